Background: an optimization exercise with open tools, aiming at small area and a short achievable clock period. Do not read the settings as production practice.
In this exercise RTL edits were held to simulation tests only and were not proved equivalent to the original.
Runs are listed by start time; runs that overlapped did not see each other's results, and the first one shown may already differ from the original design.
Not every run is shown, and edits may drop behaviour that the tests do not exercise.
Power and IR drop assume default switching activity.

[flow/config.mk]
export PLATFORM = sky130hd
export DESIGN_NAME = array_ram_writer
export DESIGN_NICKNAME = array_ram_writer
export VERILOG_FILES = /design/flow/design.v
export SDC_FILE = /design/flow/constraint.sdc
export NUM_CORES = 4
export LEC_CHECK = 0
export CAP_MARGIN = 20
export CORE_MARGIN = 2
export CORE_UTILIZATION = 40
export SLEW_MARGIN = 20
[flow/constraint.sdc]
create_clock -name core_clock -period 10.0 [get_ports {clk}]
set_input_delay 2.0000 -clock core_clock [delete_from_list [all_inputs] [get_ports {clk}]]
set_output_delay 2.0000 -clock core_clock [all_outputs]
set_load 0.01 [all_outputs]
[flow/design.v]
module array_ram_writer #(
    parameter int NUM_PORTS = 8,
    parameter int WIN_SIZE  = 25,
    parameter int DEPTH     = 200,
    parameter int AW        = 8,
    parameter int DW        = 8
) (
    input  logic                    clk,
    input  logic                    rst_n,
    input  logic [NUM_PORTS-1:0]    wr_req,
    input  logic [NUM_PORTS*AW-1:0] wr_addr,
    input  logic [NUM_PORTS*DW-1:0] wr_data,
    output logic [NUM_PORTS-1:0]    wr_ack,
    output logic [NUM_PORTS-1:0]    wr_err,
    input  logic [AW-1:0]           rd_addr,
    output logic [DW-1:0]           rd_data,
    output logic [15:0]             wr_count
);
    localparam int ABS_W = $clog2(DEPTH) + 1;
    localparam int IW    = (DEPTH > 1) ? $clog2(DEPTH) : 1;
    localparam int PW    = (NUM_PORTS > 1) ? $clog2(NUM_PORTS) : 1;
    generate
        if (NUM_PORTS * WIN_SIZE > DEPTH) begin : g_depth_check
            $error("array_ram_writer: NUM_PORTS*WIN_SIZE exceeds DEPTH");
        end
    endgenerate
    logic [DW-1:0]        mem [DEPTH];
    logic [AW-1:0]        loc_addr [NUM_PORTS];
    logic [DW-1:0]        loc_data [NUM_PORTS];
    logic [NUM_PORTS-1:0] elig;
    logic [PW-1:0]        rr_ptr_q, rr_ptr_d;
    logic [PW-1:0]        scan_idx, gnt_idx;
    logic                 gnt_valid, gnt_err, mem_we;
    logic [DW-1:0]        gnt_data;
    logic [ABS_W-1:0]     wr_abs, rd_abs;
    logic [NUM_PORTS-1:0] wr_ack_q, wr_ack_d;
    logic [NUM_PORTS-1:0] wr_err_q, wr_err_d;
    logic [DW-1:0]        rd_data_q, rd_data_d;
    logic [15:0]          wr_count_q, wr_count_d;
    genvar gi;
    generate
        for (gi = 0; gi < NUM_PORTS; gi++) begin : g_port
            assign loc_addr[gi] = wr_addr[AW*gi +: AW];
            assign loc_data[gi] = wr_data[DW*gi +: DW];
            assign wr_ack_d[gi] = gnt_valid && (gnt_idx == PW'(gi));
            assign wr_err_d[gi] = wr_ack_d[gi] && gnt_err;
        end
    endgenerate
    assign elig = wr_req & ~wr_ack_q;
    always_comb begin
        gnt_valid = 1'b0;
        gnt_idx   = '0;
        scan_idx  = '0;
        for (int k = NUM_PORTS - 1; k >= 0; k--) begin
            scan_idx = PW'((int'(rr_ptr_q) + k) % NUM_PORTS);
            if (elig[scan_idx]) begin
                gnt_valid = 1'b1;
                gnt_idx   = scan_idx;
            end
        end
    end
    always_comb begin
        gnt_err  = (int'(loc_addr[gnt_idx]) >= WIN_SIZE);
        gnt_data = loc_data[gnt_idx];
        wr_abs   = ABS_W'(WIN_SIZE * int'(gnt_idx)) + ABS_W'(loc_addr[gnt_idx]);
        mem_we   = gnt_valid && !gnt_err;
        rr_ptr_d = rr_ptr_q;
        if (gnt_valid) begin
            rr_ptr_d = (gnt_idx == PW'(NUM_PORTS - 1)) ? '0 : gnt_idx + 1'b1;
        end
        wr_count_d = wr_count_q;
        if (mem_we && (wr_count_q != 16'hFFFF)) begin
            wr_count_d = wr_count_q + 16'd1;
        end
        rd_abs    = ABS_W'(rd_addr);
        rd_data_d = '0;
        if (rd_abs < ABS_W'(DEPTH)) begin
            rd_data_d = mem[rd_abs[IW-1:0]];
        end
    end
    always_ff @(posedge clk or negedge rst_n) begin
        if (!rst_n) begin
            rr_ptr_q   <= '0;
            wr_ack_q   <= '0;
            wr_err_q   <= '0;
            rd_data_q  <= '0;
            wr_count_q <= '0;
        end else begin
            rr_ptr_q   <= rr_ptr_d;
            wr_ack_q   <= wr_ack_d;
            wr_err_q   <= wr_err_d;
            rd_data_q  <= rd_data_d;
            wr_count_q <= wr_count_d;
        end
    end
    always_ff @(posedge clk) begin
        if (rst_n && mem_we) begin
            mem[wr_abs[IW-1:0]] <= gnt_data;
        end
    end
    assign wr_ack   = wr_ack_q;
    assign wr_err   = wr_err_q;
    assign rd_data  = rd_data_q;
    assign wr_count = wr_count_q;
endmodule
[flow/run.sh]
#!/bin/bash
# synth_recipe.tcl (not shown) runs the flow's synth.tcl, then flattens the netlist and writes it again
# the make line also repeats each setting of config.mk as NAME=value (left out here)
make -C /OpenROAD-flow-scripts/flow DESIGN_CONFIG=/design/flow/config.mk WORK_HOME=/design/flow/orfs CLKGATE_MAP_FILE= SYNTH_SCRIPT=/design/flow/synth_recipe.tcl finish
==> metrics.cfg, run 1 <==
[clock_tree]
clock_latency_ns = 0.80
hold_buffers = 0
cts.sinks = 1643
htreeDepth = 4
cts_buffers = 164
clk_path_buf_depth = 3
root_buffer = clkbuf_16
cts_tree = done
clk_pin_slew_worst_paths_ns = 0.06
post_cts_buffers = 0
ctsResizeCount = 0

[drt]
postRouteWirelength_mm = 168
vias_per_cell = 5.72
drc = 0
ant_nets = 0
first_pass_iters = 5
avgRoutedWirePerCell_um = 28.7
dr_total_vias = 33600
drtIter0Drc = 3926

[logic_synthesis]
synth_area_um2 = 66100
synth_common_cells = edfxtp_1 (1600), mux4_2 (476), nor3_1 (206)
synth_cell_types = 73
netlist.area_leader.share_pct = 72.7
yosysMostFrequentCell = edfxtp_1
synth-seq-cells = 1643
syn_area_per_cell_um2 = 20.9
synth_nets = 3335
synth_ff_type = edfxtp_1
synth_edf_count = 1600
synth_area_leader_cell = edfxtp_1
yosys_warnings = 3
async_flop_share_pct = 2.62
syn-instance-count = 3164
synthTopCellsByArea = edfxtp_1 (73%), mux4_2 (16%), dfrtp_1 (1.6%), nor3_1 (1.6%), mux2i_1 (1.0%)
yosysSeqAreaShare_pct = 74.3

[status]
run_status = finished clean

[timing]
finalClockSkew_ns = 0.0221
tightest_slew_ns = 1.15
min_period_ns = 9.37
hold_viol = 0
min_period_over_period_pct = 93.7
setup_viol = 0
report.final.slew_viol_count = 0
rsz0062_at_grt = false
fin_ws_ns = 0.629
finalSetupTns_ns = 0
fmax_mhz = 107
relSlewSlack_pct = 22.7

[worst_setup_path]
cp-start-kind = input pin
worstPathRequired_ns = 10.41
worst_path_max_delay_cell = nor3_1
end_kind = flop
cp_max_fo = 59
startpoint = wr_req[3]
crit_family = simple AND/OR/NAND/NOR gates
crit_path_frequent_cell = a21oi_1
cpPeakStageDelay_ns = 0.92
critical_path_class = input pin to flop
cp.arrival_ns = 9.78
path_buf_inv = 3
r2r-start = rr_ptr_q[1]

[flow_run]
drv_cap = 0

[finish]
drive_gt1_share_pct = 29.6
area.growth.synth_to_final_pct = 17.8
final.fill_count = 13500
design_area_um2 = 77800
finalNetCount = 3708
multi_input_area_um2 = 16500
regArea_um2 = 49100
num_antenna_cells = 0

[floorplanning]
die_height_um = 411
core-area_um2 = 165000
start_util_pct = 40.2
dieArea_um2 = 169000
num_io_pins = 186
die_x_um = 411
rows = 149

[global_routing]
grt_pass1_vias = 33800
grt_first_pass_wirelength_mm = 244
antenna_found_initial = 4
grt_overflow = 0
grt_usage_pct = 20.0
grt_max_degree = 201

[hold_path]
hp-start = wr_count_q[9]
hold_class = flop to flop

[placement]
hpwlAfterDp_mm = 102
portBuffers = 185
gp_congestion = 0.866
dpl_cell_area_um2 = 72100
place_ws_ns = -0.00231

[sequential cells by signal, summed over array words and instances (netlist names)]
register	cells
rd_data_q	8
rr_ptr_q	3
wr_err_q	8
mem	1600
wr_count_q	16
wr_ack_q	8
[through the flow]
step	util, %	hold WS, ns	std cells
2_1_floorplan	-	0.519	3164
3_3_place_gp	43.8	0.486	5553
3_5_place_dp	43.8	0.486	5554
4_1_cts	47.1	0.508	5858
5_1_grt	47.3	0.535	5864
6_report	47.3	0.503	5864
[final cells by class]
type / count / share of cell area, %
clock buffer: 202 / 5.53
clock inverter: 102 / 1.43
inverter: 21 / 0.101
multi-input combinational: 1278 / 21.3
sequential: 1643 / 63.1
tap: 2189 / 3.52
timing repair buffer: 429 / 5.05
[layer usage]
layer / GRT usage (%) / vias to the layer above / part of all wire [%]
li1: - / 14200 / -
met1: 28.7 / 17700 / 42
met2: 31.1 / 1437 / 47
met3: 4.70 / 206 / 8.3
met4: 5.09 / 2 / 2.1
met5: 0 / - / 0.012
[final timing paths]
path	to	slack (ns)	depth (start not counted)
max reg2reg	mem[137][1]	1.02	31
min in group asynchronous	wr_count_q[5]	1.35	2
min reg2reg	wr_count_q[9]	0.50	1
min	wr_count_q[9]	0.50	1
max in group asynchronous	rd_data_q[4]	8.06	2
max	mem[137][1]	0.63	30
[logic make-up (layout without fill, tap and decap cells)]
| logic type | count (synthesis) | after routing | share of synthesized area, % |
|---|---|---|---|
| flip-flops | 1643 | 1643 | 74.3 |
| multiplexers | 569 | 569 | 17.7 |
| AND/OR/NAND/NOR | 427 | 427 | 3.39 |
| buffers and inverters | 243 | 754 | 1.44 |
| AO/OA/AOI/OAI | 231 | 231 | 2.35 |
| XOR/XNOR | 26 | 26 | 0.345 |
| adder cells (fa/ha/maj) | 25 | 25 | 0.496 |
[placed cells by master (no fill, tap or decap), types with 7 or more instances in the layout]
cell / n
clkbuf_16: 165
mux2_2: 23
clkinvlp_4: 7
clkinv_1: 38
nor3_1: 165
a222oi_1: 14
clkbuf_1: 33
dfrtp_1: 43
edfxtp_1: 1600
nand2b_1: 12
inv_1: 16
buf_2: 7
xnor2_1: 18
clkinv_2: 23
o22ai_1: 19
nor2b_1: 11
mux4_2: 476
bufinv_16: 18
o21ai_0: 46
ha_1: 23
a211oi_1: 9
nand3_1: 28
and3_1: 9
a22oi_1: 8
mux2i_1: 69
buf_12: 18
nor4_1: 12
nand3_2: 8
nor3_2: 41
clkdlybuf4s50_1: 178
nor2_1: 35
a21oi_1: 59
and2_1: 7
buf_4: 220
nor4_2: 22
a21oi_4: 8
clkinv_8: 9
o221ai_1: 14
nand2_1: 39
Power of run 1 is not shown: default switching activity piles up to over one toggle a cycle in this logic, so the estimate is an artifact.
==> run 2: changes to the inputs <==
==> flow/design.v (replaced) <==
module array_ram_writer #(
    parameter int NUM_PORTS = 8,
    parameter int WIN_SIZE  = 25,
    parameter int DEPTH     = 200,
    parameter int AW        = 8,
    parameter int DW        = 8
) (
    input  logic                    clk,
    input  logic                    rst_n,
    input  logic [NUM_PORTS-1:0]    wr_req,
    input  logic [NUM_PORTS*AW-1:0] wr_addr,
    input  logic [NUM_PORTS*DW-1:0] wr_data,
    output logic [NUM_PORTS-1:0]    wr_ack,
    output logic [NUM_PORTS-1:0]    wr_err,
    input  logic [AW-1:0]           rd_addr,
    output logic [DW-1:0]           rd_data,
    output logic [15:0]             wr_count
);
    localparam int PW = (NUM_PORTS > 1) ? $clog2(NUM_PORTS) : 1;
    localparam int LW = $clog2(WIN_SIZE);
    logic [DW-1:0]        mem [DEPTH];
    logic [NUM_PORTS-1:0] elig, gnt, err, hi_mask, gnt_hi, gnt_lo;
    logic [NUM_PORTS-1:0] wr_ack_q, wr_err_q;
    logic [PW-1:0]        rr_ptr_q, rr_ptr_d;
    logic                 mem_we;
    logic [DW-1:0]        rd_data_q, rd_data_d;
    logic [15:0]          wr_count_q;
    logic                 pend_we_q;
    logic [LW-1:0]        pend_loc_q, gnt_loc;
    logic [DW-1:0]        pend_data_q, gnt_data;
    logic [PW-1:0]        pend_port_q, gnt_port;
    logic [AW-1:0]        pend_abs;
    assign elig = wr_req & ~wr_ack_q;
    always_comb begin
        for (int i = 0; i < NUM_PORTS; i++) hi_mask[i] = (PW'(i) >= rr_ptr_q);
        for (int i = 0; i < NUM_PORTS; i++) begin
            gnt_hi[i] = elig[i] & hi_mask[i];
            gnt_lo[i] = elig[i];
            for (int j = 0; j < i; j++) begin
                gnt_hi[i] = gnt_hi[i] & ~(elig[j] & hi_mask[j]);
                gnt_lo[i] = gnt_lo[i] & ~elig[j];
            end
        end
        gnt = (|(elig & hi_mask)) ? gnt_hi : gnt_lo;
    end
    always_comb begin
        rr_ptr_d = rr_ptr_q;
        for (int i = 0; i < NUM_PORTS; i++)
            if (gnt[i]) rr_ptr_d = (i == NUM_PORTS - 1) ? '0 : PW'(i + 1);
    end
    always_comb begin
        gnt_loc  = '0;
        gnt_data = '0;
        for (int p = 0; p < NUM_PORTS; p++) begin
            err[p]   = (wr_addr[AW*p +: AW] >= AW'(WIN_SIZE));
            gnt_loc  = gnt_loc  | ({LW{gnt[p]}} & wr_addr[AW*p +: LW]);
            gnt_data = gnt_data | ({DW{gnt[p]}} & wr_data[DW*p +: DW]);
        end
        mem_we = |(gnt & ~err);
        gnt_port = '0;
        for (int p = 0; p < NUM_PORTS; p++)
            if (gnt[p]) gnt_port = gnt_port | PW'(p);
    end
    always_ff @(posedge clk) begin
        pend_we_q   <= rst_n && mem_we;
        pend_loc_q  <= gnt_loc;
        pend_data_q <= gnt_data;
        pend_port_q <= gnt_port;
    end
    assign pend_abs = AW'(WIN_SIZE) * AW'(pend_port_q) + AW'(pend_loc_q);
    genvar gp, gi;
    generate
        for (gp = 0; gp < NUM_PORTS; gp++) begin : g_port
            for (gi = 0; gi < WIN_SIZE; gi++) begin : g_byte
                always_ff @(posedge clk) begin
                    if (pend_we_q && (pend_port_q == PW'(gp)) && (pend_loc_q == LW'(gi)))
                        mem[WIN_SIZE*gp + gi] <= pend_data_q;
                end
            end
        end
    endgenerate
    logic [DW-1:0] rd_l1 [64];
    logic [DW-1:0] rd_l2 [16];
    logic [DW-1:0] rd_l3 [4];
    logic [DW-1:0] rd_arr;
    always_comb begin
        for (int j = 0; j < 64; j++) begin
            if (4*j + 3 < DEPTH) begin
                case (rd_addr[1:0])
                    2'd0: rd_l1[j] = mem[4*j];
                    2'd1: rd_l1[j] = mem[4*j+1];
                    2'd2: rd_l1[j] = mem[4*j+2];
                    default: rd_l1[j] = mem[4*j+3];
                endcase
            end else begin
                rd_l1[j] = '0;
            end
        end
        for (int j = 0; j < 16; j++) begin
            case (rd_addr[3:2])
                2'd0: rd_l2[j] = rd_l1[4*j];
                2'd1: rd_l2[j] = rd_l1[4*j+1];
                2'd2: rd_l2[j] = rd_l1[4*j+2];
                default: rd_l2[j] = rd_l1[4*j+3];
            endcase
        end
        for (int j = 0; j < 4; j++) begin
            case (rd_addr[5:4])
                2'd0: rd_l3[j] = rd_l2[4*j];
                2'd1: rd_l3[j] = rd_l2[4*j+1];
                2'd2: rd_l3[j] = rd_l2[4*j+2];
                default: rd_l3[j] = rd_l2[4*j+3];
            endcase
        end
        case (rd_addr[7:6])
            2'd0: rd_arr = rd_l3[0];
            2'd1: rd_arr = rd_l3[1];
            2'd2: rd_arr = rd_l3[2];
            default: rd_arr = rd_l3[3];
        endcase
        rd_data_d = (pend_we_q && (rd_addr == pend_abs)) ? pend_data_q : rd_arr;
    end
    always_ff @(posedge clk or negedge rst_n) begin
        if (!rst_n) begin
            rr_ptr_q   <= '0;
            wr_ack_q   <= '0;
            wr_err_q   <= '0;
            rd_data_q  <= '0;
            wr_count_q <= '0;
        end else begin
            rr_ptr_q   <= rr_ptr_d;
            wr_ack_q   <= gnt;
            wr_err_q   <= gnt & err;
            rd_data_q  <= rd_data_d;
            if (mem_we && (wr_count_q != 16'hFFFF)) wr_count_q <= wr_count_q + 16'd1;
        end
    end
    assign wr_ack   = wr_ack_q;
    assign wr_err   = wr_err_q;
    assign rd_data  = rd_data_q;
    assign wr_count = wr_count_q;
endmodule
==> flow/flow/run.sh (new file) <==
#!/bin/bash
# Standard ORFS layout with a denser core, a tighter setup target for the resizer and plain
# buffers (instead of delay cells) on the ports.
set -euo pipefail
bash standard.sh \
  CORE_UTILIZATION=65 \
  SETUP_SLACK_MARGIN=6.5 \
  BUFFER_PORTS_ARGS="-buffer_cell sky130_fd_sc_hd__buf_4" \
  finish > standard_make.log 2>&1
==> flow/standard.sh (new file) <==
#!/bin/bash
# synth_recipe.tcl (not shown) runs the flow's synth.tcl, then flattens the netlist and writes it again
# the make line also repeats each setting of config.mk as NAME=value (left out here)
make -C /OpenROAD-flow-scripts/flow DESIGN_CONFIG=/design/flow/config.mk WORK_HOME=/design/flow/orfs CLKGATE_MAP_FILE= SYNTH_SCRIPT=/design/flow/synth_recipe.tcl "${@:-finish}"
removed: flow/run.sh
==> run 2 against run 1 <==
Effect of this change:
- still clean on timing, DRC and antenna
- routed wire length grew 11%
- area after synthesis down 1.2%
- clock skew up 0.0080 ns
- core utilization rose by 29 points
- die area decreased by 39%
- sequential share of layout area rose by 2.0 points
- design area fell by 2.4%
- register-to-register slack better by 5.4 ns
- global-route usage increased by 17 points
- critical endpoint is now rd_data_q[0]
==> metrics.cfg, run 2 <==
[global_routing]
grt_overflow = 0  ; unchanged
grt_max_degree = 126  ; -37%
grt_pass1_vias = 35500  ; +5.0%
antenna_found_initial = 7  ; +3
grt_first_pass_wirelength_mm = 264  ; +7.9%
grt_usage_pct = 37.1  ; +17 points

[clock_tree]
clk_path_buf_depth = 3  ; unchanged
cts.sinks = 1660  ; +1.0%
cts_buffers = 163  ; -0.61%
clk_pin_slew_worst_paths_ns = 0.06  ; about the same
root_buffer = clkbuf_16
htreeDepth = 4  ; unchanged
hold_buffers = 0  ; unchanged
clock_latency_ns = 0.79  ; about the same
cts_tree = done

[floorplanning]
dieArea_um2 = 103000  ; -39%
num_io_pins = 186  ; unchanged
die_height_um = 321  ; -22%
die_x_um = 321  ; -22%
rows = 116  ; -22%
core-area_um2 = 99900  ; -39%
start_util_pct = 65.4  ; +25 points

[placement]
hpwlAfterDp_mm = 105  ; +2.5%
portBuffers = 185  ; unchanged
dpl_cell_area_um2 = 68100  ; -5.5%
gp_congestion = 0.971  ; +12%
place_ws_ns = 4.17  ; +4.18 ns

[drt]
drc = 0  ; unchanged
drtIter0Drc = 5541  ; +41%
met3_wirelength_mm = 22.2  ; +60%
dr_total_vias = 35400  ; +5.4%
wl_met1_mm = 66.6  ; -6.4%
ant_nets = 0  ; unchanged
first_pass_iters = 8  ; +3
wl_met2_mm = 86.8  ; +8.8%
vias_per_cell = 7.19  ; +26%
top_layer_used = met5
postRouteWirelength_mm = 186  ; +11%
avgRoutedWirePerCell_um = 37.8  ; +32%

[finish]
utilization_pct = 76.1  ; +29 points
final_common_cell = edfxtp_1
finalNetCount = 3653  ; -1.5%
final_cell_mix = edfxtp_1 (1600), mux4_2 (417), buf_4 (251)
area.growth.synth_to_final_pct = 16.4
drive_gt1_share_pct = 31.5  ; +1.9 points
final.fill_count = 5407  ; -60%
largest_register_ffs = 1600  ; unchanged
design_area_um2 = 76000  ; -2.4%

[worst_setup_path]
critical_path_class = input pin to flop
worstPathRequired_ns = 10.67  ; +0.26 ns
end_kind = flop
cp-start-kind = input pin
reg2reg_depth = 3  ; -90%
cp.arrival_ns = 4.54  ; -5.24 ns
cp_max_fo = 12  ; -80%

[timing]
relSlewSlack_pct = 9.76  ; -13 points
finalClockSkew_ns = 0.0301  ; +0.00802 ns
worst_hold_slack_ns = 0.503  ; +0.000130 ns
hold_viol = 0  ; unchanged
setup_viol = 0  ; unchanged
min_period_over_period_pct = 38.7  ; -55 points
tightest_slew_ns = 1.35  ; +0.199 ns
fin_ws_ns = 6.13  ; +5.50 ns
report.final.slew_viol_count = 0  ; unchanged
min_period_ns = 3.87  ; -5.50 ns
rsz0062_at_grt = true
finalSetupTns_ns = 0  ; unchanged
fmax_mhz = 258  ; +140%

[power]
pwr-share-clk_pct = 34.4
swShare_pct = 27.0
netSwitchingPower_mw = 4.81
comb_power_share_pct = 14.5
p_seq_share_pct = 51.1
leakage_nw = 24.5
cellPowerDensity_nw_per_um2 = 234
peakVddDrop_mv = 0.401
intPower_mw = 13.0

[logic_synthesis]
netlist.area_leader.share_pct = 73.6  ; +0.91 points
synth_area_leader_cell = edfxtp_1
synth_ff_type = edfxtp_1
synth_common_cells = edfxtp_1 (1600), mux4_2 (417), nor2_1 (237)
synth_edf_count = 1600  ; unchanged
syn-instance-count = 3160  ; -0.13%
synth_cell_types = 71  ; -2.7%
async_flop_share_pct = 2.59  ; -0.027 points
yosysMostFrequentCell = edfxtp_1
synth_nets = 3326  ; -0.27%
synthTopCellsByArea = edfxtp_1 (74%), mux4_2 (14%), dfrtp_1 (1.6%), nor2_1 (1.4%), a22oi_1 (0.93%)
syn_area_per_cell_um2 = 20.7  ; -1.1%
synth-seq-cells = 1660  ; +1.0%
synth_area_um2 = 65300  ; -1.2%
yosys_warnings = 5  ; +2
yosysSeqAreaShare_pct = 75.8  ; +1.5 points

[status]
run_status = finished clean

[hold_path]
hold_class = flop to flop
hold_depth = 1  ; unchanged

[flow_run]
drv_cap = 0  ; unchanged

run 2: changes by cell type in the layout (fill, tap and decap cells not counted), sizes merged, moves of 59 or more:
cell / delta
a22oi: +73
buf: +71
clkdlybuf4s50: -178
mux4: -59
nor2: +202
nor3: -176
run 2: layout make-up:
| class | count | area, µm² | share of cell area, % |
|---|---|---|---|
| clock inverter | 98 | 1050 | 1.38 |
| antenna | 3 | 7.51 | 0.00988 |
| inverter | 23 | 106 | 0.140 |
| sequential | 1660 | 49500 | 65.1 |
| clock buffer | 201 | 4260 | 5.61 |
| timing repair buffer | 335 | 3840 | 5.06 |
| tap | 1298 | 1620 | 2.14 |
| multi-input combinational | 1304 | 15600 | 20.5 |
run 2: power by group through the flow:
stage,combinational [mW],sequential (mW),clock [mW]
2_1_floorplan,0.954,9.55,0
3_3_place_gp,2.13,9.23,0
3_5_place_dp,2.24,9.27,0
4_1_cts,2.38,9.13,6.14
5_1_grt,2.69,9.11,6.44
6_report,2.57,9.08,6.11
run 2: cells by family (layout without fill, tap and decap cells):
| family | count (synthesis) | in the layout | share of synthesized area [%] |
|---|---|---|---|
| buffers and inverters | 196 | 657 | 1.51 |
| adders and majority gates | 20 | 20 | 0.395 |
| and+or+nand+nor | 516 | 516 | 3.60 |
| muxes | 475 | 475 | 15.3 |
| DFF | 1660 | 1660 | 75.8 |
| xor gates and xnor gates | 26 | 26 | 0.349 |
| AOI/OAI and AO/OA | 267 | 267 | 3.07 |
| other | 0 | 3 | 0 |
run 2: timing repair:
action,in CTS,in global routing
pin swaps,21,20
resized for setup,128,50
setup buffers,36,25
hold endpoints to repair,0,0
setup endpoints to repair,26,62
cloned,31,3
run 2: per-layer routing:
layer / up-vias / track usage, %
li1: 13900 / -
met4: 4 / 18.7
met1: 18500 / 51.2
met3: 485 / 9.53
met2: 2523 / 56.1
met5: - / 0
run 2: stage by stage:
stage                     total power, mW  cells
after detailed placement             11.5   4522
after CTS                            17.6   4888
after floorplan                      10.5   3160
after global placement               11.4   4521
final                                17.8   4922
after global routing                 18.2   4919
run 2: final timing paths:
| check | slack [ns] | start | endpoint |
|---|---|---|---|
| max | 6.13 | rd_addr[0] | rd_data_q[0] |
| min in group asynchronous | 1.26 | rst_n | wr_count_q[0] |
| min | 0.50 | wr_count_q[9] | wr_count_q[9] |
| max in group asynchronous | 8.23 | rst_n | wr_count_q[6] |
| min reg2reg | 0.50 | wr_count_q[9] | wr_count_q[9] |
| max reg2reg | 6.47 | pend_loc_q[1] | mem[78][2] |
run 2: worst max-delay path, cell delays in order:
cell	delay, ns
buf_16	0.15
buf_16	0.20
buf_16	0.18
mux4_2	0.54
mux4_2	0.51
o211ai_1	0.39
o41ai_1	0.16
a211oi_1	0.21
mux2i_1	0.13
==> run 3: changes to the inputs <==
==> flow/run.sh (new file) <==
#!/bin/bash
# synth_recipe.tcl (not shown) runs the flow's synth.tcl, then flattens the netlist and writes it again
# the make line also repeats each setting of config.mk as NAME=value (left out here)
make -C /OpenROAD-flow-scripts/flow DESIGN_CONFIG=/design/flow/config.mk WORK_HOME=/design/flow/orfs CLKGATE_MAP_FILE= SYNTH_SCRIPT=/design/flow/synth_recipe.tcl finish
--- a/flow/config.mk
+++ b/flow/config.mk
@@ -7,5 +7,6 @@
 export LEC_CHECK = 0
 export CAP_MARGIN = 20
 export CORE_MARGIN = 2
-export CORE_UTILIZATION = 40
+export CORE_UTILIZATION = 65
+export SETUP_SLACK_MARGIN = 5
 export SLEW_MARGIN = 20
removed: flow/flow/run.sh
removed: flow/standard.sh
==> run 3 against run 2 <==
Effect of this change:
- critical path depth is 1 higher
- sequential share of layout area is 1.9 points higher
- die area stayed put
- sequential power hardly changed
- design area is 2.8% lower
- area after synthesis stayed put
- core utilization is 2.1 points lower
- synthesized cell count stayed put
==> metrics.cfg, run 3 <==
[status]
run_status = finished clean

[global_routing]
grt_overflow = 0  ; unchanged
antenna_found_initial = 3  ; -4
grt_pass1_vias = 34600  ; -2.3%
grt_usage_pct = 35.1  ; -2.0 points
grt_first_pass_wirelength_mm = 252  ; -4.3%
grt_max_degree = 113  ; -10%

[floorplanning]
die_x_um = 321  ; unchanged
num_io_pins = 186  ; unchanged
die_height_um = 321  ; unchanged
dieArea_um2 = 103000  ; unchanged
core-area_um2 = 99900  ; unchanged
start_util_pct = 65.4  ; unchanged
rows = 116  ; unchanged

[power]
netSwitchingPower_mw = 4.70  ; -2.1%
p_seq_share_pct = 51.8  ; +0.7 points
peakVddDrop_mv = 0.209  ; -48%
pwr-share-clk_pct = 34.4  ; about the same
cellPowerDensity_nw_per_um2 = 238  ; +1.6%
comb_power_share_pct = 13.8  ; -0.7 points
leakage_nw = 23.3  ; -5.1%
intPower_mw = 12.8  ; -0.98%
swShare_pct = 26.8  ; -0.23 points

[logic_synthesis]
synth_nets = 3326  ; unchanged
syn_area_per_cell_um2 = 20.7  ; unchanged
synth_cell_types = 71  ; unchanged
synth-seq-cells = 1660  ; unchanged
yosysSeqAreaShare_pct = 75.8  ; unchanged
async_flop_share_pct = 2.59  ; unchanged
netlist.area_leader.share_pct = 73.6  ; unchanged
synth_common_cells = edfxtp_1 (1600), mux4_2 (417), nor2_1 (237)
synth_edf_count = 1600  ; unchanged
yosys_warnings = 5  ; unchanged
synthTopCellsByArea = edfxtp_1 (74%), mux4_2 (14%), dfrtp_1 (1.6%), nor2_1 (1.4%), a22oi_1 (0.93%)
synth_area_um2 = 65300  ; unchanged
syn-instance-count = 3160  ; unchanged
yosysMostFrequentCell = edfxtp_1
synth_area_leader_cell = edfxtp_1
synth_ff_type = edfxtp_1

[finish]
final_cell_mix = edfxtp_1 (1600), mux4_2 (417), nor2_1 (233)
final_common_cell = edfxtp_1
finalNetCount = 3565  ; -2.4%
drive_gt1_share_pct = 21.3  ; -10 points
area.growth.synth_to_final_pct = 13.1
largest_register_ffs = 1600  ; unchanged
fin_cells = 4834  ; -1.8%
final.fill_count = 5771  ; +6.7%

[clock_tree]
htreeDepth = 4  ; unchanged
clk_pin_slew_worst_paths_ns = 0.06  ; about the same
post_cts_buffers = 0  ; -100%
cts.sinks = 1660  ; unchanged
cts_buffers = 158  ; -3.1%
hold_buffers = 0  ; unchanged
clk_path_buf_depth = 3  ; unchanged
cts_tree = done
root_buffer = clkbuf_16
clock_latency_ns = 0.78  ; about the same

[flow_run]
drv_cap = 0  ; unchanged

[worst_setup_path]
end_kind = flop
path_cells = buf_8 -> buf_4 -> mux4_2 -> mux2_2 -> a221oi_1 -> a311oi_1 -> o211ai_1 -> o41ai_1 -> a211oi_1 -> mux2i_1
cpPeakStageDelay_ns = 0.57  ; +0.03 ns
critical_path_class = input pin to flop
cp_max_fo = 74  ; +62
worst_path_max_delay_cell = buf_4
cp.arrival_ns = 5.53  ; +0.99 ns
rrSetupSlack_ns = 6.34  ; -0.13 ns
cp-start-kind = input pin
worstPathRequired_ns = 10.60  ; -0.07 ns

[timing]
setup_viol = 0  ; unchanged
min_period_over_period_pct = 49.3  ; +11 points
finalSetupTns_ns = 0  ; unchanged
fin_ws_ns = 5.07  ; -1.06 ns
tightest_slew_ns = 1.27  ; -0.0792 ns
report.final.slew_viol_count = 0  ; unchanged
fmax_mhz = 203  ; -22%
relSlewSlack_pct = 15.1  ; +5.3 points
hold_viol = 0  ; unchanged
rsz0062_at_grt = false
finalClockSkew_ns = 0.0275  ; -0.00260 ns
min_period_ns = 4.93  ; +1.06 ns

[hold_path]
hold_class = flop to flop

[drt]
vias_per_cell = 7.15  ; -0.55%
ant_nets = 0  ; unchanged
first_pass_iters = 12  ; +4
drtIter0Drc = 5425  ; -2.1%
dr_total_vias = 34600  ; -2.3%
drc = 0  ; unchanged
avgRoutedWirePerCell_um = 36.6  ; -3.3%
postRouteWirelength_mm = 177  ; -5.0%

[placement]
hpwlAfterDp_mm = 110  ; +5.0%
gp_congestion = 1.02  ; +4.9%
portBuffers = 185  ; unchanged
place_ws_ns = 4.14  ; -0.0367 ns
dpl.cell_count = 4536  ; +0.31%

## run 3: cell counts after synthesis
Identical to the previous run, type by type.
## run 3: layout make-up
cell class,instances,area (µm²),share of cell area (%)
Antenna cell,4,10.0,0.0136
Clock buffer,207,4280,5.80
Timing Repair Buffer,252,2520,3.41
Tap cell,1298,1620,2.20
Inverter,23,88.8,0.120
Sequential cell,1660,49500,67.0
Clock inverter,86,936,1.27
Multi-Input combinational cell,1304,14900,20.2
## run 3: layer usage
metal / global-route usage [%] / wire (µm) / vias up
met3: 8.05 / 19700 / 369
met2: 53.3 / 84000 / 2300
met1: 51.0 / 66100 / 18200
li1: - / - / 13700
met5: 0 / 13 / -
met4: 13.5 / 6880 / 2
## run 3: cell families (layout without fill, tap and decap cells)
| logic type | Yosys count | count (layout) | share of synthesized area (%) |
|---|---|---|---|
| other cells | 0 | 4 | 0 |
| compound gates | 267 | 267 | 3.07 |
| xor+xnor | 26 | 26 | 0.349 |
| flops | 1660 | 1660 | 75.8 |
| mux | 475 | 475 | 15.3 |
| simple gates | 516 | 516 | 3.60 |
| buf+inv | 196 | 568 | 1.51 |
| fa+ha+maj | 20 | 20 | 0.395 |
## run 3: power groups by stage
stage | sequential (mW) | clock [mW] | combinational (mW)
global placement | 9.19 | 0 | 2.25
global route | 9.11 | 6.33 | 2.55
floorplan | 9.55 | 0 | 0.890
CTS | 9.08 | 6.05 | 2.37
finish | 9.08 | 6.03 | 2.43
detailed placement | 9.22 | 0 | 2.37
## run 3: path summary, 6_finish.rpt
| check | start | to | cells after the start |
|---|---|---|---|
| worst min-delay path | wr_count_q[15] | wr_count_q[15] | 1 |
| worst max-delay path | rd_addr[1] | rd_data_q[0] | 10 |
| min in group asynchronous | rst_n | wr_count_q[12] | 2 |
| worst max register to register | rr_ptr_q[2] | wr_count_q[12] | 7 |
| max in group asynchronous | rst_n | rd_data_q[0] | 2 |
| worst min register to register | wr_count_q[15] | wr_count_q[15] | 1 |
## run 3: stage by stage
step                      util [%]  power, mW  cell area, µm²  hold slack [ns]
final                         74.0       17.5           73900            0.501
after global routing          73.9       18.0           73800            0.528
after CTS                     73.9       17.5           73700            0.506
after detailed placement      68.6       11.6           68500            0.491
after global placement        68.6       11.4           68500            0.491
after floorplan                  -       10.4           65300            0.518
## run 3: critical path, delay by kind of cell
family / cells / cell delay [ns]
AO/OA/AOI/OAI: 5 / 1.54
buffers and inverters: 2 / 1.07
multiplexers: 3 / 0.83
## run 3: timing repair
item / in CTS / in global routing
resized for setup: 1 / 9
pin swaps: 0 / 1
setup endpoints to repair: 3 / 8
gates cloned: 0 / 1
endpoints found under the hold margin: 0 / 0
==> run 4: changes to the inputs <==
==> flow/flow/run.sh (new file) <==
#!/bin/bash
# Standard ORFS layout with a denser core, a tighter setup target for the resizer, free
# resizing across cell footprints and plain buffers (instead of delay cells) on the ports.
set -euo pipefail
bash standard.sh \
  CORE_UTILIZATION=65 \
  SETUP_SLACK_MARGIN=7.0 \
  MATCH_CELL_FOOTPRINT=0 \
  BUFFER_PORTS_ARGS="-buffer_cell sky130_fd_sc_hd__buf_2" \
  finish > standard_make.log 2>&1
==> flow/standard.sh (new file) <==
#!/bin/bash
# synth_recipe.tcl (not shown) runs the flow's synth.tcl, then flattens the netlist and writes it again
# the make line also repeats each setting of config.mk as NAME=value (left out here)
make -C /OpenROAD-flow-scripts/flow DESIGN_CONFIG=/design/flow/config.mk WORK_HOME=/design/flow/orfs CLKGATE_MAP_FILE= SYNTH_SCRIPT=/design/flow/synth_recipe.tcl "${@:-finish}"
--- a/flow/config.mk
+++ b/flow/config.mk
@@ -7,6 +7,5 @@
 export LEC_CHECK = 0
 export CAP_MARGIN = 20
 export CORE_MARGIN = 2
-export CORE_UTILIZATION = 65
-export SETUP_SLACK_MARGIN = 5
+export CORE_UTILIZATION = 40
 export SLEW_MARGIN = 20
removed: flow/run.sh
==> run 4 against run 3 <==
Effect of this change:
- count of clock-buffer cells in the layout rose by 8
- clock power decreased by 4.5%
- worst setup slack better by 1.2 ns
- cell count increased by 3.2%
- critical path depth increased by 1
- non-clock buffer count increased by 161
- register-to-register slack better by 0.45 ns
- worst hold slack improved by 0.033 ns
- die area did not move
- sequential cell count unchanged
- sequential share of layout area shrank 2.3 points
- critical endpoint is now rd_data_q[7]
==> metrics.cfg, run 4 <==
[logic_synthesis]
synth_nets = 3326  ; unchanged
yosysSeqAreaShare_pct = 75.8  ; unchanged
synth_area_leader_cell = edfxtp_1
synth_area_um2 = 65300  ; unchanged
synthTopCellsByArea = edfxtp_1 (74%), mux4_2 (14%), dfrtp_1 (1.6%), nor2_1 (1.4%), a22oi_1 (0.93%)
synth_edf_count = 1600  ; unchanged
async_flop_share_pct = 2.59  ; unchanged
synth-seq-cells = 1660  ; unchanged
yosysMostFrequentCell = edfxtp_1
synth_ff_type = edfxtp_1
yosys_warnings = 5  ; unchanged
netlist.area_leader.share_pct = 73.6  ; unchanged
synth_common_cells = edfxtp_1 (1600), mux4_2 (417), nor2_1 (237)
syn_area_per_cell_um2 = 20.7  ; unchanged
syn-instance-count = 3160  ; unchanged
synth_cell_types = 71  ; unchanged

[timing]
rsz0062_at_grt = true
report.final.slew_viol_count = 0  ; unchanged
setup_viol = 0  ; unchanged
finalSetupTns_ns = 0  ; unchanged
relSlewSlack_pct = 14.2  ; -0.82 points
tightest_slew_ns = 1.28  ; +0.0122 ns
fin_ws_ns = 6.23  ; +1.16 ns
hold_viol = 0  ; unchanged
min_period_ns = 3.77  ; -1.16 ns
min_period_over_period_pct = 37.7  ; -12 points
fmax_mhz = 265  ; +31%
finalClockSkew_ns = 0.0234  ; -0.00413 ns

[drt]
vias_per_cell = 7.22  ; +0.99%
drtIter0Drc = 5613  ; +3.5%
dr_total_vias = 36000  ; +4.2%
first_pass_iters = 8  ; -4
postRouteWirelength_mm = 190  ; +7.5%
drc = 0  ; unchanged
ant_nets = 0  ; unchanged
avgRoutedWirePerCell_um = 38.1  ; +4.2%

[hold_path]
hp-start = wr_count_q[2]
hold_class = flop to flop

[finish]
area.growth.synth_to_final_pct = 17.1
utilization_pct = 76.6  ; +2.6 points
largest_register_ffs = 1600  ; unchanged
design_area_um2 = 76400  ; +3.5%
drive_gt1_share_pct = 37.0  ; +16 points
final_common_cell = edfxtp_1
finalNetCount = 3727  ; +4.5%
final.fill_count = 5457  ; -5.4%
final_cell_mix = edfxtp_1 (1600), mux4_2 (417), clkbuf_16 (196)

[worst_setup_path]
startpoint = rd_addr[0]
path_cells = buf_16 -> buf_12 -> buf_12 -> buf_8 -> mux4_2 -> mux2i_2 -> a211oi_2 -> nand4_1 -> o31ai_1 -> nor4_2 -> a21oi_1
critical_path_class = input pin to flop
worst_path_max_delay_cell = mux4_2
crit_path_frequent_cell = buf_12
path_buf_inv = 4  ; +2
cpPeakStageDelay_ns = 0.54  ; -0.03 ns
end_kind = flop
worstPathRequired_ns = 10.64  ; +0.04 ns
cp-start-kind = input pin
cp_max_fo = 13  ; -82%
crit_family = multiplexers
r2r-start = pend_port_q[0]
cp.arrival_ns = 4.41  ; -1.12 ns

[clock_tree]
clk_pin_slew_worst_paths_ns = 0.06  ; about the same
root_buffer = clkbuf_16
clk_path_buf_depth = 3  ; unchanged
cts.sinks = 1660  ; unchanged
cts_buffers = 159  ; +0.63%
htreeDepth = 4  ; unchanged
cts_tree = done
clock_latency_ns = 0.78  ; about the same
hold_buffers = 0  ; unchanged

[global_routing]
grt_overflow = 0  ; unchanged
antenna_found_initial = 6  ; +3
grt_first_pass_wirelength_mm = 263  ; +4.3%
grt_max_degree = 113  ; unchanged
grt_usage_pct = 37.2  ; +2.2 points
grt_pass1_vias = 35300  ; +2.0%

[floorplanning]
die_x_um = 321  ; unchanged
start_util_pct = 65.4  ; unchanged
core-area_um2 = 99900  ; unchanged
dieArea_um2 = 103000  ; unchanged
die_height_um = 321  ; unchanged
rows = 116  ; unchanged
num_io_pins = 186  ; unchanged

[power]
leakage_nw = 24.7  ; +5.9%
peakVddDrop_mv = 0.390  ; +87%
cellPowerDensity_nw_per_um2 = 231  ; -2.6%

[placement]
gp_congestion = 0.938  ; -7.8%
hpwlAfterDp_mm = 105  ; -4.9%
place_ws_ns = 4.19  ; +0.0554 ns
dpl_cell_area_um2 = 67800  ; -1.1%
portBuffers = 185  ; unchanged

[flow_run]
drv_cap = 0  ; unchanged

[status]
run_status = finished clean

## run 4: stage by stage
| stage | hold WS, ns | instances | power (mW) |
|---|---|---|---|
| floorplan | 0.509 | 3160 | 10.5 |
| global placement | 0.471 | 4525 | 11.4 |
| detailed placement | 0.482 | 4526 | 11.5 |
| CTS | 0.545 | 4948 | 17.5 |
| global route | 0.560 | 4985 | 18.1 |
| finish | 0.534 | 4987 | 17.7 |
## run 4: final timing paths
kind	end	slack, ns	cells after the start
hold reg to reg	wr_count_q[2]	0.53	1
setup reg to reg	rd_data_q[5]	6.79	12
max in group asynchronous	rd_data_q[7]	8.05	2
min in group asynchronous	wr_err_q[0]	1.34	2
setup / recovery	rd_data_q[7]	6.23	11
hold / removal	wr_count_q[2]	0.53	1
## run 4: what timing repair did
item / in CTS / in global routing
gates cloned: 36 / 10
endpoints found under the setup margin: 806 / 1176
gates resized for setup: 277 / 171
setup buffers: 99 / 26
pin swaps: 56 / 50
## run 4: final cells by class
class / instances / area (µm²) / area share [%]
inverters: 23 / 105 / 0.137
repair buffers: 413 / 4180 / 5.47
well taps: 1298 / 1620 / 2.12
clock buffers: 215 / 4370 / 5.71
diodes: 2 / 5.00 / 0.00655
flip-flops and latches: 1660 / 49500 / 64.8
multi-input cells: 1304 / 16100 / 21.1
clock inverters: 72 / 541 / 0.707
## run 4: power by group
group	internal (mW)	switching [mW]	total (mW)
sequential	8.71	0.418	9.13
clock	3.22	2.54	5.76
combinational	0.901	1.90	2.80
## run 4: worst register-to-register path, cell delays in order, from the launching register on
cell     delay [ns]
dfxtp_1        0.51
inv_1          0.13
ha_1           0.34
ha_1           0.28
ha_1           0.32
o21a_1         0.15
o21a_1         0.18
o21a_1         0.18
nor3_1         0.31
nor4b_4        0.11
buf_12         0.17
nor4_1         0.32
a21oi_1        0.08
## run 4: logic make-up (layout without fill, tap and decap cells)
group / after synthesis / in the layout / share of synthesized area [%]
AO/OA/AOI/OAI: 267 / 267 / 3.07
XOR/XNOR: 26 / 26 / 0.349
adder cells (fa/ha/maj): 20 / 20 / 0.395
buffers and inverters: 196 / 723 / 1.51
flip-flops: 1660 / 1660 / 75.8
multiplexers: 475 / 475 / 15.3
other: 0 / 2 / 0
AND/OR/NAND/NOR: 516 / 516 / 3.60
## run 4: routing by layer
layer	global-route usage, %	up-vias	part of all wire (%)
met5	0	-	0.0068
met4	14.3	2	4.3
li1	-	14100	-
met3	10.7	458	13
met1	52.2	18800	36
met2	56.7	2673	47
==> run 5: changes to the inputs <==
==> flow/flow/run.sh (replaced) <==
#!/bin/bash
# Standard ORFS layout with a denser core, a tighter setup target for the resizer, free
# resizing across cell footprints, larger clock-tree sink clusters and plain buffers (instead of delay cells) on the ports.
set -euo pipefail
bash standard.sh \
  CORE_UTILIZATION=65 \
  SETUP_SLACK_MARGIN=7.0 \
  MATCH_CELL_FOOTPRINT=0 \
  CTS_CLUSTER_SIZE=20 \
  CTS_CLUSTER_DIAMETER=80 \
  BUFFER_PORTS_ARGS="-buffer_cell sky130_fd_sc_hd__buf_2" \
  finish > standard_make.log 2>&1
==> run 5 against run 4 <==
Effect of this change:
- worst setup slack got worse by 0.14 ns
- core utilization shrank 2.8 points
- worst hold slack improved by 0.019 ns
- still clean on timing, DRC and antenna
- highest routed layer unchanged
==> metrics.cfg, run 5 <==
[logic_synthesis]
yosysMostFrequentCell = edfxtp_1
synth_cell_types = 71  ; unchanged
synth_xor_area_share_pct = 0.349  ; unchanged
synth_area_um2 = 65300  ; unchanged
synthAdderAreaFrac_pct = 0.395  ; unchanged
synthTopCellsByArea = edfxtp_1 (74%), mux4_2 (14%), dfrtp_1 (1.6%), nor2_1 (1.4%), a22oi_1 (0.93%)
syn-instance-count = 3160  ; unchanged
synth_compound_area_share_pct = 3.07  ; unchanged
synth_area_leader_cell = edfxtp_1
async_flop_share_pct = 2.59  ; unchanged
synth-seq-cells = 1660  ; unchanged
yosysSeqAreaShare_pct = 75.8  ; unchanged
syn_area_per_cell_um2 = 20.7  ; unchanged
synth.area.mux_share_pct = 15.3  ; unchanged
synth_common_cells = edfxtp_1 (1600), mux4_2 (417), nor2_1 (237)
netlist.area_leader.share_pct = 73.6  ; unchanged
yosys.area_share.simple_pct = 3.60  ; unchanged
synth_comb_area_leader = multiplexers
synth_nets = 3326  ; unchanged
synth_ff_type = edfxtp_1
yosys_warnings = 5  ; unchanged
synth_edf_count = 1600  ; unchanged

[worst_setup_path]
worstPathRequired_ns = 10.64  ; about the same
r2r-start = pend_loc_q[0]
end_kind = flop
startpoint = rd_addr[0]
cp.arrival_ns = 4.56  ; +0.15 ns
cp_max_fo = 13  ; unchanged
critical_path_class = input pin to flop
cp-start-kind = input pin

[drt]
dr_total_vias = 35200  ; -2.1%
ant_nets = 0  ; unchanged
drc = 0  ; unchanged
first_pass_iters = 9  ; +1
postRouteWirelength_mm = 184  ; -2.9%
avgRoutedWirePerCell_um = 38.2  ; +0.28%
vias_per_cell = 7.30  ; +1.1%
drtIter0Drc = 5494  ; -2.1%

[finish]
drive_gt1_share_pct = 33.5  ; -3.6 points
final_common_cell = edfxtp_1
multi_input_area_um2 = 16000  ; -1.0%
fin_cells = 4828  ; -3.2%
final_cell_mix = edfxtp_1 (1600), mux4_2 (417), buf_2 (145)
utilization_pct = 73.8  ; -2.8 points
area.growth.synth_to_final_pct = 12.9
design_area_um2 = 73700  ; -3.6%
final.fill_count = 5793  ; +6.2%
largest_register_ffs = 1600  ; unchanged
regArea_um2 = 49500  ; unchanged
finalNetCount = 3643  ; -2.3%

[timing]
relSlewSlack_pct = 26.6  ; +12 points
finalSetupTns_ns = 0  ; unchanged
fin_ws_ns = 6.08  ; -0.144 ns
rsz0062_at_grt = true
min_period_ns = 3.92  ; +0.144 ns
setup_viol = 0  ; unchanged
finalClockSkew_ns = 0.0416  ; +0.0182 ns
hold_viol = 0  ; unchanged
report.final.slew_viol_count = 0  ; unchanged
min_period_over_period_pct = 39.2  ; +1.4 points
tightest_slew_ns = 1.10  ; -0.182 ns
fmax_mhz = 255  ; -3.7%

[global_routing]
use_met2_pct = 55.4  ; -1.3 points
met1_usage_pct = 52.6  ; +0.35 points
grt_overflow = 0  ; unchanged
grt_max_degree = 113  ; unchanged
antenna_found_initial = 7  ; +1
grt_first_pass_wirelength_mm = 258  ; -2.0%
grt_usage_pct = 36.3  ; -0.91 points
grt_util_met3_pct = 8.19  ; -2.5 points
busiest_layer = met2
grt_pass1_vias = 34500  ; -2.2%

[hold_path]
hold_class = flop to flop
hp-start = wr_count_q[2]

[clock_tree]
cts_tree = done
clock_latency_ns = 0.72  ; -0.06 ns
clk_pin_slew_worst_paths_ns = 0.09  ; +0.03 ns
htreeDepth = 3  ; -1
cts_buffers = 93  ; -42%
root_buffer = clkbuf_16
cts.sinks = 1660  ; unchanged
hold_buffers = 0  ; unchanged
clk_path_buf_depth = 3  ; unchanged

[placement]
dpl_cell_area_um2 = 67800  ; unchanged
hpwlAfterDp_mm = 105  ; unchanged
dpl.cell_count = 4526  ; unchanged
gp_congestion = 0.938  ; unchanged
portBuffers = 185  ; unchanged
place_ws_ns = 4.19  ; unchanged

[power]
peakVddDrop_mv = 0.378  ; -3.1%
cellPowerDensity_nw_per_um2 = 215  ; -7.0%
leakage_nw = 23.4  ; -5.2%

[floorplanning]
start_util_pct = 65.4  ; unchanged
die_x_um = 321  ; unchanged
core-area_um2 = 99900  ; unchanged
rows = 116  ; unchanged
num_io_pins = 186  ; unchanged
die_height_um = 321  ; unchanged
dieArea_um2 = 103000  ; unchanged

[status]
run_status = finished clean

[flow_run]
drv_cap = 0  ; unchanged

run 5: changes by cell type in the layout (fill, tap and decap cells not counted), sizes merged:
cell,previous run,this run
buf,380,365
bufinv,6,0
clkbuf,248,171
clkinv,51,3
clkinvlp,9,1
inv,29,24
run 5: layout make-up:
type	instances	share of cell area (%)
multi-input cells	1304	21.7
inverters	23	0.143
well taps	1298	2.20
repair buffers	395	5.22
diodes	2	0.00679
clock buffers	141	3.52
flip-flops and latches	1660	67.2
clock inverters	5	0.0900
run 5: metrics by stage:
stage,power [mW],hold slack [ns]
finish,15.9,0.553
global route,16.2,0.571
CTS,15.7,0.548
detailed placement,11.5,0.482
global placement,11.4,0.471
floorplan,10.5,0.509
run 5: what timing repair did:
action,in CTS,in global routing
setup endpoints to repair,706,1038
gates resized for setup,266,111
setup buffers,98,17
pin swaps,55,34
gates cloned,33,5
run 5: per-layer routing:
layer / part of all wire, % / up-vias
met5: 0.019 / -
met4: 4.4 / 6
met3: 12 / 404
met2: 47 / 2519
met1: 36 / 18500
li1: - / 13800
run 5: cell families (layout without fill, tap and decap cells):
family,count (synthesis),after routing
flops,1660,1660
simple gates,516,516
mux,475,475
compound gates,267,267
buf+inv,196,564
xor+xnor,26,26
fa+ha+maj,20,20
other cells,0,2
run 5: worst max-delay path: stages:
cell and delay, ns:
buf_16 0.15, buf_12 0.17, buf_6 0.30, mux4_2 0.30
mux2i_1 0.13, a22o_1 0.33, nor4_1 0.83, nor3_1 0.12
a21oi_1 0.17
run 5: power breakdown:
group / internal (mW) / switching (mW) / leakage [nW]
clock network: 1.80 / 2.16 / 1.28
registers: 8.70 / 0.417 / 15.2
logic: 0.896 / 1.88 / 6.94
total: 11.4 / 4.46 / 23.4
run 5: path summary, 6_finish.rpt:
check                                end  slack, ns  cells past startpoint
min in group asynchronous    wr_err_q[4]       1.44                      2
min reg2reg                wr_count_q[2]       0.55                      1
max reg2reg                  mem[169][7]       6.76                      4
max in group asynchronous   rd_data_q[7]       8.01                      2
min                        wr_count_q[2]       0.55                      1
max                         rd_data_q[2]       6.08                      9
==> run 6: changes to the inputs <==
==> flow/flow/run.sh (replaced) <==
#!/bin/bash
# Standard ORFS layout with a denser core, a tighter setup target for the resizer, free
# resizing across cell footprints, larger clock-tree sink clusters driven by clkbuf_8 and plain buffers (instead of delay cells) on the ports.
set -euo pipefail
bash standard.sh \
  CORE_UTILIZATION=65 \
  SETUP_SLACK_MARGIN=7.0 \
  MATCH_CELL_FOOTPRINT=0 \
  CTS_CLUSTER_SIZE=14 \
  CTS_CLUSTER_DIAMETER=60 \
  CTS_BUF_LIST=sky130_fd_sc_hd__clkbuf_8 \
  BUFFER_PORTS_ARGS="-buffer_cell sky130_fd_sc_hd__buf_2" \
  finish > standard_make.log 2>&1
==> run 6 against run 5 <==
Effect of this change:
- still clean on timing, DRC and antenna
- synthesized cell count stayed put
- maximum frequency is 4.1% higher
- sequential share of layout area is 0.26 points higher
- design area is 0.39% lower
- via count is 0.22% higher
- non-clock buffer count is 5 lower
- die area stayed put
- sequential cell count stayed put
- clock skew is 0.011 ns lower
- worst hold slack worse by 0.0026 ns
- highest routed layer unchanged
==> metrics.cfg, run 6 <==
[drt]
drtIter0Drc = 5876  ; +7.0%
dr_total_vias = 35300  ; +0.22%
first_pass_iters = 9  ; unchanged
avgRoutedWirePerCell_um = 37.9  ; -0.71%
postRouteWirelength_mm = 185  ; +0.38%
drc = 0  ; unchanged
ant_nets = 0  ; unchanged
vias_per_cell = 7.23  ; -0.87%

[timing]
min_period_over_period_pct = 37.6  ; -1.5 points
report.final.slew_viol_count = 0  ; unchanged
finalSetupTns_ns = 0  ; unchanged
setup_viol = 0  ; unchanged
hold_viol = 0  ; unchanged
rsz0062_at_grt = true
fmax_mhz = 266  ; +4.1%
min_period_ns = 3.76  ; -0.155 ns
finalClockSkew_ns = 0.0301  ; -0.0115 ns
tightest_slew_ns = 1.27  ; +0.164 ns
relSlewSlack_pct = 15.4  ; -11 points

[clock_tree]
cts.sinks = 1660  ; unchanged
htreeDepth = 4  ; +1
clock_latency_ns = 0.88  ; +0.16 ns
root_buffer = clkbuf_8
clk_path_buf_depth = 3  ; unchanged
hold_buffers = 0  ; unchanged
cts_tree = done
cts_buffers = 142  ; +53%
clk_pin_slew_worst_paths_ns = 0.09  ; about the same

[power]
peakVddDrop_mv = 0.379  ; +0.31%
cellPowerDensity_nw_per_um2 = 211  ; -1.9%
netSwitchingPower_mw = 4.47  ; +0.28%
pwr-share-clk_pct = 23.4  ; -1.6 points
comb_power_share_pct = 17.7  ; +0.2 points
p_seq_share_pct = 58.9  ; +1.4 points
swShare_pct = 28.9  ; +0.74 points
leakage_nw = 23.4  ; +0.13%
intPower_mw = 11.0  ; -3.3%
p_total_mw = 15.5  ; -2.3%

[global_routing]
grt_overflow = 0  ; unchanged
grt_first_pass_wirelength_mm = 259  ; +0.28%
use_met2_pct = 55.3  ; -0.11 points
antenna_found_initial = 8  ; +1
met1_usage_pct = 51.8  ; -0.81 points
busiest_layer = met2
grt_max_degree = 113  ; unchanged
grt_pass1_vias = 34900  ; +1.1%
grt_util_met3_pct = 9.26  ; +1.1 points
grt_usage_pct = 36.5  ; +0.17 points

[finish]
area.growth.synth_to_final_pct = 12.4
finalNetCount = 3687  ; +1.2%
largest_register_ffs = 1600  ; unchanged
final_cell_mix = edfxtp_1 (1600), mux4_2 (417), clkbuf_8 (152)
final_common_cell = edfxtp_1
drive_gt1_share_pct = 34.6  ; +1.1 points
final.fill_count = 5850  ; +0.98%

[floorplanning]
die_x_um = 321  ; unchanged
start_util_pct = 65.4  ; unchanged
num_io_pins = 186  ; unchanged
rows = 116  ; unchanged
dieArea_um2 = 103000  ; unchanged
die_height_um = 321  ; unchanged
core-area_um2 = 99900  ; unchanged

[logic_synthesis]
synth_common_cells = edfxtp_1 (1600), mux4_2 (417), nor2_1 (237)
synth_area_um2 = 65300  ; unchanged
yosys.area_share.simple_pct = 3.60  ; unchanged
synth_xor_area_share_pct = 0.349  ; unchanged
synth_cell_types = 71  ; unchanged
synthAdderAreaFrac_pct = 0.395  ; unchanged
syn-instance-count = 3160  ; unchanged
synth_nets = 3326  ; unchanged
synth_edf_count = 1600  ; unchanged
synth_ff_type = edfxtp_1
synthTopCellsByArea = edfxtp_1 (74%), mux4_2 (14%), dfrtp_1 (1.6%), nor2_1 (1.4%), a22oi_1 (0.93%)
yosysMostFrequentCell = edfxtp_1
syn_area_per_cell_um2 = 20.7  ; unchanged
synth-seq-cells = 1660  ; unchanged
synth.area.mux_share_pct = 15.3  ; unchanged
netlist.area_leader.share_pct = 73.6  ; unchanged
async_flop_share_pct = 2.59  ; unchanged
synth_comb_area_leader = multiplexers
yosys_warnings = 5  ; unchanged
synth_area_leader_cell = edfxtp_1
synth_compound_area_share_pct = 3.07  ; unchanged
yosysSeqAreaShare_pct = 75.8  ; unchanged

[placement]
gp_congestion = 0.938  ; unchanged
portBuffers = 185  ; unchanged
hpwlAfterDp_mm = 105  ; unchanged

[status]
run_status = finished clean

[worst_setup_path]
cp_max_fo = 7  ; -6
rr_endpoint = rd_data_q[1]
reg2reg_depth = 12  ; +8
worstPathRequired_ns = 10.74  ; +0.10 ns
critical_path_class = input pin to flop
path_buf_inv = 4  ; +1
end_kind = flop
cp-start-kind = input pin
path_cells = buf_16 -> buf_12 -> buf_4 -> buf_8 -> mux4_2 -> a22oi_2 -> nand3_2 -> nand4_1 -> nor2b_1 -> a211oi_1 -> mux2i_1
r2r-start = pend_port_q[0]
rrSetupSlack_ns = 6.79  ; +0.03 ns
crit_family = multiplexers
worst_path_max_delay_cell = mux4_2
cp.arrival_ns = 4.50  ; -0.06 ns
cpPeakStageDelay_ns = 0.52  ; -0.31 ns

[hold_path]
whs_endpoint = wr_count_q[2]
hold_class = flop to flop
hold_depth = 1  ; unchanged
hp-start = wr_count_q[2]

[flow_run]
drv_cap = 0  ; unchanged

## run 6: what timing repair did
action / in CTS / in global routing
resized for setup: 252 / 126
endpoints found under the setup margin: 600 / 1004
pin swaps: 40 / 43
setup buffers: 81 / 28
cloned: 32 / 5
## run 6: layer usage
layer | wire length, µm | part of all wire, %
met5 | 22 | 0.012
met4 | 8820 | 4.8
met2 | 86200 | 47
met1 | 66600 | 36
met3 | 23500 | 13
## run 6: cells by family (layout without fill, tap and decap cells)
family / count (synthesis) / count (layout)
XOR/XNOR: 26 / 26
AND/OR/NAND/NOR: 516 / 516
buffers and inverters: 196 / 616
other: 0 / 3
AO/OA/AOI/OAI: 267 / 267
flip-flops: 1660 / 1660
multiplexers: 475 / 475
adder cells (fa/ha/maj): 20 / 20
## run 6: worst register-to-register path, cell delays in order, from the launching register on
cell	delay [ns]
dfxtp_1	0.52
inv_1	0.13
ha_1	0.33
ha_1	0.28
ha_1	0.32
o21a_1	0.14
o21a_1	0.17
o21a_1	0.18
nor3_1	0.31
nor4b_4	0.11
buf_12	0.17
nor4_2	0.31
a21oi_1	0.10
## run 6: worst max path at each step
stage / to / startpoint / cells past startpoint
3_3_place_gp: rd_data_q[0] / rd_addr[0] / 10
3_5_place_dp: rd_data_q[0] / rd_addr[0] / 10
4_1_cts: rd_data_q[5] / rd_addr[2] / 11
5_1_grt: rd_data_q[1] / rd_addr[0] / 11
2_1_floorplan: rd_data_q[0] / rd_addr[1] / 11
6_report: rd_data_q[0] / rd_addr[0] / 11
## run 6: cell type report
type | instances | area (µm²) | area share [%]
inverters | 23 | 105 | 0.143
well taps | 1298 | 1620 | 2.21
flip-flops and latches | 1660 | 49500 | 67.4
diodes | 3 | 7.51 | 0.0102
repair buffers | 390 | 3810 | 5.19
clock inverters | 51 | 309 | 0.421
multi-input cells | 1304 | 16000 | 21.7
clock buffers | 152 | 2090 | 2.85
## run 6: per-stage QoR
step                utilization [%]  setup slack, ns  hold WS [ns]  instance area [µm²]  instances
detailed placement             67.9             4.19         0.482                67800       4526
floorplan                         -             5.89         0.509                65800       3160
global placement               67.9             4.12         0.471                67800       4525
finish                         73.5             6.24         0.551                73400       4881
CTS                            72.6             6.40         0.540                72500       4842
global route                   73.5             6.29         0.572                73400       4879
## run 6: power by group through the flow
stage / Clock [mW] / Combinational (mW) / Sequential (mW)
after global placement: 0 / 2.10 / 9.27
after detailed placement: 0 / 2.20 / 9.31
after global routing: 3.89 / 2.85 / 9.15
after CTS: 3.64 / 2.47 / 9.15
after floorplan: 0 / 1.00 / 9.45
final: 3.63 / 2.74 / 9.12
==> run 7: changes to the inputs <==
--- a/flow/design.v
+++ b/flow/design.v
@@ -79,24 +79,21 @@
             end
         end
     endgenerate
-    logic [DW-1:0] rd_l1 [64];
-    logic [DW-1:0] rd_l2 [16];
+    logic [DW-1:0] rd_l1 [50];
+    logic [DW-1:0] rd_l2 [13];
     logic [DW-1:0] rd_l3 [4];
     logic [DW-1:0] rd_arr;
+    logic          rd_valid, rd_hit;
     always_comb begin
-        for (int j = 0; j < 64; j++) begin
-            if (4*j + 3 < DEPTH) begin
-                case (rd_addr[1:0])
-                    2'd0: rd_l1[j] = mem[4*j];
-                    2'd1: rd_l1[j] = mem[4*j+1];
-                    2'd2: rd_l1[j] = mem[4*j+2];
-                    default: rd_l1[j] = mem[4*j+3];
-                endcase
-            end else begin
-                rd_l1[j] = '0;
-            end
+        for (int j = 0; j < 50; j++) begin
+            case (rd_addr[1:0])
+                2'd0: rd_l1[j] = mem[4*j];
+                2'd1: rd_l1[j] = mem[4*j+1];
+                2'd2: rd_l1[j] = mem[4*j+2];
+                default: rd_l1[j] = mem[4*j+3];
+            endcase
         end
-        for (int j = 0; j < 16; j++) begin
+        for (int j = 0; j < 12; j++) begin
             case (rd_addr[3:2])
                 2'd0: rd_l2[j] = rd_l1[4*j];
                 2'd1: rd_l2[j] = rd_l1[4*j+1];
@@ -104,7 +101,8 @@
                 default: rd_l2[j] = rd_l1[4*j+3];
             endcase
         end
-        for (int j = 0; j < 4; j++) begin
+        rd_l2[12] = rd_addr[2] ? rd_l1[49] : rd_l1[48];
+        for (int j = 0; j < 3; j++) begin
             case (rd_addr[5:4])
                 2'd0: rd_l3[j] = rd_l2[4*j];
                 2'd1: rd_l3[j] = rd_l2[4*j+1];
@@ -112,13 +110,16 @@
                 default: rd_l3[j] = rd_l2[4*j+3];
             endcase
         end
+        rd_l3[3] = rd_l2[12];
         case (rd_addr[7:6])
             2'd0: rd_arr = rd_l3[0];
             2'd1: rd_arr = rd_l3[1];
             2'd2: rd_arr = rd_l3[2];
             default: rd_arr = rd_l3[3];
         endcase
-        rd_data_d = (pend_we_q && (rd_addr == pend_abs)) ? pend_data_q : rd_arr;
+        rd_valid = (rd_addr < AW'(DEPTH));
+        rd_hit    = pend_we_q && (rd_addr == pend_abs);
+        rd_data_d = rd_hit ? pend_data_q : (rd_arr & {DW{rd_valid}});
     end
     always_ff @(posedge clk or negedge rst_n) begin
         if (!rst_n) begin
==> run 7 against run 6 <==
Effect of this change:
- clock power is 4% higher
- sequential power shrank 2%
- sequential share of layout area shrank 0.94 points
- clock skew is 0.0038 ns higher
- routed wire length up 4.6%
- design area grew 1.4%
- largest power group unchanged
- combinational power is 8.8% higher
- register-to-register slack worse by 0.24 ns
- core utilization grew 0.94 points
==> metrics.cfg, run 7 <==
[finish]
largest_register_ffs = 1600  ; unchanged
area.growth.synth_to_final_pct = 13.5
utilization_pct = 74.5  ; +0.94 points
final_cell_mix = edfxtp_1 (1600), mux4_2 (372), buf_2 (158)
drive_gt1_share_pct = 33.7  ; -0.89 points
final_common_cell = edfxtp_1
finalNetCount = 3864  ; +4.8%

[worst_setup_path]
crit_path_frequent_cell = o21ai_0
r2r-start = pend_port_q[1]
cp.arrival_ns = 4.41  ; -0.09 ns
cp-start-kind = input pin
cp_max_fo = 13  ; +6
crit_family = compound AO/OA/AOI/OAI gates
rr_endpoint = rd_data_q[0]
reg2reg_depth = 14  ; +2
worstPathRequired_ns = 10.83  ; +0.09 ns
end_kind = flop
cpPeakStageDelay_ns = 0.49  ; -0.03 ns
startpoint = rd_addr[3]
rrSetupSlack_ns = 6.55  ; -0.24 ns
critical_path_class = input pin to flop
worst_path_max_delay_cell = nor2b_1
path_cells = buf_16 -> nor2b_1 -> nand2_1 -> o21ai_0 -> a22oi_1 -> o21ai_1 -> o21ai_0 -> a31oi_1 -> a21o_1
path_buf_inv = 1  ; -3

[floorplanning]
start_util_pct = 65.6  ; +0.21 points
die_height_um = 322  ; +0.23%
num_io_pins = 186  ; unchanged
die_x_um = 322  ; +0.23%
rows = 116  ; unchanged
core-area_um2 = 100000  ; +0.15%
dieArea_um2 = 103000  ; +0.46%

[timing]
hold_viol = 0  ; unchanged
finalClockSkew_ns = 0.0339  ; +0.00378 ns
min_period_ns = 3.59  ; -0.175 ns
fin_ws_ns = 6.41  ; +0.175 ns
min_period_over_period_pct = 35.9  ; -1.8 points
finalSetupTns_ns = 0  ; unchanged
tightest_slew_ns = 1.16  ; -0.110 ns
relSlewSlack_pct = 23.0  ; +7.5 points
report.final.slew_viol_count = 0  ; unchanged
fmax_mhz = 279  ; +4.9%
setup_viol = 0  ; unchanged
rsz0062_at_grt = true

[clock_tree]
root_buffer = clkbuf_8
hold_buffers = 0  ; unchanged
htreeDepth = 4  ; unchanged
cts_buffers = 144  ; +1.4%
cts.sinks = 1660  ; unchanged
clk_pin_slew_worst_paths_ns = 0.09  ; about the same
clk_path_buf_depth = 3  ; unchanged
cts_tree = done
clock_latency_ns = 0.90  ; +0.02 ns

[global_routing]
use_met2_pct = 55.4  ; +0.14 points
met1_usage_pct = 53.9  ; +2.1 points
busiest_layer = met2
grt_first_pass_wirelength_mm = 268  ; +3.7%
antenna_found_initial = 8  ; unchanged
grt_usage_pct = 37.7  ; +1.2 points
grt_util_met3_pct = 10.6  ; +1.3 points
grt_max_degree = 130  ; +15%
grt_overflow = 0  ; unchanged
grt_pass1_vias = 36300  ; +4.0%

[logic_synthesis]
synth_cell_types = 79  ; +11%
async_flop_share_pct = 2.59  ; unchanged
synth_edf_count = 1600  ; unchanged
yosysMostFrequentCell = edfxtp_1
synth_common_cells = edfxtp_1 (1600), mux4_2 (372), nor2_1 (289)
netlist.area_leader.share_pct = 73.3  ; -0.34 points
yosys_warnings = 5  ; unchanged
synth_area_um2 = 65600  ; +0.47%
yosysSeqAreaShare_pct = 75.4  ; -0.35 points
syn_area_per_cell_um2 = 19.7  ; -4.4%
synth-seq-cells = 1660  ; unchanged
synth_ff_type = edfxtp_1
synth_area_leader_cell = edfxtp_1
syn-instance-count = 3322  ; +5.1%
synth_nets = 3488  ; +4.9%
synthTopCellsByArea = edfxtp_1 (73%), mux4_2 (13%), nor2_1 (1.7%), dfrtp_1 (1.6%), mux2i_1 (1.4%)

[status]
run_status = finished clean

[drt]
first_pass_iters = 9  ; unchanged
drtIter0Drc = 6250  ; +6.4%
postRouteWirelength_mm = 194  ; +4.6%
ant_nets = 0  ; unchanged
vias_per_cell = 7.30  ; +0.98%
drc = 0  ; unchanged
avgRoutedWirePerCell_um = 38.2  ; +0.57%
dr_total_vias = 37100  ; +5.0%

[hold_path]
whs_endpoint = mem[33][6]
hold_class = flop to flop
hold_depth = 0  ; -1
hp-start = pend_data_q[6]

[power]
cellPowerDensity_nw_per_um2 = 212  ; +0.24%
leakage_nw = 24.1  ; +2.8%
peakVddDrop_mv = 0.260  ; -31%

[placement]
portBuffers = 185  ; unchanged
place_ws_ns = 3.91  ; -0.280 ns
hpwlAfterDp_mm = 109  ; +4.6%
gp_congestion = 0.949  ; +1.1%

[flow_run]
drv_cap = 0  ; unchanged

-- run 7: cell count changes after synthesis, moves of 12 or more --
cell | previous run | this run
a221oi_1 | 22 | 9
a22oi_1 | 81 | 56
a31oi_1 | 7 | 20
buf_4 | 23 | 39
buf_6 | 15 | 2
mux2i_1 | 46 | 94
mux4_2 | 417 | 372
nand2_1 | 81 | 102
nand3_1 | 66 | 53
nor2_1 | 237 | 289
o211ai_1 | 5 | 19
o21ai_0 | 19 | 59
o22ai_1 | 12 | 29
xnor2_1 | 22 | 10
-- run 7: per-layer routing --
layer  vias up  share of wire [%]
met2      2951                 46
met4         4                4.7
met1     19200                 36
met5         -              0.012
li1      14400                  -
met3       514                 14
-- run 7: cells by family after synthesis --
logic type / synth area share, %
xor gates and xnor gates: 0.334
muxes: 14.6
and+or+nand+nor: 3.98
DFF: 75.4
AOI/OAI and AO/OA: 3.85
buffers and inverters: 1.47
adders and majority gates: 0.393
-- run 7: through the flow --
| stage | hold WS, ns | instances | power [mW] | area, µm² |
|---|---|---|---|---|
| global route | 0.596 | 5073 | 16.1 | 74400 |
| floorplan | 0.515 | 3322 | 10.4 | 66300 |
| CTS | 0.578 | 5012 | 15.5 | 73200 |
| finish | 0.586 | 5076 | 15.8 | 74500 |
| global placement | 0.480 | 4682 | 11.4 | 68000 |
| detailed placement | 0.503 | 4683 | 11.5 | 68000 |
-- run 7: power by group --
group / switching (mW) / internal [mW] / total [mW] / leakage, nW
registers: 0.279 / 8.70 / 8.98 / 15.2
clock network: 2.22 / 1.57 / 3.79 / 1.44
logic: 2.10 / 0.880 / 2.98 / 7.47
total: 4.60 / 11.2 / 15.8 / 24.1
-- run 7: what timing repair did --
action | in CTS | in global routing
gates cloned | 37 | 12
setup buffers | 75 | 40
endpoints found under the setup margin | 1064 | 829
pin swaps | 41 | 51
resized for setup | 327 | 139
hold endpoints to repair | 0 | 0
-- run 7: worst max path at each step --
stage | endpoint | cells after the start
floorplan | wr_count_q[15] | 10
global placement | rd_data_q[3] | 9
detailed placement | rd_data_q[7] | 11
CTS | rd_data_q[7] | 11
global route | rd_data_q[3] | 9
finish | rd_data_q[3] | 9
-- run 7: final cells by class --
| cell class | instances | area, µm² |
|---|---|---|
| sequential | 1660 | 49500 |
| fill | 5685 | 25500 |
| multi-input combinational | 1459 | 16400 |
| timing repair buffer | 415 | 4180 |
| clock buffer | 153 | 2110 |
| tap | 1298 | 1620 |
| clock inverter | 64 | 460 |
| inverter | 17 | 98.8 |
| antenna | 9 | 22.5 |
| timing repair inverter | 1 | 11.3 |
==> run 8: changes to the inputs <==
--- a/flow/flow/run.sh
+++ b/flow/flow/run.sh
@@ -3,7 +3,7 @@
 # resizing across cell footprints, larger clock-tree sink clusters driven by clkbuf_8 and plain buffers (instead of delay cells) on the ports.
 set -euo pipefail
 bash standard.sh \
-  CORE_UTILIZATION=65 \
+  CORE_UTILIZATION=55 \
   SETUP_SLACK_MARGIN=7.0 \
   MATCH_CELL_FOOTPRINT=0 \
   CTS_CLUSTER_SIZE=14 \
==> run 8 against run 7 <==
Effect of this change:
- count of clock-buffer cells in the layout is 1 higher
- largest power group unchanged
- global-route usage down 4.9 points
- critical path type unchanged
- highest routed layer unchanged
- clock power decreased by 3%
- clock skew is 0.012 ns higher
- still clean on timing, DRC and antenna
- first-iteration DRC count down 9.2%
==> metrics.cfg, run 8 <==
[timing]
relSlewSlack_pct = 13.7  ; -9.2 points
hold_viol = 0  ; unchanged
report.final.slew_viol_count = 0  ; unchanged
finalSetupTns_ns = 0  ; unchanged
worst_hold_slack_ns = 0.530  ; -0.0558 ns
fin_ws_ns = 6.22  ; -0.198 ns
tightest_slew_ns = 1.29  ; +0.136 ns
min_period_ns = 3.78  ; +0.198 ns
setup_viol = 0  ; unchanged
rsz0062_at_grt = true
finalClockSkew_ns = 0.0464  ; +0.0125 ns
min_period_over_period_pct = 37.8  ; +2.0 points
fmax_mhz = 264  ; -5.2%

[logic_synthesis]
synth_common_cells = edfxtp_1 (1600), mux4_2 (372), nor2_1 (289)
synth_area_leader_cell = edfxtp_1
synth_ff_type = edfxtp_1
synthTopCellsByArea = edfxtp_1 (73%), mux4_2 (13%), nor2_1 (1.7%), dfrtp_1 (1.6%), mux2i_1 (1.4%)
synth_nets = 3488  ; unchanged
yosysSeqAreaShare_pct = 75.4  ; unchanged
yosysMostFrequentCell = edfxtp_1
syn_area_per_cell_um2 = 19.7  ; unchanged
synth-seq-cells = 1660  ; unchanged
yosys_warnings = 5  ; unchanged
netlist.area_leader.share_pct = 73.3  ; unchanged
syn-instance-count = 3322  ; unchanged
synth_edf_count = 1600  ; unchanged
synth_cell_types = 79  ; unchanged
synth_area_um2 = 65600  ; unchanged
async_flop_share_pct = 2.59  ; unchanged

[clock_tree]
htreeDepth = 4  ; unchanged
root_buffer = clkbuf_8
clk_pin_slew_worst_paths_ns = 0.08  ; about the same
clock_latency_ns = 0.88  ; -0.02 ns
cts.sinks = 1660  ; unchanged
cts_tree = done
clk_path_buf_depth = 3  ; unchanged
cts_buffers = 143  ; -0.69%

[finish]
finalNetCount = 3831  ; -0.85%
final_common_cell = edfxtp_1
area.growth.synth_to_final_pct = 12.8
fin_cells = 5268  ; +3.8%
drive_gt1_share_pct = 32.1  ; -1.6 points
final_cell_mix = edfxtp_1 (1600), mux4_2 (372), nor2_1 (170)
largest_register_ffs = 1600  ; unchanged

[drt]
postRouteWirelength_mm = 200  ; +3.1%
avgRoutedWirePerCell_um = 37.9  ; -0.69%
dr_total_vias = 36300  ; -2.1%
vias_per_cell = 6.89  ; -5.7%
first_pass_iters = 8  ; -1
ant_nets = 0  ; unchanged
drc = 0  ; unchanged
drtIter0Drc = 5675  ; -9.2%

[power]
peakVddDrop_mv = 0.194  ; -25%
leakage_nw = 23.7  ; -1.5%
cellPowerDensity_nw_per_um2 = 211  ; -0.11%

[worst_setup_path]
end_kind = flop
path_cells = buf_2 -> buf_6 -> clkinvlp_4 -> nand2_1 -> a21oi_1 -> o41ai_4 -> a31oi_1 -> a21o_1
cp.arrival_ns = 4.54  ; +0.13 ns
cp_max_fo = 26  ; +13
worst_path_max_delay_cell = o41ai_4
worstPathRequired_ns = 10.76  ; -0.07 ns
critical_path_class = input pin to flop
cpPeakStageDelay_ns = 0.61  ; +0.12 ns
cp-start-kind = input pin

[global_routing]
grt_first_pass_wirelength_mm = 276  ; +2.9%
grt_max_degree = 106  ; -18%
grt_pass1_vias = 35400  ; -2.4%
grt_usage_pct = 32.8  ; -4.9 points
antenna_found_initial = 12  ; +4
grt_overflow = 0  ; unchanged

[floorplanning]
die_x_um = 349  ; +8.6%
num_io_pins = 186  ; unchanged
die_height_um = 349  ; +8.6%
start_util_pct = 55.5  ; -10 points
core-area_um2 = 118000  ; +18%
dieArea_um2 = 122000  ; +18%
rows = 126  ; +8.6%

[placement]
dpl.cell_count = 4929  ; +5.3%
gp_congestion = 0.944  ; -0.53%
place_ws_ns = 3.89  ; -0.0193 ns
portBuffers = 185  ; unchanged
hpwlAfterDp_mm = 116  ; +6.2%

[hold_path]
hold_class = flop to flop

[status]
run_status = finished clean

[flow_run]
drv_cap = 0  ; unchanged

-- run 8: worst max-delay path, delay by kind of cell --
kind	cells	cell delay [ns]
AOI/OAI and AO/OA	4	1.17
buffers and inverters	3	0.77
and+or+nand+nor	1	0.56
-- run 8: power by group --
| group | internal (mW) | switching (mW) |
|---|---|---|
| clock | 1.49 | 2.20 |
| combinational | 0.851 | 2.07 |
| sequential | 8.71 | 0.311 |
| total | 11.0 | 4.58 |
-- run 8: timing repair --
action | in CTS | in global routing
gates cloned | 24 | 12
pin swaps | 35 | 50
endpoints found under the setup margin | 519 | 640
resized for setup | 277 | 119
hold buffers | 0 | 0
setup buffers | 64 | 24
-- run 8: worst paths after layout --
path / startpoint / endpoint / slack [ns] / cells past startpoint
worst min register to register: pend_data_q[3] / mem[171][3] / 0.53 / 0
worst max register to register: pend_port_q[1] / rd_data_q[3] / 6.58 / 14
min in group asynchronous: rst_n / wr_count_q[9] / 1.26 / 2
worst max-delay path: rd_addr[4] / rd_data_q[3] / 6.22 / 8
worst min-delay path: pend_data_q[3] / mem[171][3] / 0.53 / 0
max in group asynchronous: rst_n / rd_data_q[4] / 8.23 / 2
-- run 8: stage by stage --
step	power (mW)	area (µm²)	util (%)
6_report	15.6	73900	62.5
5_1_grt	16.1	73900	62.5
4_1_cts	15.5	73000	61.8
2_1_floorplan	10.4	66300	-
3_3_place_gp	11.5	68300	57.8
3_5_place_dp	11.6	68300	57.8
-- run 8: layout make-up --
type	instances	area, µm²
well taps	1536	1920
flip-flops and latches	1660	49500
clock inverters	54	328
multi-input cells	1459	16200
repair buffers	384	3790
fillers	8293	44300
diodes	4	10.0
inverters	17	80.1
clock buffers	154	2120
-- run 8: metal layers --
layer	track usage [%]	share of wire, %	vias up
met2	49.3	46	2307
met3	7.30	11	368
met5	0	0.012	-
met1	48.2	39	19300
met4	11.1	3.9	4
li1	-	-	14300
-- run 8: cell families after synthesis --
family | count (synthesis) | share of synthesized area [%]
flops | 1660 | 75.4
simple gates | 578 | 3.98
mux | 486 | 14.6
compound gates | 350 | 3.85
buf+inv | 203 | 1.47
xor+xnor | 25 | 0.334
fa+ha+maj | 20 | 0.393
==> run 9: changes to the inputs <==
--- a/flow/flow/run.sh
+++ b/flow/flow/run.sh
@@ -3,8 +3,8 @@
 # resizing across cell footprints, larger clock-tree sink clusters driven by clkbuf_8 and plain buffers (instead of delay cells) on the ports.
 set -euo pipefail
 bash standard.sh \
-  CORE_UTILIZATION=55 \
-  SETUP_SLACK_MARGIN=7.0 \
+  CORE_UTILIZATION=65 \
+  SETUP_SLACK_MARGIN=7.5 \
   MATCH_CELL_FOOTPRINT=0 \
   CTS_CLUSTER_SIZE=14 \
   CTS_CLUSTER_DIAMETER=60 \
==> run 9 against run 8 <==
Effect of this change:
- still clean on timing, DRC and antenna
- first-iteration DRC count up 8.6%
- sequential cell count unchanged
- design area up 2.6%
- via count up 3.6%
- sequential power about the same
- area after synthesis unchanged
- global-route usage up 5.4 points
- power up 3.0%
- register-to-register slack worse by 0.06 ns
- sequential share of layout area down 1.7 points
- critical path type unchanged
==> metrics.cfg, run 9 <==
[worst_setup_path]
cp-start-kind = input pin
critical_path_class = input pin to flop
cp.arrival_ns = 4.39  ; -0.15 ns
cp_max_fo = 6  ; -77%
crit_path_frequent_cell = mux4_2
path_cells = clkbuf_16 -> buf_16 -> buf_12 -> buf_4 -> mux4_2 -> mux4_2 -> o21a_2 -> o21ai_0 -> a31oi_1 -> a21o_1
worst_path_max_delay_cell = mux4_2
cpPeakStageDelay_ns = 0.59  ; -0.02 ns
end_kind = flop
worstPathRequired_ns = 10.79  ; +0.03 ns

[drt]
drtIter0Drc = 6161  ; +8.6%
avgRoutedWirePerCell_um = 38.5  ; +1.6%
first_pass_iters = 10  ; +2
ant_nets = 0  ; unchanged
postRouteWirelength_mm = 197  ; -1.2%
dr_total_vias = 37600  ; +3.6%
drc = 0  ; unchanged
vias_per_cell = 7.34  ; +6.6%

[logic_synthesis]
synth.area.mux_share_pct = 14.6  ; unchanged
synth_compound_area_share_pct = 3.85  ; unchanged
async_flop_share_pct = 2.59  ; unchanged
synthAdderAreaFrac_pct = 0.393  ; unchanged
synthTopCellsByArea = edfxtp_1 (73%), mux4_2 (13%), nor2_1 (1.7%), dfrtp_1 (1.6%), mux2i_1 (1.4%)
synth_cell_types = 79  ; unchanged
synth_ff_type = edfxtp_1
yosysSeqAreaShare_pct = 75.4  ; unchanged
synth_comb_area_leader = multiplexers
yosys.area_share.simple_pct = 3.98  ; unchanged
yosysMostFrequentCell = edfxtp_1
synth_nets = 3488  ; unchanged
syn_area_per_cell_um2 = 19.7  ; unchanged
synth_xor_area_share_pct = 0.334  ; unchanged
synth_area_um2 = 65600  ; unchanged
synth_common_cells = edfxtp_1 (1600), mux4_2 (372), nor2_1 (289)
syn-instance-count = 3322  ; unchanged
yosys_warnings = 5  ; unchanged
netlist.area_leader.share_pct = 73.3  ; unchanged
synth_edf_count = 1600  ; unchanged
synth_area_leader_cell = edfxtp_1
synth-seq-cells = 1660  ; unchanged

[flow_run]
drv_cap = 0  ; unchanged

[placement]
portBuffers = 185  ; unchanged
dpl.cell_count = 4683  ; -5.0%
place_ws_ns = 3.91  ; +0.0193 ns
hpwlAfterDp_mm = 109  ; -5.8%
gp_congestion = 0.949  ; +0.53%
dpl_cell_area_um2 = 68000  ; -0.52%

[timing]
tightest_slew_ns = 1.08  ; -0.214 ns
setup_viol = 0  ; unchanged
fin_ws_ns = 6.40  ; +0.187 ns
finalSetupTns_ns = 0  ; unchanged
rsz0062_at_grt = true
min_period_ns = 3.60  ; -0.187 ns
worst_hold_slack_ns = 0.594  ; +0.0638 ns
fmax_mhz = 278  ; +5.2%
relSlewSlack_pct = 28.2  ; +14 points
finalClockSkew_ns = 0.0364  ; -0.0100 ns
report.final.slew_viol_count = 0  ; unchanged
min_period_over_period_pct = 36.0  ; -1.9 points
hold_viol = 0  ; unchanged

[power]
p_total_mw = 16.1  ; +3.0%
cellPowerDensity_nw_per_um2 = 212  ; +0.40%
leakage_nw = 24.6  ; +3.7%
peakVddDrop_mv = 0.264  ; +36%

[floorplanning]
rows = 116  ; -7.9%
start_util_pct = 65.6  ; +10 points
num_io_pins = 186  ; unchanged
dieArea_um2 = 103000  ; -15%
die_height_um = 322  ; -7.9%
die_x_um = 322  ; -7.9%
core-area_um2 = 100000  ; -15%

[clock_tree]
clk_pin_slew_worst_paths_ns = 0.09  ; about the same
hold_buffers = 0  ; unchanged
cts_tree = done
root_buffer = clkbuf_8
clock_latency_ns = 0.90  ; +0.02 ns
clk_path_buf_depth = 3  ; unchanged
cts_buffers = 144  ; +0.70%
htreeDepth = 4  ; unchanged
cts.sinks = 1660  ; unchanged

[global_routing]
antenna_found_initial = 9  ; -3
grt_pass1_vias = 36700  ; +3.6%
grt_usage_pct = 38.2  ; +5.4 points
met1_usage_pct = 54.4  ; +6.2 points
use_met2_pct = 56.8  ; +7.4 points
grt_first_pass_wirelength_mm = 273  ; -1.2%
grt_max_degree = 130  ; +23%
grt_overflow = 0  ; unchanged
grt_util_met3_pct = 10.9  ; +3.6 points
busiest_layer = met2

[finish]
fin_cells = 5122  ; -2.8%
finalNetCount = 3911  ; +2.1%
design_area_um2 = 75900  ; +2.6%
multi_input_area_um2 = 17400  ; +7.2%
regArea_um2 = 49500  ; about the same
largest_register_ffs = 1600  ; unchanged
final_common_cell = edfxtp_1
drive_gt1_share_pct = 37.0  ; +4.9 points
utilization_pct = 75.9  ; +13 points
final_cell_mix = edfxtp_1 (1600), mux4_2 (372), buf_2 (156)
final.fill_count = 5465  ; -34%
area.growth.synth_to_final_pct = 15.7

[hold_path]
hold_class = flop to flop

[status]
run_status = finished clean

## run 9: cell counts after synthesis
No cell type changed its count.
## run 9: worst max-delay path, delay by kind of cell
kind / cells / cell delay, ns
AO/OA/AOI/OAI: 4 / 0.71
multiplexers: 2 / 1.12
buffers and inverters: 4 / 0.54
## run 9: per-layer routing
layer	up-vias	routed length, µm
li1	14500	-
met2	3075	88700
met5	-	72
met3	653	27100
met4	10	10800
met1	19300	70400
## run 9: timing repair
item,CTS,global route
pin swaps,53,44
endpoints found under the hold margin,0,0
endpoints found under the setup margin,1949,1316
gates resized for setup,576,157
setup buffers,108,55
gates cloned,39,10
## run 9: logic make-up after synthesis
family                   Yosys count
AO/OA/AOI/OAI                    350
XOR/XNOR                          25
adder cells (fa/ha/maj)           20
buffers and inverters            203
flip-flops                      1660
multiplexers                     486
AND/OR/NAND/NOR                  578
## run 9: worst paths after layout
check	start	to	slack [ns]	cells past startpoint
max in group asynchronous	rst_n	rd_data_q[0]	8.20	2
hold / removal	wr_count_q[6]	wr_count_q[6]	0.59	2
min in group asynchronous	rst_n	rr_ptr_q[2]	1.25	2
hold reg to reg	wr_count_q[6]	wr_count_q[6]	0.59	2
setup / recovery	rd_addr[0]	rd_data_q[3]	6.40	10
setup reg to reg	pend_port_q[1]	rd_data_q[0]	6.52	14
## run 9: final cells by class
cell class	instances	share of cell area, %
Antenna cell	8	0.0264
Clock buffer	153	2.77
Clock inverter	64	0.607
Inverter	17	0.137
Multi-Input combinational cell	1460	22.9
Sequential cell	1660	65.2
Tap cell	1298	2.14
Timing Repair Buffer	461	6.18
Timing Repair inverter	1	0.0148
## run 9: report_power, final
group / switching [mW] / internal [mW] / leakage, nW
logic: 2.27 / 1.03 / 7.97
registers: 0.301 / 8.70 / 15.2
clock network: 2.23 / 1.57 / 1.44
total: 4.80 / 11.3 / 24.6

[afterwards: timing with drivers on the ports]
In the flow no input, the clock included, has a driving cell. The finished layouts below were timed again as built, in two steps. Step 1, drivers: a clkbuf_16 drives clk and a buf_2 each remaining input, both assumed. Step 2 times the ports against the registers' clock, not the clock port: input delays grow and output delays shrink by t, the midpoint of the rising clock arrivals with the driver on. Slacks: ideal / step 1 / step 2; pairs: ideal / step 1.
run | t, ns | setup slack, ns | worst setup path after step 2 | clock arrival spread, ns
run 1 | 0.873 | 0.629 / 0.688 / -0.186 | input to register | 0.028 / 0.029
run 2 | 0.855 | 6.131 / 5.984 / 5.129 | input to register | 0.032 / 0.032
run 3 | 0.839 | 5.069 / 5.100 / 4.261 | input to register | 0.031 / 0.032
run 4 | 0.847 | 6.227 / 5.874 / 5.027 | input to register | 0.028 / 0.027
run 5 | 0.777 | 6.084 / 5.824 / 5.047 | input to register | 0.046 / 0.046
run 6 | 0.930 | 6.238 / 5.975 / 5.045 | input to register | 0.047 / 0.047
run 7 | 0.951 | 6.414 / 6.056 / 5.105 | input to register | 0.042 / 0.042
run 8 | 0.922 | 6.216 / 5.805 / 4.883 | input to register | 0.048 / 0.048
run 9 | 0.960 | 6.403 / 6.005 / 5.045 | input to register | 0.039 / 0.039
With both steps, setup timing fails in run 1, where it was met with ideal ports. The setup slack of run 9, which loses most, moves by -0.398 ns with the drivers and by -1.358 ns with both steps.
